This is an optimization exercise on Yosys and OpenROAD, whose aim is a short achievable clock period and few clock cycles, not a production implementation. The RTL was checked by simulation tests, not by an equivalence proof against the original design. The runs stand in the order in which they began. Some may have run side by side, so a run need not build on the results above it, and the first need not be the original design. The series may have gaps, and a smaller design here may also do less where the tests do not look. Power figures rest on the tool's default switching activity, not on a simulated workload.

==> design/flow/config.mk <==
export PLATFORM = sky130hd
export DESIGN_NAME = ipc_rendezvous_scheduler
export DESIGN_NICKNAME = ipc_rendezvous_scheduler
export VERILOG_FILES = /design/flow/design.v
export SDC_FILE = /design/flow/constraint.sdc
export NUM_CORES = 4
export LEC_CHECK = 0
export CAP_MARGIN = 20
export CORE_MARGIN = 2
export CORE_UTILIZATION = 40
export SLEW_MARGIN = 20
==> design/flow/constraint.sdc <==
create_clock -name core_clock -period 6.0 [get_ports {clk_i}]
set_input_delay 1.2000 -clock core_clock [delete_from_list [all_inputs] [get_ports {clk_i}]]
set_output_delay 1.2000 -clock core_clock [all_outputs]
set_load 0.01 [all_outputs]
==> design/flow/design.v <==
package irs_pkg;
  localparam int unsigned PID_W  = 4;
  localparam int unsigned LINK_W = 5;
  localparam int unsigned TAG_W  = 16;
  localparam int unsigned TICK_W = 8;
  typedef enum logic [2:0] {
    CMD_SEND  = 3'd0,
    CMD_RECV  = 3'd1,
    CMD_SCHED = 3'd2,
    CMD_POST  = 3'd3,
    CMD_LOAD  = 3'd4,
    CMD_TICK  = 3'd5
  } cmd_e;
  localparam logic [2:0] STS_DELIVERED = 3'd0;
  localparam logic [2:0] STS_BLOCKED   = 3'd1;
  localparam logic [2:0] STS_DEADLOCK  = 3'd2;
  localparam logic [2:0] STS_INT       = 3'd3;
  localparam logic [2:0] STS_DONE      = 3'd4;
  localparam logic [2:0] STS_IDLE_ALL  = 3'd5;
  localparam logic [1:0] PS_RUN  = 2'd0;
  localparam logic [1:0] PS_SEND = 2'd1;
  localparam logic [1:0] PS_RECV = 2'd2;
  localparam logic [LINK_W-1:0] PEER_ANY = 5'd16;
  localparam logic [LINK_W-1:0] PEER_INT = 5'd17;
  localparam logic [LINK_W-1:0] NO_LINK  = 5'd16;
  typedef struct packed {
    logic [1:0]        proc_state;
    logic [PID_W-1:0]  send_target;
    logic [LINK_W-1:0] recv_source;
    logic              int_pending;
    logic [LINK_W-1:0] queue_head;
    logic [LINK_W-1:0] queue_next;
    logic [TAG_W-1:0]  buffer_tag;
    logic [TICK_W-1:0] tick_left;
    logic [TICK_W-1:0] prio;
  } rec_t;
  localparam rec_t REC_RESET = {
    PS_RUN, {PID_W{1'b0}}, {LINK_W{1'b0}}, 1'b0,
    NO_LINK, NO_LINK, {TAG_W{1'b0}}, {TICK_W{1'b0}}, {TICK_W{1'b0}}
  };
endpackage
module ipc_rendezvous_scheduler #(
  parameter int unsigned NUM_TASKS = 4,
  parameter int unsigned NUM_USER  = 12
) (
  input  logic        clk_i,
  input  logic        rst_ni,
  input  logic        s_axis_tvalid,
  output logic        s_axis_tready,
  input  logic [39:0] s_axis_tdata,
  output logic        m_axis_tvalid,
  input  logic        m_axis_tready,
  output logic [31:0] m_axis_tdata
);
  localparam int N = 16;
  logic        rdy_q;
  logic        cv_q;
  logic [5:0]  op_q;       
  logic [3:0]  c_q;
  logic [N-1:0] coh_q;
  logic [N-1:0] poh_q;     
  logic        pnamed_q;   
  logic        pany_q, pint_q;
  logic [15:0] tag_q;
  logic [7:0]  val_q;
  logic        accept;
  assign s_axis_tready = rdy_q;
  assign accept        = s_axis_tvalid && rdy_q;
  always_ff @(posedge clk_i or negedge rst_ni) begin
    if (!rst_ni) begin
      cv_q <= 1'b0;
    end else begin
      cv_q <= accept;
    end
  end
  always_ff @(posedge clk_i) begin
    if (accept) begin
      for (int k = 0; k < 6; k++) op_q[k] <= (s_axis_tdata[2:0] == 3'(k));
      c_q      <= s_axis_tdata[6:3];
      for (int k = 0; k < N; k++) begin
        coh_q[k] <= (s_axis_tdata[6:3] == 4'(k));
        poh_q[k] <= (s_axis_tdata[11:7] == 5'(k));
      end
      pnamed_q <= !s_axis_tdata[11] && (s_axis_tdata[10:7] != s_axis_tdata[6:3]);
      pany_q   <= (s_axis_tdata[11:7] == irs_pkg::PEER_ANY);
      pint_q   <= (s_axis_tdata[11:7] == irs_pkg::PEER_INT);
      tag_q    <= s_axis_tdata[27:12];
      val_q    <= s_axis_tdata[35:28];
    end
  end
  logic [N-1:0]        snd_q, rcv_q;           
  logic [N-1:0][N-1:0] tgt_q;                  
  logic [N-1:0]        rany_q, rint_q;         
  logic [N-1:0][N-1:0] rsrc_q;                 
  logic [N-1:0]        ip_q;                   
  logic [N-1:0][15:0]  btag_q;                 
  logic [N-1:0][7:0]   tick_q, prio_q;
  logic [N-1:0][N-1:0] reach_q;                
  logic [N-1:0][N-1:0] older_q;                
  logic [N-1:0][N-1:0] head_q;                 
  logic [3:0]          run_q;
  logic [N-1:0]        runoh_q;
  logic [N-1:0]        snd_d, rcv_d, rany_d, rint_d, ip_d;
  logic [N-1:0][N-1:0] tgt_d, rsrc_d, reach_d, older_d, head_d;
  logic [N-1:0][15:0]  btag_d;
  logic [N-1:0][7:0]   tick_d, prio_d;
  logic [3:0]          run_d;
  logic [N-1:0]        runoh_d;
  logic [N-1:0] runable, reach_p, wait_c, tgt_c, q_c, head_c, q2, second_c, src_oh;
  logic [N-1:0] excl, runn, cand1, cand2, win1, win2;
  logic         is_send, is_recv, is_sched, is_post, is_load, is_tick;
  logic         c_run, dl, dlv, s_valid, s_block;
  logic         r_valid, r_int, hv, p_to_c, r_any_dlv, r_named_dlv, r_dlv, r_block;
  logic         c_ip, po_int;
  logic [7:0]   t_run;
  logic         t_nz, t_sched, sched, any1, any2, refill, do_ins;
  logic [3:0]   w1_pid, w2_pid, src_pid;
  logic [15:0]  src_tag;
  logic [2:0]   sts;
  logic [4:0]   from;
  logic [3:0]   to;
  logic [15:0]  dtag;
  logic [N-1:0][N-1:0] beat1, beat2, older_t;
  logic [N-1:0] reach_s;
  always_comb begin
    {is_send, is_recv, is_sched, is_post, is_load, is_tick} = 6'b0;
    if (cv_q) begin
      is_send  = op_q[0];
      is_recv  = op_q[1];
      is_sched = op_q[2];
      is_post  = op_q[3];
      is_load  = op_q[4];
      is_tick  = op_q[5];
    end
    runable = ~snd_q & ~rcv_q;
    c_run   = |(coh_q & runable);
    c_ip    = |(coh_q & ip_q);
    reach_p = '0;
    for (int i = 0; i < N; i++) if (poh_q[i]) reach_p |= reach_q[i];
    for (int i = 0; i < N; i++) begin
      wait_c[i] = rcv_q[i] && (rany_q[i] || |(rsrc_q[i] & coh_q));
      tgt_c[i]  = |(tgt_q[i] & coh_q);
    end
    q_c    = tgt_c;                            
    head_c = '0;
    for (int i = 0; i < N; i++) if (coh_q[i]) head_c |= head_q[i];
    hv     = |head_c;
    q2     = q_c & ~head_c;
    for (int i = 0; i < N; i++) begin
      older_t[i] = '0;
      for (int j = 0; j < N; j++) older_t[i][j] = older_q[j][i];
      second_c[i] = q2[i] && !(|(q2 & older_t[i]));
    end
    dl      = |(reach_p & coh_q);
    dlv     = |(poh_q & wait_c);
    s_valid = is_send && pnamed_q && c_run;
    s_block = s_valid && !dl && !dlv;
    r_valid     = is_recv && (pany_q || pint_q || pnamed_q) && c_run;
    r_int       = r_valid && c_ip && (pany_q || pint_q);
    p_to_c      = |(poh_q & tgt_c);
    r_any_dlv   = r_valid && !r_int && pany_q && hv;
    r_named_dlv = r_valid && pnamed_q && p_to_c;
    r_dlv       = r_any_dlv || r_named_dlv;
    r_block     = r_valid && !r_int && !r_dlv;
    src_oh      = pany_q ? head_c : poh_q;
    src_pid     = '0;
    src_tag     = '0;
    for (int i = 0; i < N; i++) if (src_oh[i]) begin
      src_pid |= 4'(i);
      src_tag |= btag_q[i];
    end
    reach_s = '0;
    for (int i = 0; i < N; i++) if (src_oh[i]) reach_s |= reach_q[i];
    po_int = is_post && |(coh_q & rcv_q & (rany_q | rint_q));
    t_run = '0;
    for (int i = 0; i < N; i++) if (runoh_q[i]) t_run |= tick_q[i];
    t_nz    = (t_run != 8'd0);
    t_sched = is_tick && (t_run == 8'd1);
    excl = '0;
    runn = runable;
    if (op_q[0] || op_q[1]) begin
      excl = coh_q;
      runn = runable & ~coh_q;
    end else if (op_q[5]) begin
      excl = runoh_q;
    end
    for (int i = 0; i < N; i++) begin
      cand1[i] = runable[i] && !excl[i] && (tick_q[i] != 8'd0);
      cand2[i] = runn[i] && (prio_q[i] != 8'd0);
    end
    for (int i = 0; i < N; i++) begin
      for (int j = 0; j < N; j++) begin
        if (i == j) begin
          beat1[i][j] = 1'b1;
          beat2[i][j] = 1'b1;
        end else if (i < j) begin
          beat1[i][j] = tick_q[i] >= tick_q[j];
          beat2[i][j] = prio_q[i] >= prio_q[j];
        end else begin
          beat1[i][j] = tick_q[i] > tick_q[j];
          beat2[i][j] = prio_q[i] > prio_q[j];
        end
      end
      win1[i] = cand1[i] && &(~cand1 | beat1[i]);
      win2[i] = cand2[i] && &(~cand2 | beat2[i]);
    end
    any1   = |cand1;
    any2   = |cand2;
    w1_pid = '0;
    w2_pid = '0;
    for (int i = 0; i < N; i++) begin
      if (win1[i]) w1_pid |= 4'(i);
      if (win2[i]) w2_pid |= 4'(i);
    end
    sched  = is_sched || s_block || r_block || t_sched;
    refill = sched && !any1;
    sts  = irs_pkg::STS_DONE;
    from = '0;
    to   = '0;
    dtag = '0;
    if (s_valid) begin
      if (dl) begin
        sts = irs_pkg::STS_DEADLOCK;
      end else if (dlv) begin
        sts  = irs_pkg::STS_DELIVERED;
        from = {1'b0, c_q};
        for (int i = 0; i < N; i++) if (poh_q[i]) to = 4'(i);
        dtag = tag_q;
      end else begin
        sts = irs_pkg::STS_BLOCKED;
      end
    end
    if (r_int || po_int) begin
      sts  = irs_pkg::STS_INT;
      from = irs_pkg::PEER_INT;
      to   = c_q;
    end
    if (r_dlv) begin
      sts  = irs_pkg::STS_DELIVERED;
      from = {1'b0, src_pid};
      to   = c_q;
      dtag = src_tag;
    end
    if (r_block) sts = irs_pkg::STS_BLOCKED;
    if ((is_sched || t_sched) && !any1 && !any2) sts = irs_pkg::STS_IDLE_ALL;
    run_d   = run_q;
    runoh_d = runoh_q;
    if (sched && any1) begin
      run_d   = w1_pid;
      runoh_d = win1;
    end else if (sched && any2) begin
      run_d   = w2_pid;
      runoh_d = win2;
    end
    snd_d   = snd_q;
    rcv_d   = rcv_q;
    tgt_d   = tgt_q;
    rany_d  = rany_q;
    rint_d  = rint_q;
    rsrc_d  = rsrc_q;
    ip_d    = ip_q;
    btag_d  = btag_q;
    tick_d  = tick_q;
    prio_d  = prio_q;
    reach_d = reach_q;
    older_d = older_q;
    head_d  = head_q;
    for (int i = 0; i < N; i++) begin
      if ((s_valid && !dl && dlv && poh_q[i]) || (po_int && coh_q[i])) begin
        rcv_d[i]  = 1'b0;
        rany_d[i] = 1'b0;
        rint_d[i] = 1'b0;
        rsrc_d[i] = '0;
      end
      if (s_block && coh_q[i]) begin
        snd_d[i]  = 1'b1;
        tgt_d[i]  = poh_q;
        btag_d[i] = tag_q;
      end
      if (s_block) begin
        older_d[i][c_q] = 1'b1;
        if (coh_q[i]) older_d[i] = '0;
        if (poh_q[i] && !(|head_q[i])) head_d[i] = coh_q;
        if (coh_q[i] || reach_q[i][c_q]) reach_d[i] = reach_q[i] | poh_q | reach_p;
      end
      if (r_block && coh_q[i]) begin
        rcv_d[i]  = 1'b1;
        rany_d[i] = pany_q;
        rint_d[i] = pint_q;
        rsrc_d[i] = poh_q;
      end
      if (r_int && coh_q[i]) ip_d[i] = 1'b0;
      if (is_post && !po_int && coh_q[i]) ip_d[i] = 1'b1;
      if (r_dlv) begin
        if (src_oh[i]) begin
          snd_d[i]   = 1'b0;
          tgt_d[i]   = '0;
          reach_d[i] = '0;
        end else if (|(reach_q[i] & src_oh)) begin
          reach_d[i] = reach_q[i] & ~reach_s;
        end
        if (coh_q[i] && |(head_c & src_oh)) head_d[i] = second_c;
      end
      if (is_load && coh_q[i]) prio_d[i] = val_q;
      if (is_tick && t_nz && runoh_q[i]) tick_d[i] = tick_q[i] - 8'd1;
      if (refill && runn[i]) tick_d[i] = prio_q[i];
    end
  end
  always_ff @(posedge clk_i or negedge rst_ni) begin
    if (!rst_ni) begin
      snd_q   <= '0;
      rcv_q   <= '0;
      tgt_q   <= '0;
      rany_q  <= '0;
      rint_q  <= '0;
      rsrc_q  <= '0;
      ip_q    <= '0;
      tick_q  <= '0;
      prio_q  <= '0;
      reach_q <= '0;
      older_q <= '0;
      head_q  <= '0;
      run_q   <= '0;
      runoh_q <= 16'd1;
    end else if (cv_q) begin
      snd_q   <= snd_d;
      rcv_q   <= rcv_d;
      tgt_q   <= tgt_d;
      rany_q  <= rany_d;
      rint_q  <= rint_d;
      rsrc_q  <= rsrc_d;
      ip_q    <= ip_d;
      tick_q  <= tick_d;
      prio_q  <= prio_d;
      reach_q <= reach_d;
      older_q <= older_d;
      head_q  <= head_d;
      run_q   <= run_d;
      runoh_q <= runoh_d;
    end
  end
  always_ff @(posedge clk_i) begin
    if (cv_q) btag_q <= btag_d;
  end
  logic        res_v_q;
  logic [31:0] res_q;
  logic [2:0]  cnt_q, cnt_d;
  logic [3:0][31:0] fifo_q, fifo_d;
  logic        pop;
  assign m_axis_tvalid = (cnt_q != 3'd0);
  assign m_axis_tdata  = fifo_q[0];
  assign pop           = m_axis_tvalid && m_axis_tready;
  always_comb begin
    fifo_d = fifo_q;
    if (pop) fifo_d = {32'b0, fifo_q[3:1]};
    cnt_d = cnt_q - 3'(pop);
    if (res_v_q) begin
      fifo_d[cnt_d[1:0]] = res_q;
      cnt_d = cnt_d + 3'd1;
    end
  end
  always_ff @(posedge clk_i or negedge rst_ni) begin
    if (!rst_ni) begin
      res_v_q <= 1'b0;
      cnt_q   <= '0;
      rdy_q   <= 1'b1;
    end else begin
      res_v_q <= cv_q;
      cnt_q   <= cnt_d;
      rdy_q   <= (cnt_d + 3'(accept) + 3'(cv_q)) < 3'd4;
    end
  end
  always_ff @(posedge clk_i) begin
    if (cv_q) res_q <= {run_d, dtag, to, from, sts};
    fifo_q <= fifo_d;
  end
endmodule
==> design/flow/run.sh <==
#!/bin/bash
# synth_recipe.tcl (not shown) runs the flow's synth.tcl, then flattens the netlist and writes it again
# the make line also repeats each setting of config.mk as NAME=value (left out here)
make -C /OpenROAD-flow-scripts/flow DESIGN_CONFIG=/design/flow/config.mk WORK_HOME=/design/flow/orfs CLKGATE_MAP_FILE= SYNTH_SCRIPT=/design/flow/synth_recipe.tcl finish
==> results of run 1 <==
## power by group through the flow
stage,Sequential (W),Combinational [W],Clock [W]
6_report,0.0251,0.0655,0.0156
5_1_grt,0.0251,0.0698,0.0162
4_1_cts,0.0245,0.0629,0.0157
3_5_place_dp,0.0247,0.0626,0
3_3_place_gp,0.0247,0.0617,0
2_1_floorplan,0.0229,0.0385,0
## kinds of logic (layout without fill, tap and decap cells)
family	Yosys count	count (layout)	share of synthesized area [%]
xor+xnor	122	122	0.735
fa+ha+maj	1966	1966	16.9
buf+inv	1366	1674	3.86
compound gates	4879	4879	23.8
simple gates	3956	3956	13.2
flops	2127	2127	37.4
mux	467	467	4.04
other cells	0	21	0
## flip-flops by register name, indices dropped and copies added, names as in the netlist, 6 cells and up, named ones only
register  count
btag_q      256
coh_q        16
fifo_q      128
head_q      256
ip_q         16
older_q     255
op_q          6
poh_q        16
prio_q      128
rany_q       16
rcv_q        16
reach_q     256
res_q        32
rint_q       16
rsrc_q      256
runoh_q      16
snd_q        16
tag_q        16
tgt_q       256
tick_q      128
val_q         8
## per-stage QoR
stage | setup WS (ns) | power [W] | cell area [µm²]
after CTS | 0.777 | 0.103 | 163000
final | 0.409 | 0.106 | 163000
after floorplan | 2.00 | 0.0614 | 145000
after global placement | 0.853 | 0.0864 | 155000
after detailed placement | 0.819 | 0.0873 | 155000
after global routing | 0.381 | 0.111 | 163000
## cell usage in the layout, fill, tap and decap left out, types with 159 or more instances in the layout
| cell type | synthesis | routed |
|---|---|---|
| ha_1 | 1966 | 1966 |
| dfrtp_1 | 1640 | 1639 |
| a21oi_1 | 1221 | 1204 |
| nor2_1 | 1123 | 1118 |
| nand2_1 | 1117 | 1117 |
| buf_4 | 48 | 641 |
| o21ai_0 | 590 | 583 |
| a22oi_1 | 565 | 565 |
| a22o_1 | 449 | 449 |
| inv_1 | 453 | 448 |
| nand4_1 | 393 | 393 |
| a21o_1 | 358 | 358 |
| edfxtp_1 | 357 | 357 |
| nand3_1 | 358 | 354 |
| a221oi_1 | 267 | 266 |
| clkbuf_16 | 0 | 239 |
| mux2i_1 | 228 | 228 |
| o32a_1 | 219 | 219 |
| nor2b_1 | 213 | 197 |
| o211ai_1 | 177 | 177 |
| mux2_2 | 159 | 159 |
## area by class of cell
type | instances | area, µm² | share of cell area [%]
clock buffers | 320 | 6780 | 4.16
flip-flops and latches | 2127 | 54400 | 33.4
well taps | 4794 | 6000 | 3.68
repair buffers | 772 | 6720 | 4.12
multi-input cells | 11400 | 85900 | 52.7
diodes | 21 | 52.6 | 0.0322
inverters | 465 | 1750 | 1.07
clock inverters | 117 | 1450 | 0.889
## metal layers
layer,wire [µm],vias to the layer above,track usage (%)
li1,-,57600,-
met1,269000,68000,47.9
met2,287000,9208,53.2
met3,84100,2406,10.1
met4,55100,26,23.8
met5,184,-,0
## cells in the mapped netlist, types with 219 or more instances
cell and instances:
nand2_1 1117, a21oi_1 1221, nand4_1 393, a22oi_1 565
ha_1 1966, o32a_1 219, a22o_1 449, clkbuf_1 578
a221oi_1 267, mux2i_1 228, a21o_1 358, inv_1 453
nand3_1 358, dfrtp_1 1640, nor2_1 1123, edfxtp_1 357
o21ai_0 590
## path summary, 6_finish.rpt
path	from	to	slack, ns	cells after the start
max	coh_q[0]	res_q[29]	0.41	11
min	rst_ni	rint_q[11]	0.1	1
max reg2reg	coh_q[0]	res_q[29]	0.41	11
min reg2reg	fifo_q[121]	fifo_q[121]	0.48	1
max in group asynchronous	rst_ni	head_q[122]	4.11	3
min in group core_clock	fifo_q[121]	fifo_q[121]	0.48	1
==> flow_summary.yaml, run 1 <==
outcome:
  status: "timing/DRC/antenna clean"
routing:
  num_vias: 137000
  drt_first_pass_iters: 9
  ant_nets: 0
  via_per_inst: 6.86
  drt_wl_total_um: 696000
  wl_per_cell_um: 34.8
  drt-initial-drc-count: 19900
  drc_errors: 0
timing:
  worst_slew_pin_slew_ns: 1.26
  finalClockSkew_ns: 0.114
  post-route-period-util_pct: 93.2
  setup_viol: 0
  clock.fmax_mhz: 179
  slew_violations: 0
  tns_ns: 0
  min_period_ns: 5.59
  hold_violations: 0
  slew_headroom_pct: 15.1
  grt_setup_unrepaired: "false"
  hold_slack_ns: 0.100
setup_path:
  cp_slowest_stage_delay_ns: 0.83
  crit_required_ns: 6.81
  arrival_ns: 6.40
  cpLargestDelayFamily: "compound AO/OA/AOI/OAI gates"
  crit_slowest_cell: "o311ai_4"
  cp-start-kind: "register"
  path_max_fanout: 35
  crit_buf_inv: 1
  path_cells: "buf_12 > a22o_1 > a221oi_1 > and4_1 > nand2_1 > nor4_2 > a311oi_4 > o311ai_4 > nand2_2 > a31oi_1 > a31o_2"
  critPathKind: "register to register"
  endpoint_kind: "register"
clocking:
  clock_sinks: 2127
  postCtsHoldBufs: 0
  cts_max_path_buffers: 4
  cts_setup_buffers: 0
  cts_tree: "done"
  clk_pin_slew_ns: 0.07
  cts_resized: 0
  cts_made_buffers: 235
  h-tree-depth: 4
  cts_root_buf: "clkbuf_16"
  clock_latency_ns: 0.99
pwr:
  p_int_w: 0.0508
  leakage_nw: 71.5
  power_switching_w: 0.0554
  p_per_area_nw_per_um2: 651
  clkPwrFrac_pct: 14.7
  sequentialPowerShare_pct: 23.6
  comb_power_share_pct: 61.7
  ir_drop_v: 0.000447
  swShare_pct: 52.2
die:
  dieArea_um2: 368000
  fp.dieH_um: 607
  core_um2: 362000
  io_pins: 78
  start_util_pct: 40.2
  fp.dieW_um: 607
  fp-row-count: 221
job:
  max_cap_violations: 0
global_route:
  antenna_found_initial: 46
  gr-total-overflow: 0
  track_usage_pct: 36.7
  grt_max_degree: 167
  grt_pass1_wl_um: 977000
  grt_pass1_vias: 128000
logic_synthesis:
  synth-edff-count: 357
  ys_warn_count: 1
  ys.flop_type: "dfrtp_1"
  synth_area_leaders: "dfrtp_1 (28%), ha_1 (17%), edfxtp_1 (7.4%)"
  synth_nets: 16900
  synth_cell_types: 104
  synth_top_area_share_pct: 28.2
  yosys_register_bits: 2127
  syn_area_um2: 145000
  syn_avg_cell_area_um2: 9.77
  async_flop_share_pct: 77.2
  yosysSeqAreaShare_pct: 37.4
  yosysTopAreaCell: "dfrtp_1"
  synthCells: 14900
final_layout:
  area_delta_synth_final_pct: 12.2
  final_layout_size_suffix_gt1_share_pct: 10.2
  post-route-util_pct: 45.0
  n_fill_cell: 34400
  fin_nets: 17000
  final_cells: 20000
place:
  post-dp-hpwl_um: 479000
  port_buffers: 73
  gp_congestion: 1.05
  dp.cells: 19500
worst_hold_path:
  hold_path.class: "input pin to async pin"
Testbench counts, summed over its fixed seeds: cycles 4,824.
==> run 2, diff against run 1 <==
--- a/design/flow/design.v
+++ b/design/flow/design.v
@@ -76,3 +76,3 @@
   always_ff @(posedge clk_i) begin
-    if (accept) begin
+    begin
       for (int k = 0; k < 6; k++) op_q[k] <= (s_axis_tdata[2:0] == 3'(k));
@@ -102,2 +102,4 @@
   logic [N-1:0]        runoh_q;
+  logic [N-1:0]        nz_q, one_q;            
+  logic [N-1:0]        nz_d, one_d;
   logic [N-1:0]        snd_d, rcv_d, rany_d, rint_d, ip_d;
@@ -114,4 +116,3 @@
   logic         c_ip, po_int;
-  logic [7:0]   t_run;
-  logic         t_nz, t_sched, sched, any1, any2, refill, do_ins;
+  logic         t_sched, sched, any1, any2, refill, do_ins;
   logic [3:0]   w1_pid, w2_pid, src_pid;
@@ -123,3 +124,2 @@
   logic [N-1:0][N-1:0] beat1, beat2, older_t;
-  logic [N-1:0] reach_s;
   always_comb begin
@@ -141,3 +141,3 @@
       wait_c[i] = rcv_q[i] && (rany_q[i] || |(rsrc_q[i] & coh_q));
-      tgt_c[i]  = |(tgt_q[i] & coh_q);
+      tgt_c[i]  = snd_q[i] && |(tgt_q[i] & coh_q);
     end
@@ -171,9 +171,4 @@
     end
-    reach_s = '0;
-    for (int i = 0; i < N; i++) if (src_oh[i]) reach_s |= reach_q[i];
     po_int = is_post && |(coh_q & rcv_q & (rany_q | rint_q));
-    t_run = '0;
-    for (int i = 0; i < N; i++) if (runoh_q[i]) t_run |= tick_q[i];
-    t_nz    = (t_run != 8'd0);
-    t_sched = is_tick && (t_run == 8'd1);
+    t_sched = is_tick && |(runoh_q & one_q);
     excl = '0;
@@ -187,3 +182,3 @@
     for (int i = 0; i < N; i++) begin
-      cand1[i] = runable[i] && !excl[i] && (tick_q[i] != 8'd0);
+      cand1[i] = runable[i] && !excl[i] && nz_q[i];
       cand2[i] = runn[i] && (prio_q[i] != 8'd0);
@@ -263,2 +258,4 @@
     tick_d  = tick_q;
+    nz_d    = nz_q;
+    one_d   = one_q;
     prio_d  = prio_q;
@@ -268,16 +265,14 @@
     for (int i = 0; i < N; i++) begin
-      if ((s_valid && !dl && dlv && poh_q[i]) || (po_int && coh_q[i])) begin
-        rcv_d[i]  = 1'b0;
-        rany_d[i] = 1'b0;
-        rint_d[i] = 1'b0;
-        rsrc_d[i] = '0;
-      end
-      if (s_block && coh_q[i]) begin
-        snd_d[i]  = 1'b1;
-        tgt_d[i]  = poh_q;
-        btag_d[i] = tag_q;
+      if ((s_valid && !dl && dlv && poh_q[i]) || (po_int && coh_q[i])) rcv_d[i] = 1'b0;
+      if (s_block && coh_q[i]) snd_d[i] = 1'b1;
+      if (is_send && c_run) begin
+        if (coh_q[i]) begin
+          tgt_d[i]   = poh_q;
+          btag_d[i]  = tag_q;
+          older_d[i] = '0;
+        end else begin
+          older_d[i][c_q] = 1'b1;
+        end
       end
       if (s_block) begin
-        older_d[i][c_q] = 1'b1;
-        if (coh_q[i]) older_d[i] = '0;
         if (poh_q[i] && !(|head_q[i])) head_d[i] = coh_q;
@@ -285,4 +280,4 @@
       end
-      if (r_block && coh_q[i]) begin
-        rcv_d[i]  = 1'b1;
+      if (r_block && coh_q[i]) rcv_d[i] = 1'b1;
+      if (is_recv && c_run && coh_q[i]) begin
         rany_d[i] = pany_q;
@@ -294,14 +289,17 @@
       if (r_dlv) begin
-        if (src_oh[i]) begin
-          snd_d[i]   = 1'b0;
-          tgt_d[i]   = '0;
-          reach_d[i] = '0;
-        end else if (|(reach_q[i] & src_oh)) begin
-          reach_d[i] = reach_q[i] & ~reach_s;
-        end
-        if (coh_q[i] && |(head_c & src_oh)) head_d[i] = second_c;
+        if (src_oh[i]) snd_d[i] = 1'b0;
+        if (src_oh[i] || |(reach_q[i] & src_oh)) reach_d[i] = reach_q[i] & ~coh_q;
+        if (coh_q[i] && (pany_q || |(head_c & poh_q))) head_d[i] = second_c;
       end
       if (is_load && coh_q[i]) prio_d[i] = val_q;
-      if (is_tick && t_nz && runoh_q[i]) tick_d[i] = tick_q[i] - 8'd1;
-      if (refill && runn[i]) tick_d[i] = prio_q[i];
+      if (is_tick && nz_q[i] && runoh_q[i]) begin
+        tick_d[i] = tick_q[i] - 8'd1;
+        nz_d[i]   = !one_q[i];
+        one_d[i]  = (tick_q[i] == 8'd2);
+      end
+      if (refill && runn[i]) begin
+        tick_d[i] = prio_q[i];
+        nz_d[i]   = (prio_q[i] != 8'd0);
+        one_d[i]  = (prio_q[i] == 8'd1);
+      end
     end
@@ -318,2 +316,4 @@
       tick_q  <= '0;
+      nz_q    <= '0;
+      one_q   <= '0;
       prio_q  <= '0;
@@ -333,2 +333,4 @@
       tick_q  <= tick_d;
+      nz_q    <= nz_d;
+      one_q   <= one_d;
       prio_q  <= prio_d;
@@ -349,3 +351,4 @@
   logic        pop;
-  assign m_axis_tvalid = (cnt_q != 3'd0);
+  logic        vld_q;
+  assign m_axis_tvalid = vld_q;
   assign m_axis_tdata  = fifo_q[0];
@@ -365,2 +368,3 @@
       cnt_q   <= '0;
+      vld_q   <= 1'b0;
       rdy_q   <= 1'b1;
@@ -369,2 +373,3 @@
       cnt_q   <= cnt_d;
+      vld_q   <= (cnt_d != 3'd0);
       rdy_q   <= (cnt_d + 3'(accept) + 3'(cv_q)) < 3'd4;
--- a/design/flow/config.mk
+++ b/design/flow/config.mk
@@ -7,5 +7,7 @@
 export LEC_CHECK = 0
+export ABC_CLOCK_PERIOD_IN_PS = 3000
 export CAP_MARGIN = 20
 export CORE_MARGIN = 2
-export CORE_UTILIZATION = 40
+export CORE_UTILIZATION = 55
+export SETUP_SLACK_MARGIN = 2.5
 export SLEW_MARGIN = 20
==> run 2 against run 1 <==
The layout now fails its checks (max-capacitance violations, max-slew violations); area after synthesis fell by 0.76%; combinational power fell by about 50%; die area fell by 28%; critical path depth rose by 3; hold slack improved by 0.087 ns; register-to-register slack improved by 0.98 ns; power fell by 38%; clock power fell by 3%; cell area rose by 6.8%; critical endpoint is now reach_q[208]; largest cell class unchanged; largest power group unchanged.
==> flow_summary.yaml, run 2 <==
outcome:
  status: "complete, but fails checks"
  failed_checks: "max-capacitance violations, max-slew violations"
timing:
  finalClockSkew_ns: 0.106
  grt_setup_unrepaired: "true"
  min_period_ns: 4.61
  worst_slack_ns: 1.39
  worst_slew_pin_slew_ns: 2.10
  slew_headroom_pct: -40.9
  hold_violations: 0
  post-route-period-util_pct: 76.8
  tns_ns: 0
  slew_violations: 2
  setup_viol: 0
  clock.fmax_mhz: 217
logic_synthesis:
  synth-edff-count: 288
  synth_top_area_share_pct: 29.0
  synth_cell_types: 115
  ys.flop_type: "dfrtp_1"
  synth_area_leaders: "dfrtp_1 (29%), ha_1 (17%), edfxtp_1 (6.0%)"
  syn_avg_cell_area_um2: 9.56
  synthCells: 15100
  yosysSeqAreaShare_pct: 37.8
  yosysTopAreaCell: "dfrtp_1"
  synthTopCellsByCount: "ha_1 (1,966), dfrtp_1 (1,673), a21oi_1 (1,629)"
  yosysMostFrequentCell: "ha_1"
  ys_warn_count: 1
  synth_nets: 17100
  yosys_register_bits: 2160
  async_flop_share_pct: 77.5
  syn_area_um2: 144000
clocking:
  cts_tree: "done"
  cts_made_buffers: 229
  h-tree-depth: 4
  clock_latency_ns: 0.99
  cts_root_buf: "clkbuf_16"
  clock_sinks: 2160
  clk_pin_slew_ns: 0.06
  postCtsHoldBufs: 0
  cts_max_path_buffers: 4
place:
  port_buffers: 73
  gp_congestion: 1.13
  post-dp-hpwl_um: 475000
  place_ws_ns: 0.846
die:
  dieArea_um2: 266000
  fp-row-count: 188
  io_pins: 78
  fp.dieW_um: 516
  core_um2: 262000
  start_util_pct: 55.1
  fp.dieH_um: 516
final_layout:
  fin_nets: 17800
  area_delta_synth_final_pct: 20.7
  layout_common_cells: "ha_1 (1,966), dfrtp_1 (1,593), nand2_1 (1,197), a21oi_1 (1,091), o21ai_0 (1,075)"
  final_layout_size_suffix_gt1_share_pct: 20.4
  mostFrequentLayoutCell: "ha_1"
  post-route-util_pct: 66.6
routing:
  via_per_inst: 7.58
  ant_nets: 0
  drt_first_pass_iters: 11
  num_vias: 148000
  drc_errors: 0
  wl_per_cell_um: 37.8
  drt_wl_total_um: 740000
  drt-initial-drc-count: 23500
pwr:
  power_w: 0.0661
  leakage_nw: 78.2
  p_per_area_nw_per_um2: 380
  ir_drop_v: 0.000338
setup_path:
  path_max_fanout: 9
  cp-start-kind: "register"
  r2r_start: "reach_q[122]"
  crit_required_ns: 6.87
  endpoint_kind: "register"
  arrival_ns: 5.48
  critPathKind: "register to register"
  crit_start: "reach_q[122]"
global_route:
  grt_pass1_vias: 142000
  gr-total-overflow: 0
  antenna_found_initial: 62
  track_usage_pct: 53.1
  grt_max_degree: 172
  grt_pass1_wl_um: 1020000
job:
  max_cap_violations: 1
worst_hold_path:
  hold_path.class: "input pin to async pin"
run 2: path summary, 6_finish.rpt:
kind / endpoint / cells after the start / slack, ns
max reg2reg: reach_q[208] / 14 / 1.39
max: reach_q[208] / 14 / 1.39
max in group asynchronous: reach_q[58] / 3 / 4.04
min reg2reg: fifo_q[120] / 1 / 0.48
min in group core_clock: fifo_q[120] / 1 / 0.48
min: prio_q[5] / 1 / 0.19
run 2: timing repair:
| item | in CTS | in global routing |
|---|---|---|
| cloned | 38 | 37 |
| gates resized for setup | 1072 | 861 |
| setup buffers | 427 | 78 |
| endpoints found under the setup margin | 1788 | 1426 |
| pin swaps | 171 | 156 |
run 2: kinds of logic (layout without fill, tap and decap cells):
logic type / after synthesis / count (layout) / synth area share, %
other: 0 / 46 / 0
xor gates and xnor gates: 59 / 59 / 0.358
muxes: 634 / 634 / 5.24
and+or+nand+nor: 3763 / 3773 / 12.8
DFF: 2160 / 2160 / 37.8
adders and majority gates: 1966 / 1966 / 17.1
AOI/OAI and AO/OA: 5165 / 5167 / 22.9
buffers and inverters: 1335 / 2247 / 3.83
run 2: final cells by class:
class	count	area (µm²)
diodes	46	115
clock buffers	323	6540
clock inverters	99	1350
fillers	20000	87400
inverters	458	2030
multi-input cells	11600	90500
flip-flops and latches	2160	54700
well taps	3515	4400
repair buffers	1367	14500
run 2: routing by layer:
layer | routed length, µm | part of all wire (%) | vias up | track usage [%]
met5 | 861 | 0.12 | - | 0.631
met4 | 92300 | 12 | 44 | 51.7
met3 | 106000 | 14 | 4754 | 19.3
met2 | 296000 | 40 | 13100 | 75.3
met1 | 245000 | 33 | 71400 | 61.2
li1 | - | - | 59000 | -
run 2: power breakdown:
part	leakage (nW)	switching [W]	total [W]	internal, W
registers	27.1	0.00235	0.0183	0.0160
logic	47.3	0.0207	0.0325	0.0118
clock network	3.87	0.00654	0.0152	0.00869
total	78.2	0.0296	0.0661	0.0365
run 2: critical path, stage by stage, from the launching register on:
cell and delay, ns:
dfrtp_2 0.45, a22oi_2 0.61, o221ai_4 0.28, nor4_4 0.31
buf_4 0.17, o2111ai_4 0.12, or4_4 0.65, or3_4 0.41
buf_12 0.17, buf_4 0.15, buf_16 0.16, a21oi_4 0.47
clkbuf_16 0.34, a21oi_2 0.07, a21oi_1 0.12
run 2: metrics by stage:
stage	hold slack, ns	area (µm²)	std cells
2_1_floorplan	0.442	144000	15100
3_3_place_gp	0.455	152000	18500
3_5_place_dp	0.455	152000	18500
4_1_cts	0.274	169000	19400
5_1_grt	0.286	174000	19500
6_report	0.187	174000	19600
Testbench counts for the RTL of run 2, summed over its fixed seeds: cycles 4,824.
==> run 3, diff against run 2 <==
==> design/flow/design.v (replaced) <==
package irs_pkg;
  localparam int unsigned PID_W  = 4;
  localparam int unsigned LINK_W = 5;
  localparam int unsigned TAG_W  = 16;
  localparam int unsigned TICK_W = 8;
  typedef enum logic [2:0] {
    CMD_SEND  = 3'd0,
    CMD_RECV  = 3'd1,
    CMD_SCHED = 3'd2,
    CMD_POST  = 3'd3,
    CMD_LOAD  = 3'd4,
    CMD_TICK  = 3'd5
  } cmd_e;
  localparam logic [2:0] STS_DELIVERED = 3'd0;
  localparam logic [2:0] STS_BLOCKED   = 3'd1;
  localparam logic [2:0] STS_DEADLOCK  = 3'd2;
  localparam logic [2:0] STS_INT       = 3'd3;
  localparam logic [2:0] STS_DONE      = 3'd4;
  localparam logic [2:0] STS_IDLE_ALL  = 3'd5;
  localparam logic [1:0] PS_RUN  = 2'd0;
  localparam logic [1:0] PS_SEND = 2'd1;
  localparam logic [1:0] PS_RECV = 2'd2;
  localparam logic [LINK_W-1:0] PEER_ANY = 5'd16;
  localparam logic [LINK_W-1:0] PEER_INT = 5'd17;
  localparam logic [LINK_W-1:0] NO_LINK  = 5'd16;
  typedef struct packed {
    logic [1:0]        proc_state;
    logic [PID_W-1:0]  send_target;
    logic [LINK_W-1:0] recv_source;
    logic              int_pending;
    logic [LINK_W-1:0] queue_head;
    logic [LINK_W-1:0] queue_next;
    logic [TAG_W-1:0]  buffer_tag;
    logic [TICK_W-1:0] tick_left;
    logic [TICK_W-1:0] prio;
  } rec_t;
  localparam rec_t REC_RESET = {
    PS_RUN, {PID_W{1'b0}}, {LINK_W{1'b0}}, 1'b0,
    NO_LINK, NO_LINK, {TAG_W{1'b0}}, {TICK_W{1'b0}}, {TICK_W{1'b0}}
  };
endpackage
module ipc_rendezvous_scheduler #(
  parameter int unsigned NUM_TASKS = 4,
  parameter int unsigned NUM_USER  = 12
) (
  input  logic        clk_i,
  input  logic        rst_ni,
  input  logic        s_axis_tvalid,
  output logic        s_axis_tready,
  input  logic [39:0] s_axis_tdata,
  output logic        m_axis_tvalid,
  input  logic        m_axis_tready,
  output logic [31:0] m_axis_tdata
);
  localparam int N = 16;
  localparam logic [N*N-1:0] TIES = {
    16'h8000,
    16'hc000,
    16'he000,
    16'hf000,
    16'hf800,
    16'hfc00,
    16'hfe00,
    16'hff00,
    16'hff80,
    16'hffc0,
    16'hffe0,
    16'hfff0,
    16'hfff8,
    16'hfffc,
    16'hfffe,
    16'hffff
  };
  function automatic logic cmp8(input logic [7:0] a, input logic [7:0] b, input logic ge);
    logic [7:0] g, e;
    logic [3:0] g1, e1;
    logic [1:0] g2, e2;
    g = a & ~b;
    e = ~(a ^ b);
    for (int k = 0; k < 4; k++) begin
      g1[k] = g[2*k+1] | (e[2*k+1] & g[2*k]);
      e1[k] = e[2*k+1] & e[2*k];
    end
    for (int k = 0; k < 2; k++) begin
      g2[k] = g1[2*k+1] | (e1[2*k+1] & g1[2*k]);
      e2[k] = e1[2*k+1] & e1[2*k];
    end
    cmp8 = g2[1] | (e2[1] & g2[0]) | (ge & e2[1] & e2[0]);
  endfunction
  logic         rdy_q;
  logic         cv_q;
  logic [5:0]   op_q;       
  logic [3:0]   c_q, p_q;
  logic [N-1:0] coh_q;
  logic [N-1:0] poh_q;      
  logic         pnamed_q;   
  logic         pany_q, pint_q;
  logic [15:0]  tag_q;
  logic [7:0]   val_q;
  logic         accept;
  assign s_axis_tready = rdy_q;
  assign accept        = s_axis_tvalid && rdy_q;
  logic         cv_i;
  logic [5:0]   op_i;
  logic [3:0]   c_i, p_i;
  logic [N-1:0] coh_i, poh_i;
  logic         pnamed_i, pany_i, pint_i;
  logic [15:0]  tag_i;
  logic [7:0]   val_i;
  always_ff @(posedge clk_i or negedge rst_ni) begin
    if (!rst_ni) begin
      cv_i <= 1'b0;
      cv_q <= 1'b0;
    end else begin
      cv_i <= accept;
      cv_q <= cv_i;
    end
  end
  always_ff @(posedge clk_i) begin
    for (int k = 0; k < 6; k++) op_i[k] <= (s_axis_tdata[2:0] == 3'(k));
    c_i <= s_axis_tdata[6:3];
    p_i <= s_axis_tdata[10:7];
    for (int k = 0; k < N; k++) begin
      coh_i[k] <= (s_axis_tdata[6:3] == 4'(k));
      poh_i[k] <= (s_axis_tdata[11:7] == 5'(k));
    end
    pnamed_i <= !s_axis_tdata[11] && (s_axis_tdata[10:7] != s_axis_tdata[6:3]);
    pany_i   <= (s_axis_tdata[11:7] == irs_pkg::PEER_ANY);
    pint_i   <= (s_axis_tdata[11:7] == irs_pkg::PEER_INT);
    tag_i    <= s_axis_tdata[27:12];
    val_i    <= s_axis_tdata[35:28];
    op_q     <= op_i;
    c_q      <= c_i;
    p_q      <= p_i;
    coh_q    <= coh_i;
    poh_q    <= poh_i;
    pnamed_q <= pnamed_i;
    pany_q   <= pany_i;
    pint_q   <= pint_i;
    tag_q    <= tag_i;
    val_q    <= val_i;
  end
  logic [N-1:0]        snd_q, rcv_q;           
  logic [N-1:0][3:0]   tgt_q;                  
  logic [N-1:0]        rany_q, rint_q;         
  logic [N-1:0][3:0]   rsrc_q;                 
  logic [N-1:0]        ip_q;                   
  logic [N-1:0][15:0]  btag_q;                 
  logic [N-1:0][7:0]   tick_q, prio_q;
  logic [N-1:0][N-1:0] beatp_q;                
  logic                r1_q;                   
  logic [N-1:0]        nz_q, one_q;            
  logic [N-1:0]        pnz_q, pone_q;          
  logic [N-1:0][N-1:0] reach_q;                
  logic [N-1:0][N-1:0] older_q;                
  logic [N-1:0][N-1:0] head_q;                 
  logic [N-1:0]        runoh_q;                
  logic         dv_q;                          
  logic         d_dl_q, d_sdlv_q, d_sblk_q, d_rint_q, d_rdlv_q, d_rblk_q, d_poi_q, d_pset_q;
  logic         d_idle_q, d_any1_q, d_any2_q;
  logic [N-1:0] d_coh_q, d_poh_q, d_src_q, d_cola_q, d_second_q;
  logic [N-1:0] d_w1_q, d_w2_q;
  logic [N-1:0] m_snd_set_q, m_snd_clr_q, m_rcv_set_q, m_rcv_clr_q, m_ip_set_q, m_ip_clr_q;
  logic [N-1:0] m_radd_q, m_rclr_q, m_hset_q, m_hupd_q, m_refill_q;
  logic         m_run1_q, m_run2_q, m_rfl_q, m_swr_q, m_rwr_q;
  logic [3:0]   d_c_q, d_p_q;
  logic [15:0]  d_tag_q;
  logic         d_pany_q, d_pint_q, d_hset1_q, d_hupd1_q;
  logic         pf_snd_c_q, pf_rcv_c_q, pf_ip_c_q, pf_rai_c_q, pf_dl_q, pf_dlv_q, pf_ptoc_q;
  logic [N-1:0] pf_head_c_q, pf_head_p_q, pf_tgt_c_q, pf_rcol_c_q, pf_rcol_p_q, pf_rrow_p_q;
  logic         pe_cc_q, pe_cp_q, pe_pc_q, pe_pp_q, pe_csrc_q, pe_psrc_q;
  logic         refill_any;
  logic [N-1:0]        snd_t, rcv_t, ip_t, run_t, nz_t, one_t, runoh_t, refill_t;
  logic [N-1:0][7:0]   tick_t;
  logic [N-1:0][N-1:0] reach_t, head_t, older_t;
  logic [N-1:0][3:0]   tgt_t, rsrc_t;
  logic [N-1:0]        rany_t, rint_t;
  always_comb begin
    snd_t = (snd_q | m_snd_set_q) & ~m_snd_clr_q;
    rcv_t = (rcv_q | m_rcv_set_q) & ~m_rcv_clr_q;
    ip_t  = (ip_q | m_ip_set_q) & ~m_ip_clr_q;
    run_t = ~snd_t & ~rcv_t;
    refill_t = m_refill_q;
    refill_any = m_rfl_q;
    for (int i = 0; i < N; i++) begin
      tick_t[i] = refill_t[i] ? prio_q[i] : tick_q[i];
      nz_t[i]   = refill_t[i] ? pnz_q[i]  : nz_q[i];
      one_t[i]  = refill_t[i] ? pone_q[i] : one_q[i];
    end
    runoh_t = runoh_q;
    if (m_run1_q) begin
      runoh_t = d_w1_q;
    end else if (m_run2_q) begin
      runoh_t = d_w2_q;
    end
    for (int i = 0; i < N; i++) begin
      for (int j = 0; j < N; j++) begin
        reach_t[i][j] = (reach_q[i][j] || (m_radd_q[i] && d_cola_q[j]))
                        && !(m_rclr_q[i] && d_coh_q[j]);
      end
      tgt_t[i]   = (m_swr_q && d_coh_q[i]) ? d_p_q : tgt_q[i];
      rsrc_t[i]  = (m_rwr_q && d_coh_q[i]) ? d_p_q : rsrc_q[i];
      rany_t[i]  = (m_rwr_q && d_coh_q[i]) ? d_pany_q : rany_q[i];
      rint_t[i]  = (m_rwr_q && d_coh_q[i]) ? d_pint_q : rint_q[i];
      older_t[i] = older_q[i];
      if (m_swr_q) begin
        if (d_coh_q[i]) older_t[i] = '0;
        else older_t[i] = older_q[i] | d_coh_q;
      end
      head_t[i] = head_q[i];
      if (m_hset_q[i]) head_t[i] = d_coh_q;
      if (m_hupd_q[i]) head_t[i] = d_second_q;
    end
  end
  logic         is_send, is_recv, is_sched, is_post, is_load, is_tick;
  logic [N-1:0] reach_p, reach_c, wait_c, tgt_c, q_c, head_c, head_p, q2, second_c, src_oh;
  logic [N-1:0] reach_s, rowr, older_c;
  logic [N-1:0] excl, runn, cand1, cand2, win1, win2;
  logic         c_run, dl, dlv, s_valid, s_block, s_dlv;
  logic         r_valid, r_int, hv, r_any_dlv, r_named_dlv, r_dlv, r_block;
  logic         po_int, t_sched, sched, any1, any2;
  logic         snd_c, rcv_c, ip_c, rai_c, rowa_p, rowr_p, cola_c, cola_p, p_to_c;
  logic [N-1:0] rcol_p;
  logic [N-1:0][N-1:0] beatt, beatp_d;
  logic [N-1:0]        win1t, win1p, dec, one_n;
  logic                r1c1, r1c2, r1c0s, r1c0;
  always_comb begin
    {is_send, is_recv, is_sched, is_post, is_load, is_tick} = 6'b0;
    if (cv_q) begin
      is_send  = op_q[0];
      is_recv  = op_q[1];
      is_sched = op_q[2];
      is_post  = op_q[3];
      is_load  = op_q[4];
      is_tick  = op_q[5];
    end
    snd_c  = (pf_snd_c_q || (d_sblk_q && pe_cc_q)) && !(d_rdlv_q && pe_csrc_q);
    rcv_c  = (pf_rcv_c_q || (d_rblk_q && pe_cc_q)) && !(d_sdlv_q && pe_cp_q)
             && !(d_poi_q && pe_cc_q);
    c_run  = !snd_c && !rcv_c;
    ip_c   = (pf_ip_c_q || (d_pset_q && pe_cc_q)) && !(d_rint_q && pe_cc_q);
    rai_c  = (m_rwr_q && pe_cc_q) ? (d_pany_q || d_pint_q) : pf_rai_c_q;
    rowa_p = |(m_radd_q & poh_q);
    rowr_p = |(m_rclr_q & poh_q);
    cola_c = |(d_cola_q & coh_q);
    cola_p = |(d_cola_q & poh_q);
    dl     = (pf_dl_q || (rowa_p && cola_c)) && !(rowr_p && pe_cc_q);
    dlv    = (pf_dlv_q && !(d_sdlv_q && pe_pp_q) && !(d_poi_q && pe_pc_q))
             || (d_rblk_q && pe_pc_q && (d_pany_q || pe_cp_q));
    head_c = pf_head_c_q;
    if (d_hset1_q && pe_cp_q) head_c = d_coh_q;
    if (d_hupd1_q && pe_cc_q) head_c = d_second_q;
    head_p = pf_head_p_q;
    if (d_hset1_q && pe_pp_q) head_p = d_coh_q;
    if (d_hupd1_q && pe_pc_q) head_p = d_second_q;
    for (int i = 0; i < N; i++) begin
      tgt_c[i]   = (m_swr_q && d_coh_q[i]) ? pe_cp_q : pf_tgt_c_q[i];
      reach_c[i] = (pf_rcol_c_q[i] || (m_radd_q[i] && cola_c)) && !(m_rclr_q[i] && pe_cc_q);
      rcol_p[i]  = (pf_rcol_p_q[i] || (m_radd_q[i] && cola_p)) && !(m_rclr_q[i] && pe_pc_q);
      reach_p[i] = (pf_rrow_p_q[i] || (rowa_p && d_cola_q[i])) && !(rowr_p && d_coh_q[i]);
    end
    p_to_c = (pf_ptoc_q && !(d_rdlv_q && pe_psrc_q)) || (d_sblk_q && pe_pc_q && pe_cp_q);
    q_c = snd_t & tgt_c;                       
    hv  = |head_c;
    q2  = q_c & ~head_c;
    for (int i = 0; i < N; i++) begin
      for (int j = 0; j < N; j++) older_c[j] = older_t[j][i];
      second_c[i] = q2[i] && !(|(q2 & older_c));
    end
    s_valid = is_send && pnamed_q && c_run;
    s_dlv   = s_valid && !dl && dlv;
    s_block = s_valid && !dl && !dlv;
    r_valid     = is_recv && (pany_q || pint_q || pnamed_q) && c_run;
    r_int       = r_valid && ip_c && (pany_q || pint_q);
    r_any_dlv   = r_valid && !r_int && pany_q && hv;
    r_named_dlv = r_valid && pnamed_q && p_to_c;
    r_dlv       = r_any_dlv || r_named_dlv;
    r_block     = r_valid && !r_int && !r_dlv;
    src_oh      = pany_q ? head_c : poh_q;
    for (int i = 0; i < N; i++) rowr[i] = src_oh[i] || (pany_q ? |(reach_t[i] & head_c) : rcol_p[i]);
    po_int = is_post && rcv_c && rai_c;
    t_sched = is_tick && r1_q;
    excl = '0;
    runn = run_t;
    if (op_q[0] || op_q[1]) begin
      excl = coh_q;
      runn = run_t & ~coh_q;
    end else if (op_q[5]) begin
      excl = runoh_t;
    end
    cand1 = run_t & ~excl & nz_t;
    cand2 = runn & pnz_q;
    for (int i = 0; i < N; i++) begin
      beatt[i][i] = 1'b1;
      for (int j = i + 1; j < N; j++) begin
        beatt[i][j] = cmp8(tick_q[i], tick_q[j], 1'b1);
        beatt[j][i] = !beatt[i][j];
      end
    end
    for (int i = 0; i < N; i++) begin
      win1t[i] = cand1[i] && &(~cand1 | beatt[i]);
      win1p[i] = cand1[i] && &(~cand1 | beatp_q[i]);
      win1[i]  = refill_any ? win1p[i] : win1t[i];
      win2[i]  = cand2[i] && &(~cand2 | beatp_q[i]);
    end
    any1  = |cand1;
    any2  = |cand2;
    sched = is_sched || s_block || r_block || t_sched;
    for (int i = 0; i < N; i++) begin
      dec[i]   = is_tick && runoh_t[i] && nz_t[i];
      one_n[i] = dec[i] ? (tick_t[i] == 8'd2) : one_t[i];
    end
    r1c1  = !(|(cand1 & ~one_t));              
    r1c2  = !(|(cand2 & ~pone_q));             
    r1c0s = |(runoh_t & one_n & ~runn);        
    r1c0  = |(runoh_t & one_n);
    beatp_d = beatp_q;
    for (int i = 0; i < N; i++) begin
      for (int j = 0; j < N; j++) begin
        if (is_load && coh_q[i] && i != j) beatp_d[i][j] = cmp8(val_q, prio_q[j], i < j);
        if (is_load && coh_q[j] && i != j) beatp_d[i][j] = !cmp8(val_q, prio_q[i], j < i);
      end
    end
  end
  logic [N-1:0] f_rrow, f_tgt, f_wait, f_headc, f_headp;
  always_comb begin
    f_rrow  = '0;
    f_headc = '0;
    f_headp = '0;
    for (int i = 0; i < N; i++) begin
      if (poh_i[i]) f_rrow |= reach_t[i];
      if (coh_i[i]) f_headc |= head_t[i];
      if (poh_i[i]) f_headp |= head_t[i];
      f_tgt[i]  = (tgt_t[i] == c_i);
      f_wait[i] = rcv_t[i] && (rany_t[i] || (!rint_t[i] && rsrc_t[i] == c_i));
    end
  end
  always_ff @(posedge clk_i) begin
    pf_snd_c_q  <= |(snd_t & coh_i);
    pf_rcv_c_q  <= |(rcv_t & coh_i);
    pf_ip_c_q   <= |(ip_t & coh_i);
    pf_rai_c_q  <= |(coh_i & (rany_t | rint_t));
    pf_dl_q     <= |(f_rrow & coh_i);
    pf_dlv_q    <= |(poh_i & f_wait);
    pf_ptoc_q   <= |(poh_i & snd_t & f_tgt);
    pf_tgt_c_q  <= f_tgt;
    pf_rrow_p_q <= f_rrow;
    pf_head_c_q <= f_headc;
    pf_head_p_q <= f_headp;
    for (int i = 0; i < N; i++) begin
      pf_rcol_c_q[i] <= |(reach_t[i] & coh_i);
      pf_rcol_p_q[i] <= |(reach_t[i] & poh_i);
    end
    pe_cc_q   <= |(coh_i & coh_q);
    pe_cp_q   <= |(coh_i & poh_q);
    pe_pc_q   <= |(poh_i & coh_q);
    pe_pp_q   <= |(poh_i & poh_q);
    pe_csrc_q <= |(coh_i & src_oh);
    pe_psrc_q <= |(poh_i & src_oh);
  end
  always_ff @(posedge clk_i or negedge rst_ni) begin
    if (!rst_ni) begin
      snd_q   <= '0;
      rcv_q   <= '0;
      ip_q    <= '0;
      tick_q  <= '0;
      beatp_q <= TIES;
      r1_q    <= 1'b0;
      nz_q    <= '0;
      one_q   <= '0;
      prio_q  <= '0;
      pnz_q   <= '0;
      pone_q  <= '0;
      reach_q <= '0;
      head_q  <= '0;
      runoh_q <= 16'd1;
      dv_q       <= 1'b0;
      m_snd_set_q <= '0;
      m_snd_clr_q <= '0;
      m_rcv_set_q <= '0;
      m_rcv_clr_q <= '0;
      m_ip_set_q  <= '0;
      m_ip_clr_q  <= '0;
      m_radd_q    <= '0;
      m_rclr_q    <= '0;
      m_hset_q    <= '0;
      m_hupd_q    <= '0;
      d_hset1_q   <= 1'b0;
      d_hupd1_q   <= 1'b0;
      m_refill_q  <= '0;
      m_run1_q    <= 1'b0;
      m_run2_q    <= 1'b0;
      m_rfl_q     <= 1'b0;
      d_dl_q     <= 1'b0;
      d_sdlv_q   <= 1'b0;
      d_sblk_q   <= 1'b0;
      d_rint_q   <= 1'b0;
      d_rdlv_q   <= 1'b0;
      d_rblk_q   <= 1'b0;
      d_poi_q    <= 1'b0;
      d_pset_q   <= 1'b0;
      d_idle_q   <= 1'b0;
    end else begin
      snd_q   <= snd_t;
      rcv_q   <= rcv_t;
      ip_q    <= ip_t;
      reach_q <= reach_t;
      head_q  <= head_t;
      runoh_q <= runoh_t;
      for (int i = 0; i < N; i++) begin
        tick_q[i] <= tick_t[i];
        nz_q[i]   <= nz_t[i];
        one_q[i]  <= one_t[i];
        if (dec[i]) begin
          tick_q[i] <= tick_t[i] - 8'd1;
          nz_q[i]   <= !one_t[i];
          one_q[i]  <= (tick_t[i] == 8'd2);
        end
        if (is_load && coh_q[i]) begin
          prio_q[i] <= val_q;
          pnz_q[i]  <= (val_q != 8'd0);
          pone_q[i] <= (val_q == 8'd1);
        end
      end
      dv_q       <= cv_q;
      beatp_q    <= beatp_d;
      r1_q       <= sched ? (any1 ? r1c1 : any2 ? r1c2 : r1c0s) : r1c0;
      m_snd_set_q <= {N{s_block}} & coh_q;
      m_snd_clr_q <= {N{r_dlv}} & src_oh;
      m_rcv_set_q <= {N{r_block}} & coh_q;
      m_rcv_clr_q <= ({N{s_dlv}} & poh_q) | ({N{po_int}} & coh_q);
      m_ip_set_q  <= {N{is_post && !po_int}} & coh_q;
      m_ip_clr_q  <= {N{r_int}} & coh_q;
      m_radd_q    <= {N{s_block}} & (coh_q | reach_c);
      m_rclr_q    <= {N{r_dlv}} & rowr;
      m_hset_q    <= {N{s_block && !(|head_p)}} & poh_q;
      m_hupd_q    <= {N{r_dlv && (pany_q || |(head_c & poh_q))}} & coh_q;
      d_hset1_q   <= s_block && !(|head_p);
      d_hupd1_q   <= r_dlv && (pany_q || |(head_c & poh_q));
      m_refill_q  <= {N{sched && !any1}} & runn;
      m_run1_q    <= sched && any1;
      m_run2_q    <= sched && !any1 && any2;
      m_rfl_q     <= sched && !any1;
      d_dl_q     <= s_valid && dl;
      d_sdlv_q   <= s_dlv;
      d_sblk_q   <= s_block;
      d_rint_q   <= r_int;
      d_rdlv_q   <= r_dlv;
      d_rblk_q   <= r_block;
      d_poi_q    <= po_int;
      d_pset_q   <= is_post && !po_int;
      d_idle_q   <= is_sched || t_sched;
    end
  end
  always_ff @(posedge clk_i or negedge rst_ni) begin
    if (!rst_ni) begin
      m_swr_q <= 1'b0;
      m_rwr_q <= 1'b0;
    end else begin
      m_swr_q <= is_send && c_run;
      m_rwr_q <= is_recv && c_run;
    end
  end
  always_ff @(posedge clk_i) begin
    tgt_q   <= tgt_t;
    rsrc_q  <= rsrc_t;
    rany_q  <= rany_t;
    rint_q  <= rint_t;
    older_q <= older_t;
    for (int i = 0; i < N; i++) begin
      if (m_swr_q && d_coh_q[i]) btag_q[i] <= d_tag_q;
    end
    d_pany_q   <= pany_q;
    d_pint_q   <= pint_q;
    d_any1_q   <= any1;
    d_any2_q   <= any2;
    d_coh_q    <= coh_q;
    d_poh_q    <= poh_q;
    d_c_q      <= c_q;
    d_p_q      <= p_q;
    d_tag_q    <= tag_q;
    d_src_q    <= src_oh;
    d_cola_q   <= poh_q | reach_p;
    d_second_q <= second_c;
    d_w1_q     <= win1;
    d_w2_q     <= win2;
  end
  logic [2:0]  sts;
  logic [4:0]  from;
  logic [3:0]  to, src_pid, run_pid;
  logic [15:0] dtag, src_tag;
  logic [31:0] res;
  always_comb begin
    src_pid = '0;
    src_tag = '0;
    run_pid = '0;
    for (int i = 0; i < N; i++) begin
      if (d_src_q[i]) begin
        src_pid |= 4'(i);
        src_tag |= btag_q[i];
      end
      if (runoh_t[i]) run_pid |= 4'(i);
    end
    sts  = irs_pkg::STS_DONE;
    from = '0;
    to   = '0;
    dtag = '0;
    if (d_dl_q) sts = irs_pkg::STS_DEADLOCK;
    if (d_sdlv_q) begin
      sts  = irs_pkg::STS_DELIVERED;
      from = {1'b0, d_c_q};
      to   = d_p_q;
      dtag = d_tag_q;
    end
    if (d_sblk_q || d_rblk_q) sts = irs_pkg::STS_BLOCKED;
    if (d_rint_q || d_poi_q) begin
      sts  = irs_pkg::STS_INT;
      from = irs_pkg::PEER_INT;
      to   = d_c_q;
    end
    if (d_rdlv_q) begin
      sts  = irs_pkg::STS_DELIVERED;
      from = {1'b0, src_pid};
      to   = d_c_q;
      dtag = src_tag;
    end
    if (d_idle_q && !d_any1_q && !d_any2_q) sts = irs_pkg::STS_IDLE_ALL;
    res = {run_pid, dtag, to, from, sts};
  end
  logic [4:0]  fv_q, fv_s, fv_d, wr;         
  logic [4:0][31:0] fifo_q, fifo_d;
  logic [1:0]  n_in;
  logic        pop;
  assign m_axis_tvalid = fv_q[0];
  assign m_axis_tdata  = fifo_q[0];
  assign pop           = fv_q[0] && m_axis_tready;
  always_comb begin
    fifo_d = fifo_q;
    fv_s   = fv_q;
    if (pop) begin
      fifo_d = {32'b0, fifo_q[4:1]};
      fv_s   = {1'b0, fv_q[4:1]};
    end
    for (int k = 0; k < 5; k++) begin
      wr[k] = dv_q && !fv_s[k] && (k == 0 || fv_s[k-1]);
      if (wr[k]) fifo_d[k] = res;
    end
    fv_d = fv_s | wr;
    n_in = 2'(accept) + 2'(cv_i) + 2'(cv_q);
  end
  always_ff @(posedge clk_i or negedge rst_ni) begin
    if (!rst_ni) begin
      fv_q  <= '0;
      rdy_q <= 1'b1;
    end else begin
      fv_q  <= fv_d;
      rdy_q <= !fv_d[4] && !(fv_d[3] && n_in >= 2'd1) && !(fv_d[2] && n_in >= 2'd2)
               && !(fv_d[1] && n_in == 2'd3);
    end
  end
  always_ff @(posedge clk_i) begin
    fifo_q <= fifo_d;
  end
endmodule
--- a/design/flow/config.mk
+++ b/design/flow/config.mk
@@ -7,7 +7,7 @@
 export LEC_CHECK = 0
-export ABC_CLOCK_PERIOD_IN_PS = 3000
-export CAP_MARGIN = 20
+export ABC_CLOCK_PERIOD_IN_PS = 2500
+export CAP_MARGIN = 30
 export CORE_MARGIN = 2
-export CORE_UTILIZATION = 55
-export SETUP_SLACK_MARGIN = 2.5
-export SLEW_MARGIN = 20
+export CORE_UTILIZATION = 40
+export SETUP_SLACK_MARGIN = 3.0
+export SLEW_MARGIN = 30
==> run 3 against run 2 <==
The run now finishes clean; power rose by 2.6%; non-clock buffer count decreased by 444; synthesized cell count shrank 9.9%; sequential power is 19% higher; critical path type unchanged; highest routed layer unchanged.
==> flow_summary.yaml, run 3 <==
setup_path:
  arrival_ns: 4.08
  r2r_start: "coh_q[5]"
  crit_start: "coh_q[5]"
  cp-start-kind: "register"
  crit_required_ns: 6.82
  critPathKind: "register to register"
  path_max_fanout: 18
  endpoint_kind: "register"
global_route:
  grt_pass1_vias: 114000
  grt_pass1_wl_um: 840000
  antenna_found_initial: 52
  gr-total-overflow: 0
  track_usage_pct: 33.9
  grt_max_degree: 169
final_layout:
  layout_common_cells: "ha_1 (1,117), dfrtp_1 (1,092), nor2_1 (1,084), nand2_1 (1,058), a21oi_1 (1,031)"
  mostFrequentLayoutCell: "ha_1"
  fin_nets: 14900
  n_fill_cell: 30800
  area_delta_synth_final_pct: 16.8
  final_cells: 18400
  post-route-util_pct: 46.9
  final_layout_size_suffix_gt1_share_pct: 15.7
die:
  core_um2: 333000
  dieArea_um2: 339000
  io_pins: 78
  fp-row-count: 212
  start_util_pct: 40.1
  fp.dieH_um: 582
  fp.dieW_um: 582
timing:
  clock.fmax_mhz: 307
  hold_slack_ns: 0.160
  slew_violations: 0
  min_period_ns: 3.26
  worst_slew_pin_slew_ns: 1.22
  finalClockSkew_ns: 0.0734
  hold_violations: 0
  post-route-period-util_pct: 54.3
  slew_headroom_pct: 18.0
  grt_setup_unrepaired: "true"
  tns_ns: 0
  setup_viol: 0
pwr:
  leakage_nw: 64.7
  p_per_area_nw_per_um2: 434
  ir_drop_v: 0.000310
  power_w: 0.0678
logic_synthesis:
  yosysTopAreaCell: "dfrtp_1"
  synthTopCellsByCount: "dfrtp_1 (1,216), ha_1 (1,119), nor2_1 (1,095)"
  syn_area_um2: 134000
  ys.flop_type: "dfrtp_1"
  synth-edff-count: 416
  synth_area_leaders: "dfrtp_1 (23%), dfxtp_1 (12%), ha_1 (10%)"
  synth_nets: 14800
  synth_cell_types: 91
  async_flop_share_pct: 52.5
  ys_warn_count: 2
  syn_avg_cell_area_um2: 9.84
  yosysMostFrequentCell: "dfrtp_1"
  yosysSeqAreaShare_pct: 46.4
  synthCells: 13600
  synth_top_area_share_pct: 22.8
  yosys_register_bits: 2549
outcome:
  status: "timing/DRC/antenna clean"
routing:
  drc_errors: 0
  num_vias: 122000
  drt_wl_total_um: 598000
  via_per_inst: 6.63
  drt_first_pass_iters: 13
  drt-initial-drc-count: 17800
  wl_per_cell_um: 32.4
  ant_nets: 0
clocking:
  cts_made_buffers: 286
  clk_pin_slew_ns: 0.07
  cts_max_path_buffers: 4
  cts_tree: "done"
  cts_root_buf: "clkbuf_16"
  postCtsHoldBufs: 0
  clock_latency_ns: 0.95
  clock_sinks: 2549
  h-tree-depth: 5
place:
  port_buffers: 73
  dp.cells: 17500
  gp_congestion: 1.09
  post-dp-hpwl_um: 374000
worst_hold_path:
  hold_path.class: "input pin to async pin"
job:
  max_cap_violations: 0
==> run 3: changes by cell type after synthesis, sizes merged, moves of 292 or more <==
cell	delta
a21oi	-577
a221oi	+292
a22oi	-352
dfrtp	-457
dfxtp	+598
ha	-847
nor2	+380
o22ai	+329
==> run 3: path summary, 6_finish.rpt <==
kind | end | slack (ns) | cells after the start
max in group asynchronous | head_q[245] | 4.10 | 4
min in group core_clock | val_q[5] | 0.32 | 0
min reg2reg | val_q[5] | 0.32 | 0
max | r1_q | 2.74 | 10
max reg2reg | r1_q | 2.74 | 10
min | beatp_q[202] | 0.16 | 1
==> run 3: worst max-delay path: stages (launching register included) <==
cell and delay (ns):
dfxtp_1 0.31, buf_4 0.35, o21ai_0 0.15, nand4b_1 0.13, buf_4 0.41, nand4_1 0.17, nor2_2 0.23, o2111ai_1 0.14
or4_1 0.40, or4_1 0.52, a221o_1 0.33
==> run 3: layer usage <==
metal	global-route usage, %	share of wire [%]	wire length [µm]
met1	43.8	39	231000
met2	48.1	40	241000
met3	12.5	13	80100
met4	20.0	7.6	45200
met5	0.184	0.071	426
==> run 3: what timing repair did <==
action | CTS | global route
hold endpoints to repair | 0 | 0
pin swaps | 50 | 57
endpoints found under the setup margin | 407 | 200
cloned | 3 | 4
gates resized for setup | 510 | 286
setup buffers | 264 | 115
==> run 3: logic make-up after synthesis <==
logic type	synth area share, %
buffers and inverters	4.03
AO/OA/AOI/OAI	22.0
multiplexers	4.43
flip-flops	46.4
adder cells (fa/ha/maj)	10.5
XOR/XNOR	1.80
AND/OR/NAND/NOR	10.9
==> run 3: report_power, final <==
group | total (W) | switching (W) | leakage (nW) | internal, W
Combinational | 0.0281 | 0.0172 | 31.8 | 0.0109
Sequential | 0.0217 | 0.00200 | 28.2 | 0.0197
Clock | 0.0180 | 0.00776 | 4.60 | 0.0102
==> run 3: stage by stage <==
stage / instance area, µm² / worst slack (ns)
4_1_cts: 154000 / 2.80
6_report: 156000 / 2.74
3_3_place_gp: 140000 / 1.62
3_5_place_dp: 140000 / 1.78
5_1_grt: 156000 / 2.71
2_1_floorplan: 134000 / 2.79
==> run 3: cell type report <==
| class | count | area (µm²) | share of cell area, % |
|---|---|---|---|
| diodes | 37 | 92.6 | 0.0593 |
| clock buffers | 416 | 8180 | 5.24 |
| clock inverters | 105 | 1290 | 0.830 |
| inverters | 364 | 1620 | 1.04 |
| multi-input cells | 9651 | 68600 | 43.9 |
| flip-flops and latches | 2549 | 62500 | 40.0 |
| well taps | 4387 | 5490 | 3.52 |
| repair buffers | 923 | 8370 | 5.36 |
Testbench counts for the RTL of run 3, summed over its fixed seeds: cycles 4,832.
==> run 4, diff against run 3 <==
--- a/design/flow/design.v
+++ b/design/flow/design.v
@@ -153,2 +153,3 @@
   logic [N-1:0]        pnz_q, pone_q;          
+  logic [N-1:0]        two_q, ptwo_q;          
   logic [N-1:0][N-1:0] reach_q;                
@@ -172,3 +173,3 @@
   logic         refill_any;
-  logic [N-1:0]        snd_t, rcv_t, ip_t, run_t, nz_t, one_t, runoh_t, refill_t;
+  logic [N-1:0]        snd_t, rcv_t, ip_t, run_t, nz_t, one_t, two_t, runoh_t, refill_t;
   logic [N-1:0][7:0]   tick_t;
@@ -188,2 +189,3 @@
       one_t[i]  = refill_t[i] ? pone_q[i] : one_q[i];
+      two_t[i]  = refill_t[i] ? ptwo_q[i] : two_q[i];
     end
@@ -310,3 +312,3 @@
       dec[i]   = is_tick && runoh_t[i] && nz_t[i];
-      one_n[i] = dec[i] ? (tick_t[i] == 8'd2) : one_t[i];
+      one_n[i] = dec[i] ? two_t[i] : one_t[i];
     end
@@ -373,2 +375,4 @@
       pone_q  <= '0;
+      two_q   <= '0;
+      ptwo_q  <= '0;
       reach_q <= '0;
@@ -413,2 +417,3 @@
         one_q[i]  <= one_t[i];
+        two_q[i]  <= two_t[i];
         if (dec[i]) begin
@@ -416,3 +421,4 @@
           nz_q[i]   <= !one_t[i];
-          one_q[i]  <= (tick_t[i] == 8'd2);
+          one_q[i]  <= two_t[i];
+          two_q[i]  <= (tick_t[i] == 8'd3);
         end
@@ -422,2 +428,3 @@
           pone_q[i] <= (val_q == 8'd1);
+          ptwo_q[i] <= (val_q == 8'd2);
         end
==> run 4 against run 3 <==
Count of clock-buffer cells in the layout is 10 lower; via count is essentially flat; core utilization decreased by 0.28 points; highest routed layer unchanged; critical endpoint is now pf_dl_q; final cell count up 0.72%; sequential share of layout area up 0.32 points; die area up 1.2%; clock skew up 0.012 ns; clock power is essentially flat; still clean; critical path depth decreased by 2.
==> flow_summary.yaml, run 4 <==
worst_hold_path:
  hold_path.class: "input pin to async pin"
final_layout:
  post-route-util_pct: 46.6
  mostFrequentLayoutCell: "dfrtp_1"
  layout_common_cells: "dfrtp_1 (1,115), ha_1 (1,110), nor2_1 (1,092), nand2_1 (1,038), a21oi_1 (990)"
  fin_nets: 15000
  area_delta_synth_final_pct: 15.9
  final_layout_size_suffix_gt1_share_pct: 15.6
  final_cells: 18600
clocking:
  clock_sinks: 2581
  postCtsHoldBufs: 0
  h-tree-depth: 5
  clk_pin_slew_ns: 0.06
  cts_tree: "done"
  cts_root_buf: "clkbuf_16"
  cts_made_buffers: 282
  cts_max_path_buffers: 4
  clock_latency_ns: 0.94
setup_path:
  endpoint_kind: "register"
  arrival_ns: 3.93
  path_max_fanout: 33
  critPathKind: "register to register"
  cp-start-kind: "register"
  crit_required_ns: 6.71
global_route:
  grt_pass1_vias: 113000
  track_usage_pct: 33.8
  gr-total-overflow: 0
  grt_pass1_wl_um: 844000
  grt_max_degree: 154
  antenna_found_initial: 42
place:
  dp.cells: 17700
  gp_congestion: 1.03
  post-dp-hpwl_um: 378000
  port_buffers: 73
die:
  fp.dieW_um: 586
  fp-row-count: 213
  start_util_pct: 40.2
  fp.dieH_um: 586
  io_pins: 78
  dieArea_um2: 343000
  core_um2: 337000
timing:
  tns_ns: 0
  hold_violations: 0
  clock.fmax_mhz: 310
  finalClockSkew_ns: 0.0855
  min_period_ns: 3.23
  setup_viol: 0
  worst_slew_pin_slew_ns: 1.18
  post-route-period-util_pct: 53.8
  slew_violations: 0
  slew_headroom_pct: 21.6
  grt_setup_unrepaired: "true"
logic_synthesis:
  synthTopCellsByCount: "dfrtp_1 (1,248), nor2_1 (1,120), ha_1 (1,119)"
  syn_avg_cell_area_um2: 9.89
  yosysSeqAreaShare_pct: 46.5
  async_flop_share_pct: 53.1
  synth_area_leaders: "dfrtp_1 (23%), dfxtp_1 (12%), ha_1 (10%)"
  synthCells: 13700
  yosysMostFrequentCell: "dfrtp_1"
  synth_cell_types: 104
  ys_warn_count: 2
  synth-edff-count: 416
  syn_area_um2: 135000
  synth_top_area_share_pct: 23.1
  yosys_register_bits: 2581
  ys.flop_type: "dfrtp_1"
  synth_nets: 14800
  yosysTopAreaCell: "dfrtp_1"
pwr:
  p_per_area_nw_per_um2: 464
  leakage_nw: 64.8
  ir_drop_v: 0.000397
  power_w: 0.0727
routing:
  drc_errors: 0
  ant_nets: 0
  drt-initial-drc-count: 18600
  drt_first_pass_iters: 10
  wl_per_cell_um: 32.4
  num_vias: 122000
  drt_wl_total_um: 601000
  via_per_inst: 6.58
outcome:
  status: "timing/DRC/antenna clean"
job:
  max_cap_violations: 0
[run 4: cell types whose count changed after synthesis, moves of 35 or more]
cell / before / now
a221oi_1: 485 / 437
o21a_1: 64 / 118
and2_1: 120 / 69
o21ai_0: 958 / 1003
a21oi_1: 1068 / 1012
o211ai_1: 145 / 110
nor4_1: 125 / 86
inv_1: 346 / 389
a22oi_1: 178 / 296
clkbuf_1: 832 / 791
a22o_1: 498 / 448
a21o_1: 152 / 111
[run 4: kinds of logic (layout without fill, tap and decap cells)]
family          Yosys count  in the layout  synth area share [%]
simple gates           3167           3168                  10.6
compound gates         4480           4483                  21.9
flops                  2581           2581                  46.5
buf+inv                1452           1794                  4.23
other cells               0             23                     0
fa+ha+maj              1120           1120                  10.4
xor+xnor                255            255                  1.65
mux                     625            625                  4.82
[run 4: layout make-up]
cell class | count | area [µm²]
Multi-Input combinational cell | 9651 | 68800
Fill cell | 31300 | 180000
Antenna cell | 23 | 57.6
Inverter | 406 | 1790
Timing Repair Buffer | 872 | 7800
Clock inverter | 110 | 1310
Sequential cell | 2581 | 63300
Tap cell | 4515 | 5650
Clock buffer | 406 | 8130
[run 4: worst paths after layout]
| kind | depth (start not counted) | startpoint | slack (ns) | end |
|---|---|---|---|---|
| worst min register to register | 0 | tag_q[9] | 0.32 | d_tag_q[9] |
| worst min-delay path | 1 | rst_ni | 0.22 | prio_q[85] |
| min in group core_clock | 0 | tag_q[9] | 0.32 | d_tag_q[9] |
| worst max-delay path | 8 | d_coh_q[2] | 2.77 | pf_dl_q |
| max in group asynchronous | 3 | rst_ni | 4.11 | head_q[112] |
| worst max register to register | 8 | d_coh_q[2] | 2.77 | pf_dl_q |
[run 4: what timing repair did]
action,in CTS,in global routing
setup buffers,195,129
cloned,5,4
resized for setup,481,245
pin swaps,44,68
endpoints found under the setup margin,349,234
[run 4: critical path, cell delays in order, from the launching register on]
cell and delay [ns]:
dfxtp_2 0.64, buf_8 0.40, a21oi_1 0.29, a22oi_1 0.42
nand4_1 0.19, or3_1 0.42, a22o_1 0.20, a221oi_1 0.20
nand4_1 0.25
[run 4: power by group]
part	leakage [nW]	switching, W	internal [W]
registers	28.7	0.00212	0.0200
logic	31.5	0.0202	0.0124
clock network	4.62	0.00762	0.0103
total	64.8	0.0300	0.0427
[run 4: stage by stage]
step / hold slack, ns / setup WS (ns) / instance area [µm²]
2_1_floorplan: 0.310 / 2.97 / 135000
3_3_place_gp: 0.310 / 1.97 / 142000
4_1_cts: 0.276 / 2.95 / 154000
6_report: 0.216 / 2.77 / 157000
3_5_place_dp: 0.312 / 1.95 / 142000
5_1_grt: 0.261 / 2.76 / 157000
[run 4: layer usage]
metal	up-vias	GRT usage, %	part of all wire (%)
met1	59200	44.8	39
met3	2700	11.8	13
li1	51200	-	-
met5	-	0.252	0.064
met2	9073	47.8	40
met4	34	18.8	7.2
Testbench counts for the RTL of run 4, summed over its fixed seeds: cycles 4,832.

what the ideal ports hide:
The results above use ideal ports. As a check the final layouts listed here were re-extracted and re-timed, cells and wires unchanged.
Step 1 (the two cells are an assumption about what drives the block):
set clk [get_ports {clk_i}]
set_driving_cell -lib_cell sky130_fd_sc_hd__clkbuf_16 $clk
set_driving_cell -lib_cell sky130_fd_sc_hd__buf_2 [delete_from_list [all_inputs] $clk]
Step 2 moves the port delays by t, midway between the first and last clock arrival at a register: inputs arrive t later, outputs are due t later. That takes back most of the time a late clock gives input paths.
Three values: ideal ports, drivers, drivers and shift; two values: the first two.
| run | shift t [ns] | setup slack, ns | hold slack, ns | clock arrival spread, ns |
|---|---|---|---|---|
| run 1 | 1.052 | 0.409 / 0.409 / 0.409 | 0.100 / 0.072 / 0.476 | 0.118 / 0.117 |
| run 2 | 1.049 | 1.390 / 1.390 / 1.390 | 0.187 / 0.165 / 0.476 | 0.106 / 0.106 |
| run 3 | 1.046 | 2.742 / 2.742 / 2.258 | 0.160 / 0.165 / 0.320 | 0.109 / 0.109 |
| run 4 | 1.006 | 2.773 / 2.773 / 2.329 | 0.216 / 0.195 / 0.321 | 0.094 / 0.093 |
For run 3, which loses most, drivers alone change the setup slack by 0.000 ns; drivers and shift together by -0.484 ns.
